Source: an optimization exercise on an open RTL-to-GDS flow (aim: small area, a short achievable clock period and few clock cycles per item). Production flows keep margins and buffers that such runs may drop.
At most, simulation tests tie the RTL to the original design; equivalence was not proved.
Order is by start time. A run may have started before the one above it ended, and the first run may already hold edits.
Not every run is shown, and edits may drop behaviour that the tests do not exercise.
No functional check of the RTL was part of runs 2 to 4.
The clock port is modelled as an ideal driver, which makes a skipped or thinned clock tree look cheaper than it is; a real chip needs a root buffer or a tree.
Power is estimated from default activity; no workload was simulated.

**flow/constraint.sdc**
```tcl
create_clock -name core_clock -period 11.0 [get_ports {clk}]
set_input_delay 2.2000 -clock core_clock [delete_from_list [all_inputs] [get_ports {clk}]]
set_output_delay 2.2000 -clock core_clock [all_outputs]
set_load 0.01 [all_outputs]
```
**flow/design.v**
```verilog
`timescale 1ns / 1ps
module tcp_segment_header_parse_check (
  input  logic        clk,
  input  logic        rst_n,
  input  logic        push,
  output logic        full,
  input  logic [7:0]  in_data_byte,
  input  logic        in_last_byte,
  input  logic [31:0] in_src_ip,
  input  logic [31:0] in_dst_ip,
  output logic        empty,
  input  logic        pop,
  output logic [2:0]  out_status,
  output logic [15:0] out_source_port,
  output logic [15:0] out_dest_port,
  output logic [31:0] out_seq_number,
  output logic [31:0] out_ack_number,
  output logic [5:0]  out_header_bytes,
  output logic [7:0]  out_flag_bits,
  output logic [15:0] out_window_size,
  output logic [15:0] out_checksum_field,
  output logic [15:0] out_urgent_pointer,
  output logic [15:0] out_data_length
);
  logic         calc_r, fill_r, show_r;
  logic         recv;
  logic         take;
  logic [16:0]  count_r;       
  logic         lt20;
  logic [159:0] hdr_r;         
  logic [15:0]  acc_a_r, acc_b_r;    
  logic [15:0]  ip_c_r, ip_d_r;      
  logic [2:0]   status_r;
  logic [15:0]  dlen_r;
  assign recv = !(calc_r || fill_r || show_r);
  assign take = push && recv;
  assign lt20 = (count_r[16:5] == 12'd0) && (count_r[4:0] < 5'd20);
  logic       hdr_en;
  logic [7:0] hdr_in;
  assign hdr_en = lt20 && (take || calc_r || fill_r);
  assign hdr_in = recv ? in_data_byte : 8'h00;
  always_ff @(posedge clk) begin
    if (hdr_en) hdr_r <= {hdr_r[151:0], hdr_in};
  end
  always_ff @(posedge clk) begin
    if (!rst_n || show_r) begin
      count_r <= '0;
    end else if (take || calc_r || fill_r) begin
      count_r <= {count_r[16] | (&count_r[15:0]), count_r[15:0] + 16'd1};
    end
  end
  logic        even;
  logic [15:0] w;
  logic [15:0] acc_s, acc_m;
  assign even = !count_r[0];
  assign w[15:8] = (take && even) ? in_data_byte : 8'h00;
  assign w[7:0]  = (take && !even) ? in_data_byte
                                   : {6'b0, take && even && !in_last_byte, take && even && in_last_byte};
  assign acc_s = acc_a_r ^ acc_b_r ^ w;
  assign acc_m = (acc_a_r & acc_b_r) | (acc_a_r & w) | (acc_b_r & w);
  always_ff @(posedge clk) begin
    if (!rst_n || show_r) begin
      acc_a_r <= 16'd6;
      acc_b_r <= 16'd0;
    end else begin
      acc_a_r <= acc_s;
      acc_b_r <= {acc_m[14:0], acc_m[15]};
    end
  end
  logic [15:0] p_s, p_m, p_s2, p_m2;
  assign p_s  = in_src_ip[31:16] ^ in_src_ip[15:0] ^ in_dst_ip[31:16];
  assign p_m  = (in_src_ip[31:16] & in_src_ip[15:0]) | (in_src_ip[31:16] & in_dst_ip[31:16]) |
                (in_src_ip[15:0] & in_dst_ip[31:16]);
  assign p_s2 = p_s ^ {p_m[14:0], p_m[15]} ^ in_dst_ip[15:0];
  assign p_m2 = (p_s & {p_m[14:0], p_m[15]}) | (p_s & in_dst_ip[15:0]) |
                ({p_m[14:0], p_m[15]} & in_dst_ip[15:0]);
  always_ff @(posedge clk) begin
    ip_c_r <= p_s2;
    ip_d_r <= {p_m2[14:0], p_m2[15]};
  end
  logic [15:0] f_s, f_m, f_x, f_y, f_s2, f_m2;
  logic        sum_ok;
  assign f_s  = acc_a_r ^ acc_b_r ^ ip_c_r;
  assign f_m  = (acc_a_r & acc_b_r) | (acc_a_r & ip_c_r) | (acc_b_r & ip_c_r);
  assign f_s2 = f_s ^ {f_m[14:0], f_m[15]} ^ ip_d_r;
  assign f_m2 = (f_s & {f_m[14:0], f_m[15]}) | (f_s & ip_d_r) | ({f_m[14:0], f_m[15]} & ip_d_r);
  assign f_x  = f_s2;
  assign f_y  = {f_m2[14:0], f_m2[15]};
  assign sum_ok = (&(f_x ^ f_y)) || ((~|f_x) && (~|f_y)) || ((&f_x) && (&f_y));
  logic [5:0]  hbytes;
  logic [2:0]  status_nxt;
  logic        bad_off;
  assign hbytes  = {hdr_r[63:60], 2'b00};
  assign bad_off = (hbytes < 6'd20) || ((count_r[16:6] == 11'd0) && (hbytes > count_r[5:0]));
  always_comb begin
    if (lt20)             status_nxt = 3'd1;
    else if (bad_off)     status_nxt = 3'd2;
    else if (count_r[16]) status_nxt = 3'd3;
    else if (!sum_ok)     status_nxt = 3'd4;
    else                  status_nxt = 3'd0;
  end
  always_ff @(posedge clk) begin
    if (calc_r) begin
      status_r <= status_nxt;
      dlen_r   <= (status_nxt == 3'd0) ? (count_r[15:0] - {10'd0, hbytes}) : 16'd0;
    end
  end
  always_ff @(posedge clk) begin
    if (!rst_n) begin
      calc_r <= 1'b0;
      fill_r <= 1'b0;
      show_r <= 1'b0;
    end else begin
      calc_r <= take && in_last_byte;
      fill_r <= (calc_r || fill_r) && (count_r < 17'd19);
      show_r <= ((calc_r || fill_r) && !(count_r < 17'd19)) || (show_r && !pop);
    end
  end
  assign full  = !recv;
  assign empty = !show_r;
  assign out_status         = status_r;
  assign out_source_port    = hdr_r[159 -: 16];
  assign out_dest_port      = hdr_r[143 -: 16];
  assign out_seq_number     = hdr_r[127 -: 32];
  assign out_ack_number     = hdr_r[95 -: 32];
  assign out_header_bytes   = hbytes;
  assign out_flag_bits      = hdr_r[55 -: 8];
  assign out_window_size    = hdr_r[47 -: 16];
  assign out_checksum_field = hdr_r[31 -: 16];
  assign out_urgent_pointer = hdr_r[15 -: 16];
  assign out_data_length    = dlen_r;
endmodule
```
**flow/run.sh**
```bash
#!/bin/bash
# synth_recipe.tcl (not shown) runs the flow's synth.tcl, then flattens the netlist and writes it again
# the make line also repeats each setting of config.mk as NAME=value (left out here)
make -C /OpenROAD-flow-scripts/flow DESIGN_CONFIG=/design/flow/config.mk WORK_HOME=/design/flow/orfs CLKGATE_MAP_FILE= SYNTH_SCRIPT=/design/flow/synth_recipe.tcl finish
```
**flow/config.mk**
```make
export PLATFORM = sky130hd
export DESIGN_NAME = tcp_segment_header_parse_check
export DESIGN_NICKNAME = tcp_segment_header_parse_check
export VERILOG_FILES = /design/flow/design.v
export SDC_FILE = /design/flow/constraint.sdc
export NUM_CORES = 4
export LEC_CHECK = 0
export CAP_MARGIN = 20
export CORE_MARGIN = 2
export CORE_UTILIZATION = 40
export SLEW_MARGIN = 20
```
==> flow_metrics.env, run 1 <==
export IMPL_cts_buffers=29
export IMPL_n_antenna_cell=0
export IMPL_start_util_pct=40.4
export IMPL_clk_pin_slew_ps=60
export IMPL_grt_usage_pct=15.1
export IMPL_skew_ps=11.6
export IMPL_pwr_density_cell_nw_per_um2=181
export IMPL_first_pass_iters=4
export IMPL_rsz0062_at_grt="false"
export IMPL_worst_slack_ps=6390
export IMPL_cts_sinks=263
export IMPL_cts_max_path_buffers=3
export IMPL_yosysSeqAreaShare_pct=59.4
export IMPL_critPathLaunchType="flip-flop"
export IMPL_ys_top_cells_by_count="edfxtp_1 (179), buf_4 (159), dfxtp_1 (84)"
export IMPL_clk_latency_ps=540
export IMPL_worstPathRequired_ps=8800
export IMPL_r2r_cells=6
export IMPL_power_mw=2.65
export IMPL_tns_ps=0
export IMPL_critPathKind="flip-flop to output port"
export IMPL_grt_pass1_vias=6466
export IMPL_dp_hpwl_mm=17.2
export IMPL_ant_nets=0
export IMPL_die_h_um=176
export IMPL_critical_path_top_delay_family="flip-flops"
export IMPL_ir_drop_mv=0.101
export IMPL_yosysTopAreaCell="edfxtp_1"
export IMPL_syn_inst=833
export IMPL_layout_nets=1119
export IMPL_cp_slowest_stage_delay_ps=930
export IMPL_vias_per_cell=4.55
export IMPL_hold_path_class="flip-flop to flip-flop"
export IMPL_crit_chain="nor3_1 -> buf_4 -> inv_1 -> clkdlybuf4s50_1"
export IMPL_endpoint_kind="output port"
export IMPL_slew_headroom_pct=35.9
export IMPL_ys_warn_count=1
export IMPL_htree_levels=1
export IMPL_synth_area_leaders="edfxtp_1 (45%), dfxtp_1 (14%), fa_1 (14%), buf_4 (10%), and2_1 (2.6%)"
export IMPL_die_w_um=176
export IMPL_post_synth_top_count_cell="edfxtp_1"
export IMPL_dieArea_um2=31100
export IMPL_cts_tree="built"
export IMPL_worst_slew_pin_slew_ps=937
export IMPL_cts_setup_buffers=0
export IMPL_path_max_fanout=21
export IMPL_worstPathArrival_ps=2410
export IMPL_fin_area_um2=14600
export IMPL_num_vias=6192
export IMPL_power_leakage_nw=5.34
export IMPL_outcome="timing/DRC/antenna clean"
export IMPL_postCtsResizedCells=0
export IMPL_wl_mm=23.0
export IMPL_ys_types=47
export IMPL_cp_slowest_cell="dfxtp_1"
export IMPL_synth_seq_cells=263
export IMPL_root_buffer="clkbuf_16"
export IMPL_hold_path_cell_count=0
export IMPL_drt_iter0_markers=424
export IMPL_synth_ff_type="edfxtp_1"
export IMPL_r2r_end="hdr_r[114]$_DFFE_PP_"
export IMPL_fin_crit_ps=4610
export IMPL_grt_pass1_wl_mm=36.2
export IMPL_fmaxAchievable_mhz=217
export IMPL_placed_cell_area_um2=13700
export IMPL_antenna_found_initial=0
export IMPL_holdPathEnd="hdr_r[66]$_DFFE_PP_"
export IMPL_post_place_ws_ps=5700
export IMPL_area_growth_pct=22.9
export IMPL_syn_area_per_cell_um2=14.3
export IMPL_drive_gt1_share_pct=5.87
export IMPL_synth_top_cell_area_share_pct=45.3
export IMPL_port_buffers=253
export IMPL_async_flop_share_pct=0
export IMPL_wl_per_cell_um=16.9
export IMPL_r2r_setup_slack_ps=7380
export IMPL_fillers=2570
export IMPL_finalCritPeriodShare_pct=41.9
export IMPL_r2r_start="count_r[6]$_SDFFE_PP0N_"
export IMPL_routabilityCongestion=0.871
export IMPL_core_area_um2=29400
export IMPL_cap_violations=0
export IMPL_finalHoldViolations=0
export IMPL_hold_start="hdr_r[58]$_DFFE_PP_"
export IMPL_postCtsHoldBufs=0
export IMPL_std_cell_rows=63
export IMPL_slew_violations=0
export IMPL_cp_buffers_inverters=3
export IMPL_drc=0
export IMPL_synth_edff_count=179
export IMPL_setup_viol=0
export IMPL_io_pins=256
export IMPL_synth_area_um2=11900
export IMPL_grt_max_degree=94
export IMPL_overflow=0
worst register-to-register path, stage by stage (launching register included):
cell	delay, ps
dfxtp_1	400
or4_4	620
nor3_4	320
nand3_1	250
a21oi_4	170
buf_4	720
buf_6	730
power breakdown:
group / leakage (nW) / switching [mW] / internal, mW
sequential: 2.45 / 0.0632 / 1.18
clock: 0.432 / 0.376 / 0.533
combinational: 2.46 / 0.248 / 0.251
area by class of cell:
type / instances / area [um2] / area share, %
Clock inverter: 17 / 140 / 0.960
Inverter: 64 / 240 / 1.65
Sequential cell: 263 / 7060 / 48.3
Multi-Input combinational cell: 336 / 3350 / 23.0
Timing Repair Buffer: 257 / 2570 / 17.6
Tap cell: 390 / 488 / 3.34
Clock buffer: 34 / 754 / 5.17
cells by family after synthesis:
group / count (synthesis) / share of synthesized area, %
xor+xnor: 40 / 2.95
buf+inv: 235 / 12.6
simple gates: 174 / 8.61
compound gates: 29 / 1.70
fa+ha+maj: 91 / 14.7
flops: 263 / 59.4
other cells: 1 / 0.0316
layer usage:
layer	share of wire, %	up-vias	routed length, um	track usage (%)
met5	0	-	0	0
met4	1.7	0	382	3.89
met3	8.7	34	2010	3.77
met2	46	242	10600	24.2
met1	43	3025	10000	20.6
li1	-	2891	-	-
through the flow:
| stage | std cells | util (%) | hold WS [ps] |
|---|---|---|---|
| 2_1_floorplan | 834 | - | 400 |
| 3_3_place_gp | 1310 | 46.6 | 402 |
| 3_5_place_dp | 1310 | 46.6 | 406 |
| 4_1_cts | 1361 | 49.6 | 421 |
| 5_1_grt | 1361 | 49.6 | 433 |
| 6_report | 1361 | 49.6 | 422 |
cells in the final DEF, fill, tap and decap left out, types with 3 or more instances in the layout:
cell,count
a2111oi_0,3
a21oi_1,3
a31oi_1,4
and2_1,49
buf_4,3
clkbuf_1,4
clkbuf_16,29
clkdlybuf4s50_1,253
clkinv_1,4
clkinv_2,7
clkinvlp_4,4
dfxtp_1,84
edfxtp_1,179
fa_1,81
ha_1,10
inv_1,64
nand2_1,13
nand3_1,7
nand4_1,16
nor2_1,29
nor2b_1,5
nor3_1,19
nor3b_1,3
nor4_1,11
nor4b_1,4
o21a_1,3
o21ai_0,5
xnor2_1,23
xor2_1,17
flip-flops by register name, summed over array words and instances, names as in the netlist:
name      count
acc_a_r      16
acc_b_r      16
calc_r        1
count_r      17
dlen_r       16
fill_r        1
hdr_r       160
ip_c_r       16
ip_d_r       16
show_r        1
status_r      3
how the worst max path moves through the flow:
stage / startpoint / end / slack [ps] / cells after the start
detailed placement: push / hdr_r[66]$_DFFE_PP_ / 5700 / 5
CTS: push / hdr_r[155]$_DFFE_PP_ / 6300 / 5
finish: calc_r$_SDFF_PN0_ / full / 6390 / 4
global placement: push / hdr_r[133]$_DFFE_PP_ / 5730 / 5
global route: calc_r$_SDFF_PN0_ / full / 6170 / 4
floorplan: push / hdr_r[0]$_SDFFCE_PP0P_ / 200 / 2
Testbench counts, summed over its fixed seeds: cycles 59,733, bytes 58,469.
==> run 2: changes to the inputs <==
--- a/flow/design.v
+++ b/flow/design.v
@@ -32,5 +32,4 @@
   logic [15:0]  ip_c_r, ip_d_r;      
   logic [2:0]   status_r;
-  logic [15:0]  dlen_r;
   assign recv = !(calc_r || fill_r || show_r);
   assign take = push && recv;
@@ -43,9 +42,16 @@
     if (hdr_en) hdr_r <= {hdr_r[151:0], hdr_in};
   end
+  logic        go_fill;
+  logic [16:0] count_inc;
+  logic [15:0] dlen_nxt;
+  assign go_fill   = (count_r < 17'd19);
+  assign count_inc = {count_r[16] | (&count_r[15:0]), count_r[15:0] + 16'd1};
   always_ff @(posedge clk) begin
-    if (!rst_n || show_r) begin
+    if (!rst_n || (show_r && pop)) begin
       count_r <= '0;
-    end else if (take || calc_r || fill_r) begin
-      count_r <= {count_r[16] | (&count_r[15:0]), count_r[15:0] + 16'd1};
+    end else if (take || ((calc_r || fill_r) && go_fill)) begin
+      count_r <= count_inc;
+    end else if (calc_r || fill_r) begin
+      count_r <= {1'b0, dlen_nxt};
     end
   end
@@ -100,9 +106,7 @@
     else                  status_nxt = 3'd0;
   end
+  assign dlen_nxt = (status_nxt == 3'd0) ? (count_r[15:0] - {10'd0, hbytes}) : 16'd0;
   always_ff @(posedge clk) begin
-    if (calc_r) begin
-      status_r <= status_nxt;
-      dlen_r   <= (status_nxt == 3'd0) ? (count_r[15:0] - {10'd0, hbytes}) : 16'd0;
-    end
+    if (calc_r) status_r <= status_nxt;
   end
   always_ff @(posedge clk) begin
@@ -113,6 +117,6 @@
     end else begin
       calc_r <= take && in_last_byte;
-      fill_r <= (calc_r || fill_r) && (count_r < 17'd19);
-      show_r <= ((calc_r || fill_r) && !(count_r < 17'd19)) || (show_r && !pop);
+      fill_r <= (calc_r || fill_r) && go_fill;
+      show_r <= ((calc_r || fill_r) && !go_fill) || (show_r && !pop);
     end
   end
@@ -129,4 +133,4 @@
   assign out_checksum_field = hdr_r[31 -: 16];
   assign out_urgent_pointer = hdr_r[15 -: 16];
-  assign out_data_length    = dlen_r;
+  assign out_data_length    = count_r[15:0];
 endmodule
--- a/flow/config.mk
+++ b/flow/config.mk
@@ -6,6 +6,6 @@
 export NUM_CORES = 4
 export LEC_CHECK = 0
-export CAP_MARGIN = 20
+export CAP_MARGIN = 50
 export CORE_MARGIN = 2
 export CORE_UTILIZATION = 40
-export SLEW_MARGIN = 20
+export SLEW_MARGIN = 80
==> flow_metrics.env, run 2 <==
export IMPL_outcome="timing/DRC/antenna clean"
export IMPL_clk_latency_ps=530
export IMPL_routabilityCongestion=0.859
export IMPL_wl_mm=24.5
export IMPL_fin_area_um2=14900
export IMPL_hold_start="hdr_r[59]$_DFFE_PP_"
export IMPL_hold_path_cell_count=0
export IMPL_rsz0062_at_grt="false"
export IMPL_io_pins=256
export IMPL_synth_seq_cells=247
export IMPL_ant_nets=0
export IMPL_die_h_um=176
export IMPL_syn_area_per_cell_um2=13.3
export IMPL_drive_gt1_share_pct=13.6
export IMPL_power_leakage_nw=5.61
export IMPL_die_w_um=176
export IMPL_r2r_end="count_r[11]$_SDFFE_PP0P_"
export IMPL_core_area_um2=29400
export IMPL_largest_reg_flops=160
export IMPL_yosysSeqAreaShare_pct=55.4
export IMPL_layout_common_cells="clkdlybuf4s50_1 (250), edfxtp_1 (163), fa_1 (81), dfxtp_1 (66), inv_1 (63)"
export IMPL_dieArea_um2=31000
export IMPL_ys_types=64
export IMPL_dp_hpwl_mm=19.0
export IMPL_cp_slowest_cell="clkdlybuf4s50_1"
export IMPL_port_buffers=253
export IMPL_post_synth_top_count_cell="buf_4"
export IMPL_endpoint_kind="output port"
export IMPL_layout_nets=1180
export IMPL_grt_pass1_vias=6750
export IMPL_fmaxAchievable_mhz=259
export IMPL_holdPathEnd="hdr_r[67]$_DFFE_PP_"
export IMPL_crit_chain="nor3_4 -> inv_1 -> clkdlybuf4s50_1"
export IMPL_pwr_density_cell_nw_per_um2=195
export IMPL_async_flop_share_pct=0
export IMPL_r2r_setup_slack_ps=7700
export IMPL_worstPathRequired_ps=8800
export IMPL_cp_slowest_stage_delay_ps=480
export IMPL_critPathLaunchType="flip-flop"
export IMPL_whs_ps=420
export IMPL_yosysTopAreaCell="edfxtp_1"
export IMPL_mostFrequentLayoutCell="clkdlybuf4s50_1"
export IMPL_first_pass_iters=5
export IMPL_hold_path_class="flip-flop to flip-flop"
export IMPL_synth_area_leaders="edfxtp_1 (41%), dfxtp_1 (14%), fa_1 (14%), buf_4 (11%), inv_1 (2.0%)"
export IMPL_vias_per_cell=4.76
export IMPL_setup_viol=0
export IMPL_ir_drop_mv=0.118
export IMPL_slew_violations=0
export IMPL_drc=0
export IMPL_synth_area_um2=11900
export IMPL_stdcell_count=1423
export IMPL_syn_inst=894
export IMPL_worst_slack_ps=7130
export IMPL_fillers=2504
export IMPL_cts_max_path_buffers=3
export IMPL_cts_setup_buffers=0
export IMPL_std_cell_rows=63
export IMPL_postCtsHoldBufs=0
export IMPL_top_regs="hdr_r: 160 flops, count_r: 17 flops"
export IMPL_cts_buffers=28
export IMPL_grt_usage_pct=15.5
export IMPL_clk_pin_slew_ps=60
export IMPL_post_place_ws_ps=6620
export IMPL_n_antenna_cell=0
export IMPL_overflow=0
export IMPL_skew_ps=20.7
export IMPL_dp_cells=1372
export IMPL_drt_iter0_markers=360
export IMPL_r2r_start="acc_a_r[13]$_SDFF_PP0_"
export IMPL_synth_edff_count=163
export IMPL_cts_sinks=247
export IMPL_post_route_util_pct=50.6
export IMPL_path_max_fanout=3
export IMPL_postCtsResizedCells=0
export IMPL_synth_top_cell_area_share_pct=41.3
export IMPL_grt_pass1_wl_mm=37.5
export IMPL_tns_ps=0
export IMPL_cap_violations=0
export IMPL_power_mw=2.90
export IMPL_antenna_found_initial=0
export IMPL_wl_per_cell_um=17.3
export IMPL_grt_max_degree=36
export IMPL_synth_ff_type="edfxtp_1"
export IMPL_placed_cell_area_um2=13900
export IMPL_finalCritPeriodShare_pct=35.2
export IMPL_area_growth_pct=25.5
export IMPL_worstPathArrival_ps=1670
export IMPL_root_buffer="clkbuf_16"
export IMPL_start_util_pct=40.3
export IMPL_ys_top_cells_by_count="buf_4 (175), edfxtp_1 (163), dfxtp_1 (84)"
export IMPL_r2r_cells=11
export IMPL_largest_register="hdr_r"
export IMPL_ys_warn_count=1
export IMPL_fin_crit_ps=3870
export IMPL_num_vias=6776
export IMPL_htree_levels=1
export IMPL_finalHoldViolations=0
export IMPL_critPathKind="flip-flop to output port"
export IMPL_cts_tree="built"
==> run 2: per-layer routing <==
| metal | part of all wire, % | GRT usage, % |
|---|---|---|
| met1 | 42 | 20.3 |
| met2 | 47 | 25.4 |
| met3 | 8.1 | 3.60 |
| met4 | 3.3 | 5.37 |
| met5 | 0 | 0 |
==> run 2: worst max-delay path by stage <==
| stage | startpoint | to | slack (ps) | cells after the start |
|---|---|---|---|---|
| finish | fill_r$_SDFF_PN0_ | full | 7130 | 3 |
| global route | push | hdr_r[157]$_DFFE_PP_ | 7040 | 8 |
| CTS | fill_r$_SDFF_PN0_ | full | 7080 | 3 |
| detailed placement | push | hdr_r[140]$_DFFE_PP_ | 6620 | 8 |
| global placement | push | hdr_r[10]$_DFFE_PP_ | 6030 | 5 |
| floorplan | push | hdr_r[0]$_SDFFCE_PP0P_ | 1700 | 3 |
==> run 2: layout make-up <==
cell class | instances | area [um2] | area share (%)
tap | 390 | 488 | 3.28
multi-input combinational | 385 | 3840 | 25.8
inverter | 64 | 240 | 1.61
clock inverter | 10 | 106 | 0.714
sequential | 247 | 6600 | 44.3
clock buffer | 41 | 822 | 5.52
timing repair buffer | 286 | 2790 | 18.8
==> run 2: report_power, final <==
part / internal, mW / switching (mW)
registers: 1.16 / 0.0833
logic: 0.361 / 0.371
clock network: 0.563 / 0.356
==> run 2: worst max-delay path, delay by kind of cell, from the launching register on <==
| kind | cells | cell delay (ps) |
|---|---|---|
| simple gates | 1 | 220 |
| flops | 1 | 360 |
| buf+inv | 2 | 560 |
==> run 2: cells by family (layout without fill, tap and decap cells) <==
group / Yosys count / count (layout) / synth area share, %
AND/OR/NAND/NOR: 185 / 185 / 8.87
XOR/XNOR: 23 / 23 / 1.70
flip-flops: 247 / 247 / 55.4
buffers and inverters: 263 / 401 / 14.2
adder cells (fa/ha/maj): 91 / 91 / 14.7
multiplexers: 2 / 2 / 0.190
other: 1 / 2 / 0.0316
AO/OA/AOI/OAI: 82 / 82 / 4.87
==> run 3: changes to the inputs <==
--- a/flow/config.mk
+++ b/flow/config.mk
@@ -6,6 +6,7 @@
 export NUM_CORES = 4
 export LEC_CHECK = 0
-export CAP_MARGIN = 50
+export ABC_CLOCK_PERIOD_IN_PS = 3000
+export CAP_MARGIN = 20
 export CORE_MARGIN = 2
 export CORE_UTILIZATION = 40
-export SLEW_MARGIN = 80
+export SLEW_MARGIN = 20
==> flow_metrics.env, run 3 <==
export IMPL_cap_violations=0
export IMPL_vias_per_cell=4.74
export IMPL_grt_max_degree=137
export IMPL_largest_register="hdr_r"
export IMPL_cts_max_path_buffers=3
export IMPL_dieArea_um2=31000
export IMPL_fmaxAchievable_mhz=239
export IMPL_ys_types=64
export IMPL_cts_sinks=247
export IMPL_fin_area_um2=14400
export IMPL_num_vias=6598
export IMPL_syn_inst=894
export IMPL_core_area_um2=29400
export IMPL_area_growth_pct=21.5
export IMPL_antenna_found_initial=0
export IMPL_top_regs="hdr_r: 160 flops, count_r: 17 flops"
export IMPL_top_usage_layer="met2"
export IMPL_skew_ps=12.2
export IMPL_power_frac_comb_pct=23.8
export IMPL_path_max_fanout=10
export IMPL_yosysSeqAreaShare_pct=55.4
export IMPL_wl_mm=24.2
export IMPL_rsz0062_at_grt="false"
export IMPL_r2r_start="acc_a_r[13]$_SDFF_PP0_"
export IMPL_io_pins=256
export IMPL_ys_warn_count=1
export IMPL_cts_buffers=27
export IMPL_ir_drop_mv=0.127
export IMPL_synth_edff_count=163
export IMPL_hold_path_cell_count=0
export IMPL_finalCritPeriodShare_pct=38.0
export IMPL_drc=0
export IMPL_die_w_um=176
export IMPL_drt_iter0_markers=361
export IMPL_std_cell_rows=63
export IMPL_async_flop_share_pct=0
export IMPL_use_met1_pct=19.8
export IMPL_routabilityCongestion=0.859
export IMPL_grt_use_met3_pct=3.12
export IMPL_cp_startpoint="calc_r$_SDFF_PN0_"
export IMPL_multi_input_area_um2=3630
export IMPL_clk_latency_ps=540
export IMPL_tns_ps=0
export IMPL_cts_tree="built"
export IMPL_worstPathRequired_ps=8800
export IMPL_holdPathEnd="hdr_r[67]$_DFFE_PP_"
export IMPL_fillers=2549
export IMPL_ant_nets=0
export IMPL_critPathLaunchType="flip-flop"
export IMPL_r2r_end="count_r[3]$_SDFFE_PP0P_"
export IMPL_critPathKind="flip-flop to output port"
export IMPL_syn_area_per_cell_um2=13.3
export IMPL_drive_gt1_share_pct=6.39
export IMPL_slew_violations=0
export IMPL_post_place_ws_ps=5980
export IMPL_mostFrequentLayoutCell="clkdlybuf4s50_1"
export IMPL_yosysTopAreaCell="edfxtp_1"
export IMPL_layout_common_cells="clkdlybuf4s50_1 (253), edfxtp_1 (163), dfxtp_1 (84), fa_1 (81), inv_1 (64)"
export IMPL_power_mw=2.82
export IMPL_largest_reg_flops=160
export IMPL_wl_per_cell_um=17.4
export IMPL_layout_nets=1149
export IMPL_dp_hpwl_mm=18.0
export IMPL_switching_share_pct=27.7
export IMPL_grt_use_met2_pct=24.7
export IMPL_power_frac_clock_pct=31.9
export IMPL_setup_viol=0
export IMPL_root_buffer="clkbuf_16"
export IMPL_seqPwrFrac_pct=44.3
export IMPL_start_util_pct=40.3
export IMPL_fin_crit_ps=4180
export IMPL_cts_setup_buffers=0
export IMPL_clk_pin_slew_ps=60
export IMPL_ys_top_cells_by_count="buf_4 (175), edfxtp_1 (163), dfxtp_1 (84)"
export IMPL_ff_latch_area_um2=6580
export IMPL_placed_cell_area_um2=13500
export IMPL_pwr_density_cell_nw_per_um2=195
export IMPL_postCtsResizedCells=0
export IMPL_outcome="timing/DRC/antenna clean"
export IMPL_hold_path_class="flip-flop to flip-flop"
export IMPL_n_antenna_cell=0
export IMPL_endpoint_kind="output port"
export IMPL_r2r_cells=9
export IMPL_hold_start="hdr_r[59]$_DFFE_PP_"
export IMPL_grt_pass1_vias=6592
export IMPL_first_pass_iters=4
export IMPL_htree_levels=1
export IMPL_switchingPower_uw=782
export IMPL_worst_slack_ps=6820
export IMPL_synth_seq_cells=247
export IMPL_r2r_setup_slack_ps=7510
export IMPL_worst_slew_pin_slew_ps=845
export IMPL_finalHoldViolations=0
export IMPL_synth_top_cell_area_share_pct=41.3
export IMPL_worstPathArrival_ps=1980
export IMPL_synth_area_um2=11900
export IMPL_post_synth_top_count_cell="buf_4"
export IMPL_grt_usage_pct=15.1
export IMPL_power_leakage_nw=5.36
export IMPL_grt_pass1_wl_mm=36.5
export IMPL_synth_ff_type="edfxtp_1"
export IMPL_post_route_util_pct=49.0
export IMPL_postCtsHoldBufs=0
export IMPL_intPower_mw=2.04
export IMPL_port_buffers=253
export IMPL_synth_area_leaders="edfxtp_1 (41%), dfxtp_1 (14%), fa_1 (14%), buf_4 (11%), inv_1 (2.0%)"
export IMPL_slew_headroom_pct=43.5
export IMPL_overflow=0
export IMPL_die_h_um=176
==> run 3: power by group through the flow <==
stage	clock, mW	sequential (mW)	combinational, mW
finish	0.897	1.25	0.671
global route	0.962	1.27	0.733
CTS	0.925	1.25	0.674
detailed placement	0	1.27	0.673
global placement	0	1.27	0.665
floorplan	0	1.25	0.481
==> run 3: final cells by class <==
type,instances,share of cell area [%]
Clock inverter,10,0.851
Multi-Input combinational cell,385,25.2
Sequential cell,247,45.6
Inverter,64,1.67
Timing Repair Buffer,256,17.8
Tap cell,390,3.39
Clock buffer,40,5.43
==> run 3: worst max-delay path, stage by stage, from the launching register on <==
cell	delay [ps]
dfxtp_1	380
nor3_4	440
inv_1	120
clkdlybuf4s50_1	500
==> run 3: logic make-up after synthesis <==
group,share of synthesized area [%]
flip-flops,55.4
XOR/XNOR,1.70
AO/OA/AOI/OAI,4.87
other,0.0316
buffers and inverters,14.2
multiplexers,0.190
adder cells (fa/ha/maj),14.7
AND/OR/NAND/NOR,8.87
==> run 3: worst max path at each step <==
stage,endpoint,slack [ps],cells past startpoint
5_1_grt,full,6710,3
3_3_place_gp,hdr_r[10]$_DFFE_PP_,6030,5
6_report,full,6820,3
4_1_cts,hdr_r[2]$_SDFFCE_PP0P_,6600,5
3_5_place_dp,hdr_r[2]$_SDFFCE_PP0P_,5980,5
2_1_floorplan,hdr_r[0]$_SDFFCE_PP0P_,1700,3
==> run 3: per-stage QoR <==
step	std cells	hold slack, ps
2_1_floorplan	895	400
3_5_place_dp	1341	410
3_3_place_gp	1341	404
4_1_cts	1391	418
5_1_grt	1392	418
6_report	1392	422
==> run 3: metal layers <==
layer	part of all wire, %	vias up	wire (um)
met5	0	-	0
met4	3.7	0	906
met3	7.6	54	1850
met2	46	303	11200
met1	42	3181	10200
li1	-	3060	-
==> run 4: changes to the inputs <==
--- a/flow/design.v
+++ b/flow/design.v
@@ -23,6 +23,6 @@
   output logic [15:0] out_data_length
 );
-  logic         calc_r, fill_r, show_r;
-  logic         recv;
+  logic         full_r, calc_r, fill_r, empty_r;
+  logic         recv, show;
   logic         take;
   logic [16:0]  count_r;       
@@ -32,5 +32,6 @@
   logic [15:0]  ip_c_r, ip_d_r;      
   logic [2:0]   status_r;
-  assign recv = !(calc_r || fill_r || show_r);
+  assign recv = !full_r;
+  assign show = !empty_r;
   assign take = push && recv;
   assign lt20 = (count_r[16:5] == 12'd0) && (count_r[4:0] < 5'd20);
@@ -48,5 +49,5 @@
   assign count_inc = {count_r[16] | (&count_r[15:0]), count_r[15:0] + 16'd1};
   always_ff @(posedge clk) begin
-    if (!rst_n || (show_r && pop)) begin
+    if (!rst_n || (show && pop)) begin
       count_r <= '0;
     end else if (take || ((calc_r || fill_r) && go_fill)) begin
@@ -66,5 +67,5 @@
   assign acc_m = (acc_a_r & acc_b_r) | (acc_a_r & w) | (acc_b_r & w);
   always_ff @(posedge clk) begin
-    if (!rst_n || show_r) begin
+    if (!rst_n || show) begin
       acc_a_r <= 16'd6;
       acc_b_r <= 16'd0;
@@ -110,17 +111,23 @@
     if (calc_r) status_r <= status_nxt;
   end
+  logic calc_nxt, fill_nxt, show_nxt;
+  assign calc_nxt = take && in_last_byte;
+  assign fill_nxt = (calc_r || fill_r) && go_fill;
+  assign show_nxt = ((calc_r || fill_r) && !go_fill) || (show && !pop);
   always_ff @(posedge clk) begin
     if (!rst_n) begin
-      calc_r <= 1'b0;
-      fill_r <= 1'b0;
-      show_r <= 1'b0;
+      full_r  <= 1'b0;
+      calc_r  <= 1'b0;
+      fill_r  <= 1'b0;
+      empty_r <= 1'b1;
     end else begin
-      calc_r <= take && in_last_byte;
-      fill_r <= (calc_r || fill_r) && go_fill;
-      show_r <= ((calc_r || fill_r) && !go_fill) || (show_r && !pop);
+      full_r  <= calc_nxt || fill_nxt || show_nxt;
+      calc_r  <= calc_nxt;
+      fill_r  <= fill_nxt;
+      empty_r <= !show_nxt;
     end
   end
-  assign full  = !recv;
-  assign empty = !show_r;
+  assign full  = full_r;
+  assign empty = empty_r;
   assign out_status         = status_r;
   assign out_source_port    = hdr_r[159 -: 16];
==> flow/flow/run.sh (new file) <==
#!/bin/bash
# Layout flow: the standard flow (standard.sh), with
#  - one buf_1 on every input and output port instead of the default port buffer;
#  - the resizer's setup repair asked for extra slack (SETUP_SLACK_MARGIN), so it works on
#    the paths beyond the design's 11 ns constraint; the SDC itself is unchanged.
# Each tool's output goes to the ORFS logs under orfs/logs and to standard.log here.
export BUFFER_PORTS_ARGS="-buffer_cell sky130_fd_sc_hd__buf_1"
export SETUP_SLACK_MARGIN=7.7
bash standard.sh > standard.log 2>&1
==> flow/standard.sh (new file) <==
#!/bin/bash
# synth_recipe.tcl (not shown) runs the flow's synth.tcl, then flattens the netlist and writes it again
# the make line also repeats each setting of config.mk as NAME=value (left out here)
make -C /OpenROAD-flow-scripts/flow DESIGN_CONFIG=/design/flow/config.mk WORK_HOME=/design/flow/orfs CLKGATE_MAP_FILE= SYNTH_SCRIPT=/design/flow/synth_recipe.tcl "${@:-finish}"
--- a/flow/config.mk
+++ b/flow/config.mk
@@ -6,5 +6,4 @@
 export NUM_CORES = 4
 export LEC_CHECK = 0
-export ABC_CLOCK_PERIOD_IN_PS = 3000
 export CAP_MARGIN = 20
 export CORE_MARGIN = 2
removed: flow/run.sh
==> flow_metrics.env, run 4 <==
export IMPL_largest_register="hdr_r"
export IMPL_cts_buffers=28
export IMPL_layout_common_cells="edfxtp_1 (163), buf_4 (121), buf_1 (111), clkbuf_2 (99), fa_1 (81)"
export IMPL_r2r_cells=10
export IMPL_skew_ps=8.27
export IMPL_holdPathEnd="hdr_r[64]$_DFFE_PP_"
export IMPL_port_buffers=253
export IMPL_post_synth_top_count_cell="buf_4"
export IMPL_r2r_setup_slack_ps=7850
export IMPL_setup_viol=0
export IMPL_mostFrequentLayoutCell="edfxtp_1"
export IMPL_drc=0
export IMPL_worstPathRequired_ps=8800
export IMPL_wl_mm=25.5
export IMPL_ys_top_cells_by_count="buf_4 (174), edfxtp_1 (163), dfxtp_1 (85)"
export IMPL_tns_ps=0
export IMPL_first_pass_iters=5
export IMPL_root_buffer="clkbuf_16"
export IMPL_overflow=0
export IMPL_fmaxAchievable_mhz=299
export IMPL_path_max_fanout=2
export IMPL_cts_tree="built"
export IMPL_switching_share_pct=29.8
export IMPL_ys_warn_count=1
export IMPL_clk_latency_ps=530
export IMPL_power_frac_comb_pct=26.1
export IMPL_outcome="timing/DRC/antenna clean"
export IMPL_cts_sinks=248
export IMPL_hold_path_class="flip-flop to flip-flop"
export IMPL_cp_slowest_cell="edfxtp_1"
export IMPL_cap_violations=0
export IMPL_layout_nets=1269
export IMPL_yosysTopAreaCell="edfxtp_1"
export IMPL_ant_nets=0
export IMPL_endpoint_kind="output port"
export IMPL_switchingPower_uw=900
export IMPL_worst_slew_pin_slew_ps=729
export IMPL_async_flop_share_pct=0
export IMPL_hold_path_cell_count=0
export IMPL_synth_top_cell_area_share_pct=41.7
export IMPL_cp_slowest_stage_delay_ps=450
export IMPL_std_cell_rows=62
export IMPL_post_route_util_pct=48.8
export IMPL_critical_path_top_delay_family="flip-flops"
export IMPL_die_h_um=175
export IMPL_crit_chain="buf_6"
export IMPL_pwr_density_cell_nw_per_um2=215
export IMPL_num_vias=7149
export IMPL_ir_drop_mv=0.104
export IMPL_area_growth_pct=19.5
export IMPL_synth_area_leaders="edfxtp_1 (42%), dfxtp_1 (14%), fa_1 (14%), buf_4 (11%), and3_1 (2.5%)"
export IMPL_cts_max_path_buffers=3
export IMPL_synth_edff_count=163
export IMPL_critPathKind="flip-flop to output port"
export IMPL_finalHoldViolations=0
export IMPL_n_antenna_cell=0
export IMPL_io_pins=256
export IMPL_syn_inst=887
export IMPL_slew_headroom_pct=51.0
export IMPL_antenna_found_initial=0
export IMPL_power_leakage_nw=5.83
export IMPL_drive_gt1_share_pct=31.0
export IMPL_synth_seq_cells=248
export IMPL_seqPwrFrac_pct=43.5
export IMPL_htree_levels=1
export IMPL_routabilityCongestion=0.914
export IMPL_grt_pass1_wl_mm=36.8
export IMPL_intPower_mw=2.12
export IMPL_core_area_um2=28800
export IMPL_start_util_pct=40.8
export IMPL_r2r_end="count_r[0]$_SDFFE_PP0P_"
export IMPL_dp_hpwl_mm=17.1
export IMPL_slew_violations=0
export IMPL_r2r_start="acc_a_r[13]$_SDFF_PP0_"
export IMPL_rsz0062_at_grt="true"
export IMPL_wl_per_cell_um=16.9
export IMPL_fin_crit_ps=3350
export IMPL_synth_ff_type="edfxtp_1"
export IMPL_grt_pass1_vias=6713
export IMPL_synth_area_um2=11700
export IMPL_worst_slack_ps=7650
export IMPL_finalCritPeriodShare_pct=30.4
export IMPL_hold_start="hdr_r[56]$_DFFE_PP_"
export IMPL_grt_max_degree=81
export IMPL_top_regs="hdr_r: 160 flops, count_r: 17 flops"
export IMPL_power_frac_clock_pct=30.5
export IMPL_drt_iter0_markers=464
export IMPL_largest_reg_flops=160
export IMPL_cp_buffers_inverters=1
export IMPL_syn_area_per_cell_um2=13.2
export IMPL_dieArea_um2=30700
export IMPL_clk_pin_slew_ps=60
export IMPL_die_w_um=175
export IMPL_critPathLaunchType="flip-flop"
export IMPL_grt_usage_pct=15.3
export IMPL_yosysSeqAreaShare_pct=56.2
export IMPL_post_place_ws_ps=6800
export IMPL_worstPathArrival_ps=1150
export IMPL_vias_per_cell=4.74
export IMPL_ys_types=54
## run 4: changes by cell type after synthesis, sizes merged, moves of 6 or more
| cell | previous run | this run |
|---|---|---|
| nor2 | 23 | 33 |
| nand2 | 23 | 35 |
| nor2b | 1 | 12 |
| and3 | 20 | 47 |
| nand3 | 21 | 14 |
| buf | 189 | 179 |
| and2 | 38 | 0 |
| nor3 | 16 | 10 |
## run 4: layout make-up
type,instances,area (um2)
Fill cell,2500,14700
Sequential cell,248,6660
Multi-Input combinational cell,386,3580
Timing Repair Buffer,376,2160
Clock buffer,33,741
Tap cell,384,480
Inverter,61,229
Clock inverter,19,183
## run 4: cell families (layout without fill, tap and decap cells)
kind of cell	Yosys count	count (layout)	share of synthesized area, %
AO/OA/AOI/OAI	67	67	3.65
XOR/XNOR	24	24	1.79
adder cells (fa/ha/maj)	91	91	14.9
buffers and inverters	255	489	13.9
flip-flops	248	248	56.2
multiplexers	2	2	0.192
other	1	2	0.0319
AND/OR/NAND/NOR	199	200	9.43
## run 4: through the flow
step	instances	hold slack (ps)	total power, mW	instance area, um2
finish	1507	422	3.02	14000
global route	1507	430	3.19	14000
CTS	1447	420	2.96	13400
detailed placement	1337	406	1.97	11800
global placement	1337	403	1.95	11800
floorplan	888	400	1.88	11800
## run 4: routing by layer
layer	global-route usage, %	vias to the layer above	routed length (um)	share of wire, %
met5	0	-	0	0
met4	4.06	0	414	1.6
met3	3.46	40	2240	8.8
met2	25.2	314	12200	48
met1	20.5	3494	10600	42
li1	-	3301	-	-
## run 4: power groups by stage
stage                     Combinational (mW)  Clock [mW]  Sequential (mW)
after floorplan                        0.568           0             1.31
after global placement                 0.611           0             1.34
after detailed placement               0.620           0             1.35
after CTS                              0.702       0.947             1.31
after global routing                   0.869       0.986             1.33
final                                  0.789       0.921             1.31
## run 4: worst max-delay path by stage
stage          cells after the start                      to  slack (ps)                start
6_report                           1  out_urgent_pointer[13]        7650  hdr_r[13]$_DFFE_PP_
5_1_grt                            1  out_urgent_pointer[13]        7600  hdr_r[13]$_DFFE_PP_
2_1_floorplan                      5  hdr_r[0]$_SDFFCE_PP0P_        5520                 push
3_5_place_dp                       6    hdr_r[121]$_DFFE_PP_        6800                 push
3_3_place_gp                       6    hdr_r[105]$_DFFE_PP_        6850                 push
4_1_cts                            1  out_urgent_pointer[13]        7590  hdr_r[13]$_DFFE_PP_
## run 4: timing repair
| action | 4_1_cts | 5_1_grt |
|---|---|---|
| hold buffers | 0 | 0 |
| endpoints found under the setup margin | 266 | 321 |
| gates resized for setup | 85 | 118 |
| gates cloned | 1 | 3 |
| pin swaps | 1 | 0 |
| setup buffers | 57 | 57 |
==> run 5: changes to the inputs <==
--- a/flow/design.v
+++ b/flow/design.v
@@ -36,10 +36,12 @@
   assign take = push && recv;
   assign lt20 = (count_r[16:5] == 12'd0) && (count_r[4:0] < 5'd20);
-  logic       hdr_en;
   logic [7:0] hdr_in;
-  assign hdr_en = lt20 && (take || calc_r || fill_r);
+  logic       hdr_wr;
+  assign hdr_wr = !show;
   assign hdr_in = recv ? in_data_byte : 8'h00;
-  always_ff @(posedge clk) begin
-    if (hdr_en) hdr_r <= {hdr_r[151:0], hdr_in};
+  for (genvar i = 0; i < 20; i++) begin : g_hdr
+    always_ff @(posedge clk) begin
+      if (hdr_wr && count_r == 17'(i)) hdr_r[159-8*i -: 8] <= hdr_in;
+    end
   end
   logic        go_fill;
==> flow/flow/run.sh (replaced) <==
#!/bin/bash
# Layout flow: the standard flow (standard.sh: ORFS synthesis to final layout), with
#  - one buf_1 on every input and output port instead of ORFS's default port buffer;
#  - clock tree synthesis without dummy loads and with larger sink clusters;
#  - the resizer's setup repair asked for extra slack (SETUP_SLACK_MARGIN), so that it also
#    works on paths that already meet the 11 ns constraint. The SDC itself is unchanged.
# make's output goes to standard.log here; ORFS keeps each step's full log under orfs/logs.
export BUFFER_PORTS_ARGS="-buffer_cell sky130_fd_sc_hd__buf_1"
export CTS_ARGS="-sink_clustering_enable -repair_clock_nets -dont_use_dummy_load -sink_clustering_size 30 -sink_clustering_max_diameter 100"
export SETUP_SLACK_MARGIN=7.7
bash standard.sh > standard.log 2>&1
==> flow_metrics.env, run 5 <==
export IMPL_outcome="timing/DRC/antenna clean"
export IMPL_ff_latch_area_um2=6530
export IMPL_largest_register="hdr_r"
export IMPL_path_max_fanout=8
export IMPL_core_area_um2=26800
export IMPL_synth_area_leaders="edfxtp_1 (44%), dfxtp_1 (16%), fa_1 (15%), and3_1 (2.9%), inv_1 (2.2%)"
export IMPL_grt_max_degree=36
export IMPL_r2r_start="acc_a_r[6]$_SDFF_PP0_"
export IMPL_cts_buffers=12
export IMPL_synth_edff_count=159
export IMPL_wl_mm=26.4
export IMPL_endpoint_kind="output port"
export IMPL_vias_per_cell=5.08
export IMPL_layout_nets=1188
export IMPL_n_antenna_cell=0
export IMPL_power_leakage_nw=4.58
export IMPL_syn_inst=768
export IMPL_syn_area_per_cell_um2=14.1
export IMPL_r2r_end="count_r[8]$_SDFFE_PP0P_"
export IMPL_drive_gt1_share_pct=11.0
export IMPL_largest_reg_flops=156
export IMPL_yosysTopAreaCell="edfxtp_1"
export IMPL_cp_slowest_stage_delay_ps=430
export IMPL_cp_slowest_cell="dfxtp_2"
export IMPL_critPathLaunchType="flip-flop"
export IMPL_post_route_util_pct=47.2
export IMPL_post_synth_top_count_cell="edfxtp_1"
export IMPL_overflow=0
export IMPL_crit_chain="buf_1"
export IMPL_critPathKind="flip-flop to output port"
export IMPL_synth_seq_cells=244
export IMPL_slew_violations=0
export IMPL_rsz0062_at_grt="true"
export IMPL_setup_viol=0
export IMPL_fmaxAchievable_mhz=305
export IMPL_dieArea_um2=28500
export IMPL_tns_ps=0
export IMPL_drc=0
export IMPL_clk_latency_ps=480
export IMPL_first_pass_iters=6
export IMPL_htree_levels=1
export IMPL_r2r_setup_slack_ps=7870
export IMPL_async_flop_share_pct=0
export IMPL_synth_area_um2=10900
export IMPL_cts_tree="built"
export IMPL_worstPathRequired_ps=8800
export IMPL_cap_violations=0
export IMPL_ant_nets=0
export IMPL_fin_crit_ps=3280
export IMPL_synth_top_cell_area_share_pct=44.0
export IMPL_die_w_um=169
export IMPL_std_cell_rows=60
export IMPL_drt_iter0_markers=595
export IMPL_wl_per_cell_um=19.5
export IMPL_mostFrequentLayoutCell="buf_1"
export IMPL_area_growth_pct=16.6
export IMPL_root_buffer="clkbuf_16"
export IMPL_worst_slew_pin_slew_ps=1060
export IMPL_num_vias=6897
export IMPL_cts_max_path_buffers=3
export IMPL_cts_sinks=244
export IMPL_cp_buffers_inverters=1
export IMPL_clk_pin_slew_ps=110
export IMPL_whs_ps=576
export IMPL_fillers=2408
export IMPL_ir_drop_mv=0.0956
export IMPL_routabilityCongestion=0.928
export IMPL_fin_area_um2=12700
export IMPL_critical_path_top_delay_family="flip-flops"
export IMPL_multi_input_area_um2=3960
export IMPL_power_mw=1.94
export IMPL_antenna_found_initial=1
export IMPL_grt_pass1_wl_mm=39.6
export IMPL_synth_ff_type="edfxtp_1"
export IMPL_skew_ps=29.6
export IMPL_grt_pass1_vias=6756
export IMPL_finalCritPeriodShare_pct=29.8
export IMPL_yosysSeqAreaShare_pct=59.7
export IMPL_worst_path_stages=1
export IMPL_port_buffers=253
export IMPL_cp_startpoint="count_r[5]$_SDFFE_PP0P_"
export IMPL_start_util_pct=40.5
export IMPL_hold_path_class="flip-flop to flip-flop"
export IMPL_pwr_density_cell_nw_per_um2=153
export IMPL_layout_common_cells="buf_1 (248), edfxtp_1 (159), fa_1 (79), dfxtp_1 (68), inv_1 (63)"
export IMPL_dp_hpwl_mm=19.0
export IMPL_r2r_cells=9
export IMPL_worstPathArrival_ps=1080
export IMPL_ys_warn_count=1
export IMPL_grt_usage_pct=18.1
export IMPL_io_pins=256
export IMPL_crit_end="out_data_length[5]"
export IMPL_ys_types=69
export IMPL_slew_headroom_pct=28.9
export IMPL_placed_cell_area_um2=12000
export IMPL_finalHoldViolations=0
export IMPL_die_h_um=169
export IMPL_top_regs="hdr_r: 156 flops, count_r: 17 flops"
export IMPL_ys_top_cells_by_count="edfxtp_1 (159), dfxtp_1 (85), fa_1 (81)"
-- run 5: worst min path at each step --
| stage | slack (ps) | cells after the start | from | to |
|---|---|---|---|---|
| 6_report | 580 | 2 | count_r[10]$_SDFFE_PP0P_ | count_r[10]$_SDFFE_PP0P_ |
| 5_1_grt | 610 | 2 | count_r[10]$_SDFFE_PP0P_ | count_r[10]$_SDFFE_PP0P_ |
| 4_1_cts | 570 | 2 | count_r[10]$_SDFFE_PP0P_ | count_r[10]$_SDFFE_PP0P_ |
| 3_5_place_dp | 570 | 0 | calc_r$_SDFF_PN0_ | status_r[1]$_DFFE_PP_ |
| 3_3_place_gp | 580 | 0 | calc_r$_SDFF_PN0_ | status_r[1]$_DFFE_PP_ |
| 2_1_floorplan | 500 | 0 | calc_r$_SDFF_PN0_ | status_r[0]$_DFFE_PP_ |
-- run 5: metrics by stage --
stage / worst slack [ps] / std cells
2_1_floorplan: 7400 / 769
3_3_place_gp: 7050 / 1323
3_5_place_dp: 7040 / 1323
4_1_cts: 7650 / 1341
5_1_grt: 7680 / 1357
6_report: 7720 / 1357
-- run 5: layout make-up --
cell class | instances | area share, %
Inverter | 63 | 1.87
Clock buffer | 12 | 2.37
Timing Repair Buffer | 282 | 9.54
Sequential cell | 244 | 51.6
Tap cell | 341 | 3.37
Multi-Input combinational cell | 415 | 31.3
-- run 5: cell families (layout without fill, tap and decap cells) --
| logic type | Yosys count | in the layout | share of synthesized area [%] |
|---|---|---|---|
| mux | 3 | 3 | 0.300 |
| flops | 244 | 244 | 59.7 |
| fa+ha+maj | 93 | 93 | 16.3 |
| compound gates | 78 | 78 | 5.37 |
| simple gates | 221 | 221 | 11.8 |
| buf+inv | 110 | 357 | 5.08 |
| other cells | 1 | 2 | 0.0345 |
| xor+xnor | 18 | 18 | 1.45 |
-- run 5: power breakdown --
part | internal [mW] | switching (mW)
Sequential | 1.03 | 0.0303
Combinational | 0.169 | 0.247
Clock | 0.198 | 0.265
Total | 1.40 | 0.542
-- run 5: per-layer routing --
metal	global-route usage, %	vias up	part of all wire (%)
li1	-	3194	-
met1	25.4	3378	45
met2	29.8	291	46
met3	2.69	32	6.5
met4	4.35	2	2.1
met5	0	-	0.053
-- run 5: repair_timing --
action / 4_1_cts / 5_1_grt
gates resized for setup: 39 / 9
cloned: 0 / 1
endpoints found under the setup margin: 31 / 19
pin swaps: 0 / 1
setup buffers: 6 / 15
hold buffers: 0 / 0
Testbench counts for the RTL of run 5, summed over its fixed seeds: cycles 59,733, bytes 58,469.
==> run 6: changes to the inputs <==
--- a/flow/design.v
+++ b/flow/design.v
@@ -96,5 +96,5 @@
   assign f_x  = f_s2;
   assign f_y  = {f_m2[14:0], f_m2[15]};
-  assign sum_ok = (&(f_x ^ f_y)) || ((~|f_x) && (~|f_y)) || ((&f_x) && (&f_y));
+  assign sum_ok = (&(f_x ^ f_y)) || ((f_x == f_y) && ((&f_x) || !(|f_x)));
   logic [5:0]  hbytes;
   logic [2:0]  status_nxt;
==> flow/flow/run.sh (replaced) <==
#!/bin/bash
# Layout flow: the standard flow (standard.sh: ORFS synthesis to final layout), with
#  - one buf_1 on every input and output port instead of ORFS's default port buffer;
#  - clock tree synthesis without dummy loads, clkbuf_8 leaf buffers in clusters of up to 20
#    sinks, and the H-tree's middle buffer level removed after CTS (flatten_clock.tcl), so
#    every register's clock passes through the root buffer and one leaf buffer;
#  - the resizer's setup repair asked for extra slack (SETUP_SLACK_MARGIN), so that it also
#    works on paths that already meet the 11 ns constraint. The SDC itself is unchanged.
# make's output goes to standard.log here; ORFS keeps each step's full log under orfs/logs.
here=$(pwd)
export BUFFER_PORTS_ARGS="-buffer_cell sky130_fd_sc_hd__buf_1"
export CTS_ARGS="-sink_clustering_enable -repair_clock_nets -dont_use_dummy_load -sink_clustering_size 20 -sink_clustering_max_diameter 60 -buf_list sky130_fd_sc_hd__clkbuf_8 -root_buf sky130_fd_sc_hd__clkbuf_16"
export POST_CTS_TCL="$here/flow/flatten_clock.tcl"
export SETUP_SLACK_MARGIN=7.7
bash standard.sh > standard.log 2>&1
==> flow/flow/flatten_clock.tcl (new file) <==
# Drop the H-tree's middle level of clock buffers, so the root buffer drives the leaf
# buffers directly: every register's clock still passes through exactly two buffers.
set block [ord::get_db_block]
set removed 0
foreach inst [$block getInsts] {
  set name [$inst getName]
  if { ![string match "clkbuf_1_*" $name] } { continue }
  set in_net [[$inst findITerm A] getNet]
  set out_net [[$inst findITerm X] getNet]
  foreach it [$out_net getITerms] {
    if { [$it getInst] != $inst } {
      $it disconnect
      $it connect $in_net
    }
  }
  odb::dbInst_destroy $inst
  odb::dbNet_destroy $out_net
  incr removed
}
puts "flatten_clock: removed $removed middle clock buffers"
estimate_parasitics -placement
--- a/flow/config.mk
+++ b/flow/config.mk
@@ -8,4 +8,4 @@
 export CAP_MARGIN = 20
 export CORE_MARGIN = 2
-export CORE_UTILIZATION = 40
+export CORE_UTILIZATION = 60
 export SLEW_MARGIN = 20
==> flow_metrics.env, run 6 <==
export IMPL_wl_met3_mm=2.21
export IMPL_layout_nets=1141
export IMPL_overflow=0
export IMPL_grt_usage_pct=28.0
export IMPL_hold_path_class="flip-flop to flip-flop"
export IMPL_worstPathRequired_ps=11330
export IMPL_r2r_start="acc_a_r[5]$_SDFF_PP0_"
export IMPL_r2r_cells=9
export IMPL_n_antenna_cell=0
export IMPL_worst_slew_pin_slew_ps=1050
export IMPL_power_frac_comb_pct=25.3
export IMPL_io_pins=256
export IMPL_synth_seq_cells=244
export IMPL_whs_ps=556
export IMPL_outcome="timing/DRC/antenna clean"
export IMPL_cp_startpoint="push"
export IMPL_wl_met2_mm=12.3
export IMPL_wl_mm=25.2
export IMPL_async_flop_share_pct=0
export IMPL_first_pass_iters=5
export IMPL_grt_pass1_wl_mm=37.8
export IMPL_ys_top_cells_by_count="edfxtp_1 (159), dfxtp_1 (85), fa_1 (81)"
export IMPL_die_w_um=136
export IMPL_seqPwrFrac_pct=54.9
export IMPL_switchingPower_uw=554
export IMPL_largest_reg_flops=156
export IMPL_core_area_um2=17100
export IMPL_slew_violations=0
export IMPL_port_buffers=253
export IMPL_clk_latency_ps=420
export IMPL_syn_area_per_cell_um2=14.6
export IMPL_endpoint_kind="flip-flop"
export IMPL_area_growth_pct=18.0
export IMPL_drt_iter0_markers=502
export IMPL_ys_warn_count=1
export IMPL_synth_top_cell_area_share_pct=46.0
export IMPL_worstPathArrival_ps=3690
export IMPL_finalCritPeriodShare_pct=30.6
export IMPL_power_leakage_nw=4.43
export IMPL_mostFrequentLayoutCell="buf_1"
export IMPL_cap_violations=0
export IMPL_top_regs="hdr_r: 156 flops, count_r: 17 flops"
export IMPL_switching_share_pct=28.5
export IMPL_post_route_util_pct=71.6
export IMPL_dp_cells=1157
export IMPL_num_vias=6909
export IMPL_met1_length_mm=10.2
export IMPL_synth_ff_type="edfxtp_1"
export IMPL_skew_ps=39.2
export IMPL_placed_cell_area_um2=11500
export IMPL_tns_ps=0
export IMPL_drc=0
export IMPL_dr_max_layer_used="met4"
export IMPL_pwr_density_cell_nw_per_um2=159
export IMPL_syn_inst=712
export IMPL_dp_hpwl_mm=17.8
export IMPL_fin_area_um2=12300
export IMPL_slew_headroom_pct=30.0
export IMPL_dieArea_um2=18400
export IMPL_rsz0062_at_grt="true"
export IMPL_grt_max_degree=35
export IMPL_ys_types=53
export IMPL_clk_pin_slew_ps=120
export IMPL_ir_drop_mv=0.110
export IMPL_layout_common_cells="buf_1 (250), edfxtp_1 (159), fa_1 (67), dfxtp_1 (58), nor2_1 (45)"
export IMPL_post_synth_top_count_cell="edfxtp_1"
export IMPL_r2r_setup_slack_ps=7720
export IMPL_start_util_pct=60.7
export IMPL_vias_per_cell=5.79
export IMPL_synth_edff_count=159
export IMPL_path_max_fanout=11
export IMPL_grt_pass1_vias=6579
export IMPL_die_h_um=136
export IMPL_ant_nets=0
export IMPL_largest_register="hdr_r"
export IMPL_wl_per_cell_um=21.1
export IMPL_drive_gt1_share_pct=14.0
export IMPL_cts_sinks=244
export IMPL_power_frac_clock_pct=19.8
export IMPL_yosysSeqAreaShare_pct=62.3
export IMPL_routabilityCongestion=0.909
export IMPL_finalHoldViolations=0
export IMPL_critPathKind="input pin to flip-flop"
export IMPL_crit_end="acc_a_r[14]$_SDFF_PP0_"
export IMPL_stdcell_count=1194
export IMPL_yosysTopAreaCell="edfxtp_1"
export IMPL_fin_crit_ps=3360
export IMPL_setup_viol=0
export IMPL_critPathLaunchType="input pin"
export IMPL_std_cell_rows=48
export IMPL_synth_area_leaders="edfxtp_1 (46%), dfxtp_1 (16%), fa_1 (16%), and3_1 (2.6%), nor2_1 (1.7%)"
export IMPL_synth_area_um2=10400
export IMPL_fmaxAchievable_mhz=297
export IMPL_r2r_end="count_r[13]$_SDFFE_PP0P_"
export IMPL_intPower_mw=1.39
export IMPL_antenna_found_initial=0
==> run 6: logic make-up (layout without fill, tap and decap cells) <==
logic type               Yosys count  after routing  synth area share [%]
multiplexers                       3              3                 0.289
buffers and inverters             56            311                  2.76
flip-flops                       244            244                  62.3
other                              1              2                0.0361
AO/OA/AOI/OAI                     81             81                  4.96
AND/OR/NAND/NOR                  216            217                  11.1
XOR/XNOR                          18             18                  1.52
adder cells (fa/ha/maj)           93             93                  17.1
==> run 6: per-layer routing <==
| layer | vias to the layer above | track usage, % |
|---|---|---|
| li1 | 3031 | - |
| met1 | 3443 | 39.4 |
| met2 | 396 | 44.7 |
| met3 | 39 | 5.42 |
| met4 | 0 | 9.38 |
| met5 | - | 0 |
==> run 6: critical path, cell delays in order <==
cell and delay, ps:
buf_2 120, nor2b_2 500, and3_4 290, fa_1 420
and3_1 160
==> run 6: worst min-delay path by stage <==
stage | start | end | slack, ps | cells past startpoint
6_report | calc_r$_SDFF_PN0_ | status_r[2]$_DFFE_PP_ | 560 | 0
2_1_floorplan | calc_r$_SDFF_PN0_ | status_r[0]$_DFFE_PP_ | 490 | 0
3_3_place_gp | calc_r$_SDFF_PN0_ | status_r[2]$_DFFE_PP_ | 510 | 0
5_1_grt | calc_r$_SDFF_PN0_ | status_r[2]$_DFFE_PP_ | 580 | 0
3_5_place_dp | calc_r$_SDFF_PN0_ | status_r[0]$_DFFE_PP_ | 500 | 0
==> run 6: power by group through the flow <==
stage | clock (mW) | combinational [mW] | sequential, mW
2_1_floorplan | 0 | 0.267 | 1.09
3_3_place_gp | 0 | 0.379 | 1.09
3_5_place_dp | 0 | 0.390 | 1.09
5_1_grt | 0.422 | 0.529 | 1.07
6_report | 0.385 | 0.491 | 1.07
==> run 6: through the flow <==
stage | setup WS [ps] | total power [mW]
floorplan | 7500 | 1.35
global placement | 6930 | 1.47
detailed placement | 6860 | 1.48
global route | 7620 | 2.03
finish | 7640 | 1.94
==> run 6: final cells by class <==
type | count | area, um2
Timing Repair Buffer | 281 | 1220
Tap cell | 225 | 282
Sequential cell | 244 | 6520
Multi-Input combinational cell | 414 | 3960
Inverter | 15 | 56.3
Clock buffer | 15 | 218
Fill cell | 1180 | 4860
Testbench counts for the RTL of run 6, summed over its fixed seeds: cycles 59,733, bytes 58,469.
==> run 7: changes to the inputs <==
--- a/flow/design.v
+++ b/flow/design.v
@@ -96,5 +96,5 @@
   assign f_x  = f_s2;
   assign f_y  = {f_m2[14:0], f_m2[15]};
-  assign sum_ok = (&(f_x ^ f_y)) || ((f_x == f_y) && ((&f_x) || !(|f_x)));
+  assign sum_ok = (&(f_x ^ f_y)) || ((~|f_x) && (~|f_y)) || ((&f_x) && (&f_y));
   logic [5:0]  hbytes;
   logic [2:0]  status_nxt;
==> flow/flow/run.sh (replaced) <==
#!/bin/bash
# Layout flow: the standard flow (standard.sh: ORFS synthesis to final layout), with
#  - one buf_1 on every input and output port instead of ORFS's default port buffer;
#  - clock tree synthesis without dummy loads, clkbuf_8 leaf buffers in clusters of up to 16
#    sinks, and the H-tree's middle buffer level removed after CTS (flatten_clock.tcl), so
#    every register's clock passes through the root buffer and one leaf buffer;
#  - the resizer's setup repair asked for extra slack (SETUP_SLACK_MARGIN), so that it also
#    works on paths that already meet the 11 ns constraint. The SDC itself is unchanged.
# make's output goes to standard.log here; ORFS keeps each step's full log under orfs/logs.
here=$(pwd)
export BUFFER_PORTS_ARGS="-buffer_cell sky130_fd_sc_hd__buf_1"
export CTS_ARGS="-sink_clustering_enable -repair_clock_nets -dont_use_dummy_load -sink_clustering_size 16 -sink_clustering_max_diameter 50 -buf_list sky130_fd_sc_hd__clkbuf_8 -root_buf sky130_fd_sc_hd__clkbuf_16"
export POST_CTS_TCL="$here/flow/flatten_clock.tcl"
export SETUP_SLACK_MARGIN=7.7
bash standard.sh > standard.log 2>&1
==> flow_metrics.env, run 7 <==
export IMPL_ant_nets=0
export IMPL_slew_headroom_pct=27.6
export IMPL_fmaxAchievable_mhz=308
export IMPL_finalHoldViolations=0
export IMPL_clk_pin_slew_ps=90
export IMPL_power_leakage_nw=4.51
export IMPL_crit_chain="buf_1 -> nor2b_2 -> buf_8 -> and3_4 -> fa_2 -> or2_4"
export IMPL_wl_per_cell_um=21.4
export IMPL_routabilityCongestion=0.933
export IMPL_die_h_um=139
export IMPL_overflow=0
export IMPL_post_place_ws_ps=7040
export IMPL_yosysTopAreaCell="edfxtp_1"
export IMPL_ys_types=69
export IMPL_synth_ff_type="edfxtp_1"
export IMPL_dieArea_um2=19200
export IMPL_ir_drop_mv=0.129
export IMPL_async_flop_share_pct=0
export IMPL_syn_inst=768
export IMPL_endpoint_kind="flip-flop"
export IMPL_worstPathArrival_ps=3580
export IMPL_drive_gt1_share_pct=10.3
export IMPL_stdcell_count=1248
export IMPL_worst_slack_ps=7750
export IMPL_grt_pass1_wl_mm=41.4
export IMPL_io_pins=256
export IMPL_slew_violations=0
export IMPL_tns_ps=0
export IMPL_path_max_fanout=28
export IMPL_core_area_um2=17800
export IMPL_cap_violations=0
export IMPL_die_w_um=139
export IMPL_cp_slowest_cell="fa_2"
export IMPL_start_util_pct=60.9
export IMPL_worst_slew_pin_slew_ps=1080
export IMPL_ff_latch_area_um2=6520
export IMPL_worstPathRequired_ps=11330
export IMPL_num_vias=7233
export IMPL_first_pass_iters=8
export IMPL_outcome="timing/DRC/antenna clean"
export IMPL_cts_sinks=244
export IMPL_hold_path_class="flip-flop to flip-flop"
export IMPL_finalCritPeriodShare_pct=29.5
export IMPL_grt_max_degree=36
export IMPL_ys_warn_count=1
export IMPL_post_route_util_pct=69.6
export IMPL_ys_top_cells_by_count="edfxtp_1 (159), dfxtp_1 (85), fa_1 (81)"
export IMPL_port_buffers=253
export IMPL_synth_top_cell_area_share_pct=44.0
export IMPL_critPathKind="input pin to flip-flop"
export IMPL_top_regs="hdr_r: 156 flops, count_r: 17 flops"
export IMPL_rsz0062_at_grt="false"
export IMPL_area_growth_pct=14.4
export IMPL_multi_input_area_um2=3960
export IMPL_pwr_density_cell_nw_per_um2=154
export IMPL_layout_common_cells="buf_1 (252), edfxtp_1 (159), fa_1 (79), dfxtp_1 (69), inv_1 (63)"
export IMPL_synth_area_leaders="edfxtp_1 (44%), dfxtp_1 (16%), fa_1 (15%), and3_1 (2.9%), inv_1 (2.2%)"
export IMPL_std_cell_rows=49
export IMPL_drt_iter0_markers=639
export IMPL_synth_seq_cells=244
export IMPL_antenna_found_initial=0
export IMPL_grt_pass1_vias=7259
export IMPL_vias_per_cell=5.80
export IMPL_dp_hpwl_mm=19.4
export IMPL_critPathLaunchType="input pin"
export IMPL_layout_nets=1189
export IMPL_synth_edff_count=159
export IMPL_fillers=1285
export IMPL_clk_latency_ps=430
export IMPL_largest_register="hdr_r"
export IMPL_wl_mm=26.7
export IMPL_dp_cells=1212
export IMPL_largest_reg_flops=156
export IMPL_grt_usage_pct=28.7
export IMPL_mostFrequentLayoutCell="buf_1"
export IMPL_drc=0
export IMPL_setup_viol=0
export IMPL_skew_ps=38.1
export IMPL_fin_area_um2=12400
export IMPL_post_synth_top_count_cell="edfxtp_1"
export IMPL_yosysSeqAreaShare_pct=59.7
export IMPL_cp_slowest_stage_delay_ps=430
export IMPL_fin_crit_ps=3250
export IMPL_placed_cell_area_um2=11900
export IMPL_syn_area_per_cell_um2=14.1
export IMPL_synth_area_um2=10900
==> run 7: where the power goes <==
group          total [mW]  internal [mW]  leakage, nW  switching [mW]
Sequential           1.06           1.03         2.16          0.0303
Combinational       0.413          0.168         2.21           0.245
Clock               0.437          0.170        0.149           0.267
Total                1.91           1.37         4.51           0.542
==> run 7: worst paths after layout <==
kind / slack [ps] / cells past startpoint / end / from
worst max-delay path: 7750 / 6 / acc_a_r[2]$_SDFF_PP1_ / push
worst min-delay path: 570 / 2 / count_r[5]$_SDFFE_PP0P_ / count_r[5]$_SDFFE_PP0P_
worst max register to register: 7820 / 9 / count_r[9]$_SDFFE_PP0P_ / acc_a_r[3]$_SDFF_PP0_
worst min register to register: 570 / 2 / count_r[5]$_SDFFE_PP0P_ / count_r[5]$_SDFFE_PP0P_
==> run 7: area by class of cell <==
| cell class | instances | share of cell area [%] |
|---|---|---|
| flip-flops and latches | 244 | 52.5 |
| multi-input cells | 415 | 31.9 |
| repair buffers | 275 | 9.05 |
| clock buffers | 20 | 2.31 |
| well taps | 229 | 2.31 |
| inverters | 63 | 1.90 |
| diodes | 2 | 0.0403 |
==> run 7: metal layers <==
metal | share of wire [%] | wire (um) | vias to the layer above | track usage, %
met3 | 9.2 | 2460 | 49 | 7.59
met1 | 39 | 10300 | 3558 | 37.0
met5 | 0 | 0 | - | 0
met2 | 50 | 13300 | 429 | 47.4
li1 | - | - | 3197 | -
met4 | 2.3 | 604 | 0 | 11.0
==> run 7: worst max-delay path: cells and delay by family <==
family                   cells  cell delay, ps
adder cells (fa/ha/maj)      1             430
AND/OR/NAND/NOR              3             620
buffers and inverters        2             320
==> run 7: cell families after synthesis <==
group / after synthesis / share of synthesized area [%]
flops: 244 / 59.7
fa+ha+maj: 93 / 16.3
compound gates: 78 / 5.37
mux: 3 / 0.300
simple gates: 221 / 11.8
buf+inv: 110 / 5.08
other cells: 1 / 0.0345
xor+xnor: 18 / 1.45
==> run 7: through the flow <==
| step | power, mW | hold WS (ps) |
|---|---|---|
| after floorplan | 1.36 | 504 |
| after global placement | 1.48 | 553 |
| after detailed placement | 1.49 | 563 |
| after global routing | 2.01 | 587 |
| final | 1.91 | 573 |
Testbench counts for the RTL of run 7, summed over its fixed seeds: cycles 59,733, bytes 58,469.
==> run 8: changes to the inputs <==
--- a/flow/design.v
+++ b/flow/design.v
@@ -23,20 +23,22 @@
   output logic [15:0] out_data_length
 );
-  logic         full_r, calc_r, fill_r, empty_r;
+  logic         full_r, calc_r, fill_r, zap_r, empty_r;
   logic         recv, show;
   logic         take;
-  logic [16:0]  count_r;       
-  logic         lt20;
+  logic [16:0]  count_r;
+  logic         past20_r;
+  logic         long_r;
   logic [159:0] hdr_r;         
   logic [15:0]  acc_a_r, acc_b_r;    
   logic [15:0]  ip_c_r, ip_d_r;      
   logic [2:0]   status_r;
-  assign recv = !full_r;
-  assign show = !empty_r;
-  assign take = push && recv;
-  assign lt20 = (count_r[16:5] == 12'd0) && (count_r[4:0] < 5'd20);
+  logic [5:0]   hbytes;
+  assign recv   = !full_r;
+  assign show   = !empty_r;
+  assign take   = push && recv;
+  assign hbytes = {hdr_r[63:60], 2'b00};
   logic [7:0] hdr_in;
   logic       hdr_wr;
-  assign hdr_wr = !show;
+  assign hdr_wr = !show && !past20_r;
   assign hdr_in = recv ? in_data_byte : 8'h00;
   for (genvar i = 0; i < 20; i++) begin : g_hdr
@@ -45,16 +47,27 @@
     end
   end
+  logic        at19;
   logic        go_fill;
-  logic [16:0] count_inc;
-  logic [15:0] dlen_nxt;
-  assign go_fill   = (count_r < 17'd19);
-  assign count_inc = {count_r[16] | (&count_r[15:0]), count_r[15:0] + 16'd1};
+  logic        long_now;
+  logic        pre_ok;
+  assign at19    = !past20_r && (count_r == 17'd19);
+  assign go_fill = !past20_r && (count_r < 17'd19);
+  assign long_now = long_r || (past20_r && !count_r[16] && (&count_r[15:6]) &&
+                               ({1'b0, count_r[5:2]} + {1'b0, hbytes[5:2]} >= 5'd16));
   always_ff @(posedge clk) begin
     if (!rst_n || (show && pop)) begin
-      count_r <= '0;
-    end else if (take || ((calc_r || fill_r) && go_fill)) begin
-      count_r <= count_inc;
-    end else if (calc_r || fill_r) begin
-      count_r <= {1'b0, dlen_nxt};
+      count_r  <= '0;
+      past20_r <= 1'b0;
+      long_r   <= 1'b0;
+    end else begin
+      long_r <= long_now;
+      if (take && at19) begin
+        count_r  <= 17'd20 - {11'd0, hbytes};
+        past20_r <= 1'b1;
+      end else if (take || ((calc_r || fill_r) && go_fill)) begin
+        count_r <= count_r + 17'd1;
+      end else if (((calc_r || fill_r) && !pre_ok) || zap_r) begin
+        count_r <= '0;
+      end
     end
   end
@@ -96,25 +109,24 @@
   assign f_x  = f_s2;
   assign f_y  = {f_m2[14:0], f_m2[15]};
-  assign sum_ok = (&(f_x ^ f_y)) || ((~|f_x) && (~|f_y)) || ((&f_x) && (&f_y));
-  logic [5:0]  hbytes;
-  logic [2:0]  status_nxt;
-  logic        bad_off;
-  assign hbytes  = {hdr_r[63:60], 2'b00};
-  assign bad_off = (hbytes < 6'd20) || ((count_r[16:6] == 11'd0) && (hbytes > count_r[5:0]));
+  assign sum_ok = (&(f_x ^ f_y)) || ((f_x == f_y) && ((&f_x) || !(|f_x)));
+  logic [2:0] status_nxt;
+  logic       bad_off;
+  assign bad_off = (hbytes < 6'd20) || (count_r[16] && !long_now);
   always_comb begin
-    if (lt20)             status_nxt = 3'd1;
-    else if (bad_off)     status_nxt = 3'd2;
-    else if (count_r[16]) status_nxt = 3'd3;
-    else if (!sum_ok)     status_nxt = 3'd4;
-    else                  status_nxt = 3'd0;
+    if (!past20_r)    status_nxt = 3'd1;
+    else if (bad_off) status_nxt = 3'd2;
+    else if (long_now) status_nxt = 3'd3;
+    else if (!sum_ok) status_nxt = 3'd4;
+    else              status_nxt = 3'd0;
   end
-  assign dlen_nxt = (status_nxt == 3'd0) ? (count_r[15:0] - {10'd0, hbytes}) : 16'd0;
+  assign pre_ok = past20_r && !bad_off && !long_now;
   always_ff @(posedge clk) begin
     if (calc_r) status_r <= status_nxt;
   end
-  logic calc_nxt, fill_nxt, show_nxt;
+  logic calc_nxt, fill_nxt, zap_nxt, show_nxt;
   assign calc_nxt = take && in_last_byte;
   assign fill_nxt = (calc_r || fill_r) && go_fill;
-  assign show_nxt = ((calc_r || fill_r) && !go_fill) || (show && !pop);
+  assign zap_nxt  = calc_r && pre_ok && !sum_ok;
+  assign show_nxt = ((calc_r || fill_r) && !go_fill && !zap_nxt) || zap_r || (show && !pop);
   always_ff @(posedge clk) begin
     if (!rst_n) begin
@@ -122,9 +134,11 @@
       calc_r  <= 1'b0;
       fill_r  <= 1'b0;
+      zap_r   <= 1'b0;
       empty_r <= 1'b1;
     end else begin
-      full_r  <= calc_nxt || fill_nxt || show_nxt;
+      full_r  <= calc_nxt || fill_nxt || zap_nxt || show_nxt;
       calc_r  <= calc_nxt;
       fill_r  <= fill_nxt;
+      zap_r   <= zap_nxt;
       empty_r <= !show_nxt;
     end
==> flow_metrics.env, run 8 <==
export IMPL_hold_path_class="flip-flop to flip-flop"
export IMPL_synth_simple_area_share_pct=9.63
export IMPL_yosysTopAreaCell="edfxtp_1"
export IMPL_ys_warn_count=1
export IMPL_synth_comb_area_leader="adder cells"
export IMPL_worstPathRequired_ps=11290
export IMPL_synth_compound_area_share_pct=4.99
export IMPL_ys_types=71
export IMPL_critPathKind="input pin to flip-flop"
export IMPL_wl_mm=24.0
export IMPL_slew_headroom_pct=38.1
export IMPL_largest_reg_flops=156
export IMPL_skew_ps=30.8
export IMPL_drt_iter0_markers=567
export IMPL_grt_pass1_vias=6552
export IMPL_port_buffers=253
export IMPL_worst_slew_pin_slew_ps=925
export IMPL_die_w_um=135
export IMPL_drive_gt1_share_pct=9.38
export IMPL_worst_slack_ps=7650
export IMPL_area_growth_pct=15.7
export IMPL_die_h_um=135
export IMPL_grt_pass1_wl_mm=36.7
export IMPL_pwr_density_cell_nw_per_um2=155
export IMPL_yosysSeqAreaShare_pct=63.3
export IMPL_dieArea_um2=18300
export IMPL_cts_sinks=247
export IMPL_io_pins=256
export IMPL_synth_area_um2=10300
export IMPL_syn_area_per_cell_um2=14.8
export IMPL_ys_top_cells_by_count="edfxtp_1 (159), dfxtp_1 (88), fa_1 (80)"
export IMPL_clk_pin_slew_ps=60
export IMPL_post_place_ws_ps=6890
export IMPL_antenna_found_initial=0
export IMPL_rsz0062_at_grt="true"
export IMPL_switching_share_pct=26.8
export IMPL_layout_nets=1128
export IMPL_ir_drop_mv=0.109
export IMPL_finalHoldViolations=0
export IMPL_core_area_um2=16700
export IMPL_async_flop_share_pct=0
export IMPL_power_frac_clock_pct=23.3
export IMPL_finalCritPeriodShare_pct=30.4
export IMPL_layout_common_cells="buf_1 (252), edfxtp_1 (159), fa_1 (80), dfxtp_1 (73), nor2_1 (62)"
export IMPL_synth_xor_area_share_pct=1.36
export IMPL_vias_per_cell=5.61
export IMPL_tns_ps=0
export IMPL_synth_seq_cells=247
export IMPL_start_util_pct=61.8
export IMPL_synth_edff_count=159
export IMPL_outcome="timing/DRC/antenna clean"
export IMPL_overflow=0
export IMPL_seqPwrFrac_pct=57.6
export IMPL_ant_nets=0
export IMPL_switchingPower_uw=497
export IMPL_intPower_mw=1.36
export IMPL_ff_latch_area_um2=6570
export IMPL_cap_violations=0
export IMPL_fillers=1166
export IMPL_num_vias=6609
export IMPL_power_frac_comb_pct=19.1
export IMPL_synth_ff_type="edfxtp_1"
export IMPL_critPathLaunchType="input pin"
export IMPL_n_antenna_cell=0
export IMPL_synth_top_cell_area_share_pct=46.2
export IMPL_largest_register="hdr_r"
export IMPL_power_leakage_nw=4.05
export IMPL_synth_area_leaders="edfxtp_1 (46%), dfxtp_1 (17%), fa_1 (16%), nor2_1 (2.4%), inv_1 (1.7%)"
export IMPL_clk_latency_ps=430
export IMPL_top_regs="hdr_r: 156 flops, count_r: 17 flops"
export IMPL_grt_max_degree=29
export IMPL_wl_per_cell_um=20.3
export IMPL_multi_input_area_um2=3510
export IMPL_drc=0
export IMPL_fmaxAchievable_mhz=299
export IMPL_endpoint_kind="flip-flop"
export IMPL_setup_viol=0
export IMPL_path_max_fanout=6
export IMPL_mostFrequentLayoutCell="buf_1"
export IMPL_dp_hpwl_mm=17.7
export IMPL_routabilityCongestion=0.856
export IMPL_grt_usage_pct=27.5
export IMPL_slew_violations=0
export IMPL_synth_fa_ha_area_share_pct=16.7
export IMPL_first_pass_iters=5
export IMPL_synth_mux_area_share_pct=0.206
export IMPL_fin_crit_ps=3350
export IMPL_post_synth_top_count_cell="edfxtp_1"
export IMPL_syn_inst=697
export IMPL_std_cell_rows=47
export IMPL_worstPathArrival_ps=3640
## run 8: cell count changes after synthesis, sizes merged, moves of 11 or more
| cell | change |
|---|---|
| buf | -11 |
| nor4 | -14 |
| and3 | -43 |
| nor2 | +25 |
| nand3 | -13 |
| nand2 | +21 |
| inv | -16 |
## run 8: through the flow
stage	std cells	hold WS, ps	utilization [%]	total power [mW]	area (um2)
final	1179	498	71.6	1.86	12000
after global routing	1179	515	71.6	1.96	12000
after detailed placement	1141	486	68.2	1.44	11400
after global placement	1141	487	68.2	1.43	11400
after floorplan	698	455	-	1.33	10400
## run 8: layout make-up
type	instances	share of cell area, %
multi-input combinational	371	29.4
timing repair buffer	274	9.50
inverter	47	1.48
clock buffer	20	2.40
tap	220	2.30
sequential	247	55.0
## run 8: worst paths after layout
path         slack, ps                   from                       to  depth (start not counted)
min reg2reg        500     empty_r$_SDFF_PN1_    acc_a_r[1]$_SDFF_PP1_                          1
min                500     empty_r$_SDFF_PN1_    acc_a_r[1]$_SDFF_PP1_                          1
max reg2reg       7970  acc_a_r[8]$_SDFF_PP0_         zap_r$_SDFF_PN0_                          8
max               7650                   push  count_r[8]$_SDFFE_PP0P_                          7
## run 8: cell families after synthesis
logic type	count (synthesis)
flops	247
buf+inv	80
simple gates	192
compound gates	69
xor+xnor	16
other cells	1
fa+ha+maj	90
mux	2
## run 8: routing by layer
layer / up-vias / track usage, % / part of all wire [%]
met5: - / 0 / 0
met4: 0 / 6.13 / 1.5
met3: 36 / 6.92 / 8.1
met2: 348 / 45.5 / 50
met1: 3288 / 37.7 / 40
li1: 2937 / - / -
## run 8: power by group through the flow
stage | logic [mW] | registers (mW) | clock network [mW]
finish | 0.355 | 1.07 | 0.432
global route | 0.403 | 1.07 | 0.482
detailed placement | 0.349 | 1.09 | 0
floorplan | 0.244 | 1.09 | 0
global placement | 0.341 | 1.09 | 0
## run 8: worst max-delay path, stage by stage
cell,delay [ps]
buf_6,70
nor2b_4,160
nand4_1,160
or3_4,450
and2_4,200
a32o_1,230
a31o_1,180
Testbench counts for the RTL of run 8, summed over its fixed seeds: cycles 60,017, bytes 58,469.
==> run 9: changes to the inputs <==
--- a/flow/design.v
+++ b/flow/design.v
@@ -55,19 +55,23 @@
   assign long_now = long_r || (past20_r && !count_r[16] && (&count_r[15:6]) &&
                                ({1'b0, count_r[5:2]} + {1'b0, hbytes[5:2]} >= 5'd16));
+  logic [16:0] count_step, count_idle;
+  assign count_step = at19 ? (17'd20 - {11'd0, hbytes}) : (count_r + 17'd1);
+  always_comb begin
+    if (show && pop)                                      count_idle = '0;
+    else if ((calc_r || fill_r) && go_fill)               count_idle = count_r + 17'd1;
+    else if (((calc_r || fill_r) && !pre_ok) || zap_r)    count_idle = '0;
+    else                                                  count_idle = count_r;
+  end
+  always_ff @(posedge clk) begin
+    if (!rst_n) count_r <= '0;
+    else        count_r <= take ? count_step : count_idle;
+  end
   always_ff @(posedge clk) begin
     if (!rst_n || (show && pop)) begin
-      count_r  <= '0;
       past20_r <= 1'b0;
       long_r   <= 1'b0;
     end else begin
       long_r <= long_now;
-      if (take && at19) begin
-        count_r  <= 17'd20 - {11'd0, hbytes};
-        past20_r <= 1'b1;
-      end else if (take || ((calc_r || fill_r) && go_fill)) begin
-        count_r <= count_r + 17'd1;
-      end else if (((calc_r || fill_r) && !pre_ok) || zap_r) begin
-        count_r <= '0;
-      end
+      if (take && at19) past20_r <= 1'b1;
     end
   end
==> flow_metrics.env, run 9 <==
export IMPL_grt_max_degree=29
export IMPL_power_leakage_nw=4.01
export IMPL_synth_comb_area_leader="adder cells"
export IMPL_area_growth_pct=15.3
export IMPL_grt_usage_pct=27.8
export IMPL_critical_path_top_delay_family="simple AND/OR/NAND/NOR gates"
export IMPL_synth_simple_area_share_pct=9.62
export IMPL_hold_path_class="flip-flop to flip-flop"
export IMPL_core_area_um2=16600
export IMPL_grt_pass1_vias=6615
export IMPL_synth_compound_area_share_pct=4.21
export IMPL_pwr_density_cell_nw_per_um2=158
export IMPL_vias_per_cell=5.55
export IMPL_slew_violations=0
export IMPL_synth_fa_ha_area_share_pct=16.9
export IMPL_critPathLaunchType="input pin"
export IMPL_fin_crit_ps=3270
export IMPL_syn_inst=698
export IMPL_mostFrequentLayoutCell="buf_1"
export IMPL_intPower_mw=1.35
export IMPL_first_pass_iters=4
export IMPL_switchingPower_uw=507
export IMPL_ir_drop_mv=0.127
export IMPL_power_frac_comb_pct=19.4
export IMPL_tns_ps=0
export IMPL_finalHoldViolations=0
export IMPL_dp_hpwl_mm=17.5
export IMPL_start_util_pct=61.5
export IMPL_layout_nets=1124
export IMPL_grt_pass1_wl_mm=36.7
export IMPL_largest_register="hdr_r"
export IMPL_power_frac_clock_pct=23.1
export IMPL_fmaxAchievable_mhz=306
export IMPL_critPathKind="input pin to flip-flop"
export IMPL_port_buffers=253
export IMPL_worstPathRequired_ps=11320
export IMPL_cp_slowest_cell="or4_4"
export IMPL_rsz0062_at_grt="true"
export IMPL_drt_iter0_markers=418
export IMPL_num_vias=6517
export IMPL_die_w_um=134
export IMPL_antenna_found_initial=0
export IMPL_ys_top_cells_by_count="edfxtp_1 (159), dfxtp_1 (88), fa_1 (80)"
export IMPL_synth_area_leaders="edfxtp_1 (47%), dfxtp_1 (17%), fa_1 (16%), nor2_1 (2.4%), inv_1 (1.6%)"
export IMPL_cp_common_cell="nand2_4"
export IMPL_power_mw=1.85
export IMPL_largest_reg_flops=156
export IMPL_n_antenna_cell=0
export IMPL_ant_nets=0
export IMPL_cp_slowest_stage_delay_ps=480
export IMPL_wl_mm=23.7
export IMPL_dieArea_um2=18100
export IMPL_die_h_um=134
export IMPL_synth_edff_count=159
export IMPL_wl_per_cell_um=20.2
export IMPL_top_regs="hdr_r: 156 flops, count_r: 17 flops"
export IMPL_cap_violations=0
export IMPL_finalCritPeriodShare_pct=29.7
export IMPL_crit_chain="buf_1 -> nand2b_4 -> nand2_4 -> or4_4 -> nand2_4 -> o31ai_1 -> a211oi_1"
export IMPL_ys_types=53
export IMPL_synth_area_um2=10200
export IMPL_std_cell_rows=47
export IMPL_clk_pin_slew_ps=70
export IMPL_drc=0
export IMPL_switching_share_pct=27.4
export IMPL_drive_gt1_share_pct=7.85
export IMPL_skew_ps=41.0
export IMPL_worstPathArrival_ps=3590
export IMPL_synth_top_cell_area_share_pct=46.8
export IMPL_overflow=0
export IMPL_ys_warn_count=1
export IMPL_worst_slew_pin_slew_ps=1040
export IMPL_outcome="timing/DRC/antenna clean"
export IMPL_yosysSeqAreaShare_pct=64.1
export IMPL_setup_viol=0
export IMPL_cts_sinks=247
export IMPL_layout_common_cells="buf_1 (252), edfxtp_1 (159), fa_1 (80), dfxtp_1 (77), nor2_1 (63)"
export IMPL_post_synth_top_count_cell="edfxtp_1"
export IMPL_synth_mux_area_share_pct=0.110
export IMPL_yosysTopAreaCell="edfxtp_1"
export IMPL_seqPwrFrac_pct=57.5
export IMPL_clk_latency_ps=430
export IMPL_endpoint_kind="flip-flop"
export IMPL_slew_headroom_pct=29.8
export IMPL_synth_ff_type="edfxtp_1"
export IMPL_path_max_fanout=12
export IMPL_syn_area_per_cell_um2=14.6
export IMPL_cp_buffers_inverters=1
export IMPL_synth_xor_area_share_pct=1.37
export IMPL_synth_seq_cells=247
export IMPL_routabilityCongestion=0.875
export IMPL_io_pins=256
export IMPL_async_flop_share_pct=0
run 9: cell types whose count changed in the layout (fill, tap and decap cells not counted), moves of 5 or more:
cell | previous run | this run
a211oi_1 | 1 | 9
a21oi_1 | 13 | 19
a21oi_2 | 5 | 0
nor3_1 | 9 | 15
xnor2_1 | 14 | 2
xor2_1 | 2 | 14
run 9: final cells by class:
class,instances,area (um2)
Sequential cell,247,6560
Fill cell,1197,4830
Multi-Input combinational cell,374,3390
Timing Repair Buffer,270,1080
Clock buffer,20,287
Tap cell,220,275
Inverter,44,165
run 9: worst paths after layout:
kind,from,slack [ps],cells after the start,end
min reg2reg,long_r$_SDFF_PP0_,520,2,long_r$_SDFF_PP0_
max reg2reg,acc_a_r[3]$_SDFF_PP0_,8080,7,empty_r$_SDFF_PN1_
max,push,7730,7,count_r[12]$_SDFFE_PN0P_
min,long_r$_SDFF_PP0_,520,2,long_r$_SDFF_PP0_
run 9: worst min-delay path, cell delays in order (launching register included):
cell and delay (ps):
dfxtp_1 320, a21oi_1 60, nor2_1 100
run 9: stage by stage:
stage	instance area, um2	instances	util, %	worst slack [ps]	hold slack (ps)
detailed placement	11300	1141	68.2	7050	500
finish	11800	1175	70.9	7730	516
global route	11800	1175	70.9	7690	583
global placement	11300	1141	68.2	7200	494
floorplan	10300	699	-	7630	467
run 9: kinds of logic after synthesis:
group                    after synthesis
XOR/XNOR                              16
AO/OA/AOI/OAI                         65
adder cells (fa/ha/maj)               90
buffers and inverters                 78
flip-flops                           247
AND/OR/NAND/NOR                      200
multiplexers                           1
other                                  1
run 9: layer usage:
| metal | vias to the layer above | track usage, % | part of all wire, % |
|---|---|---|---|
| li1 | 2919 | - | - |
| met1 | 3258 | 36.8 | 41 |
| met2 | 307 | 46.1 | 50 |
| met3 | 33 | 5.56 | 7.1 |
| met4 | 0 | 10.6 | 2.3 |
| met5 | - | 0 | 0 |
run 9: power groups by stage:
stage               sequential (mW)  clock, mW  combinational [mW]
finish                         1.07      0.428               0.359
global route                   1.07      0.471               0.402
detailed placement             1.09          0               0.354
global placement               1.09          0               0.350
floorplan                      1.09          0               0.234
Testbench counts for the RTL of run 9, summed over its fixed seeds: cycles 60,017, bytes 58,469.
==> run 10: changes to the inputs <==
--- a/flow/design.v
+++ b/flow/design.v
@@ -44,5 +44,5 @@
   for (genvar i = 0; i < 20; i++) begin : g_hdr
     always_ff @(posedge clk) begin
-      if (hdr_wr && count_r == 17'(i)) hdr_r[159-8*i -: 8] <= hdr_in;
+      if (hdr_wr && count_r[4:0] == 5'(i)) hdr_r[159-8*i -: 8] <= hdr_in;
     end
   end
@@ -51,6 +51,6 @@
   logic        long_now;
   logic        pre_ok;
-  assign at19    = !past20_r && (count_r == 17'd19);
-  assign go_fill = !past20_r && (count_r < 17'd19);
+  assign at19    = !past20_r && (count_r[4:0] == 5'd19);
+  assign go_fill = !past20_r && (count_r[4:0] < 5'd19);
   assign long_now = long_r || (past20_r && !count_r[16] && (&count_r[15:6]) &&
                                ({1'b0, count_r[5:2]} + {1'b0, hbytes[5:2]} >= 5'd16));
==> flow_metrics.env, run 10 <==
export IMPL_cts_sinks=247
export IMPL_drt_iter0_markers=447
export IMPL_worstPathRequired_ps=11290
export IMPL_synth_ff_type="edfxtp_1"
export IMPL_hold_path_class="flip-flop to flip-flop"
export IMPL_start_util_pct=61.3
export IMPL_r2r_start="acc_a_r[15]$_SDFF_PP0_"
export IMPL_outcome="timing/DRC/antenna clean"
export IMPL_overflow=0
export IMPL_pwr_density_cell_nw_per_um2=157
export IMPL_cap_violations=0
export IMPL_wl_per_cell_um=19.7
export IMPL_r2r_cells=8
export IMPL_critPathKind="input pin to flip-flop"
export IMPL_grt_usage_pct=26.6
export IMPL_slew_violations=0
export IMPL_rsz0062_at_grt="false"
export IMPL_synth_edff_count=159
export IMPL_layout_nets=1119
export IMPL_fin_crit_ps=3260
export IMPL_clk_latency_ps=440
export IMPL_wl_mm=23.0
export IMPL_finalCritPeriodShare_pct=29.6
export IMPL_area_growth_pct=16.2
export IMPL_skew_ps=33.4
export IMPL_post_route_util_pct=71.2
export IMPL_routabilityCongestion=0.869
export IMPL_yosysSeqAreaShare_pct=64.3
export IMPL_mostFrequentLayoutCell="buf_1"
export IMPL_synth_seq_cells=247
export IMPL_async_flop_share_pct=0
export IMPL_dieArea_um2=18000
export IMPL_syn_inst=679
export IMPL_grt_use_met3_pct=5.82
export IMPL_power_leakage_nw=4.12
export IMPL_first_pass_iters=5
export IMPL_syn_area_per_cell_um2=15.0
export IMPL_grt_max_degree=30
export IMPL_drc=0
export IMPL_ys_types=54
export IMPL_path_max_fanout=8
export IMPL_io_pins=256
export IMPL_top_usage_layer="met2"
export IMPL_post_place_ws_ps=7090
export IMPL_synth_top_cell_area_share_pct=47.0
export IMPL_core_area_um2=16600
export IMPL_use_met1_pct=34.9
export IMPL_finalHoldViolations=0
export IMPL_critPathLaunchType="input pin"
export IMPL_whs_ps=505
export IMPL_antenna_found_initial=0
export IMPL_worstPathArrival_ps=3550
export IMPL_grt_pass1_vias=6337
export IMPL_setup_viol=0
export IMPL_num_vias=6361
export IMPL_layout_common_cells="buf_1 (253), edfxtp_1 (159), dfxtp_1 (81), fa_1 (80), nor2_1 (63)"
export IMPL_ys_top_cells_by_count="edfxtp_1 (159), dfxtp_1 (88), fa_1 (80)"
export IMPL_synth_area_um2=10200
export IMPL_n_antenna_cell=0
export IMPL_grt_use_met2_pct=44.5
export IMPL_cp_startpoint="pop"
export IMPL_endpoint_kind="flip-flop"
export IMPL_largest_register="hdr_r"
export IMPL_yosysTopAreaCell="edfxtp_1"
export IMPL_hold_path_cell_count=1
export IMPL_slew_headroom_pct=27.6
export IMPL_post_synth_top_count_cell="edfxtp_1"
export IMPL_top_regs="hdr_r: 156 flops, count_r: 17 flops"
export IMPL_grt_pass1_wl_mm=35.1
export IMPL_vias_per_cell=5.44
export IMPL_worst_slack_ps=7740
export IMPL_die_w_um=134
export IMPL_r2r_end="empty_r$_SDFF_PN1_"
export IMPL_holdPathEnd="acc_a_r[2]$_SDFF_PP1_"
export IMPL_largest_reg_flops=156
export IMPL_hold_start="empty_r$_SDFF_PN1_"
export IMPL_worst_slew_pin_slew_ps=1080
export IMPL_dp_hpwl_mm=16.6
export IMPL_clk_pin_slew_ps=70
export IMPL_ant_nets=0
export IMPL_r2r_setup_slack_ps=8070
export IMPL_die_h_um=134
export IMPL_std_cell_rows=47
export IMPL_ys_warn_count=1
export IMPL_synth_area_leaders="edfxtp_1 (47%), dfxtp_1 (17%), fa_1 (16%), nor2_1 (2.4%), inv_1 (1.7%)"
export IMPL_port_buffers=253
export IMPL_tns_ps=0
export IMPL_fmaxAchievable_mhz=307
export IMPL_ir_drop_mv=0.107
export IMPL_drive_gt1_share_pct=8.32
[run 10: cell count changes in the layout (fill, tap and decap cells not counted), moves of 5 or more]
cell / before / now
dfxtp_2: 6 / 1
a211oi_1: 9 / 3
nor2b_1: 3 / 12
nand2_1: 35 / 26
nand3_1: 12 / 6
a21boi_0: 0 / 5
nor3_1: 15 / 6
buf_4: 17 / 27
a31oi_1: 2 / 7
and3_1: 6 / 12
[run 10: how the worst max path moves through the flow]
stage | end | slack [ps] | depth (start not counted)
6_report | count_r[13]$_SDFFE_PN0P_ | 7740 | 7
5_1_grt | hdr_r[30]$_DFFE_PP_ | 7710 | 2
3_5_place_dp | count_r[6]$_SDFFE_PN0P_ | 7090 | 7
3_3_place_gp | count_r[6]$_SDFFE_PN0P_ | 7230 | 7
2_1_floorplan | count_r[13]$_SDFFE_PN0P_ | 7670 | 8
[run 10: critical path, cell delays in order]
cell and delay, ps:
buf_1 180, nand2b_4 80, nand3b_1 160, nor4_4 80
a21o_2 300, or2_4 270, o221a_1 270
[run 10: cell families (layout without fill, tap and decap cells)]
family / count (synthesis) / in the layout / share of synthesized area, %
AOI/OAI and AO/OA: 57 / 58 / 3.85
xor gates and xnor gates: 19 / 19 / 1.64
adders and majority gates: 91 / 91 / 17.1
buffers and inverters: 79 / 346 / 3.67
DFF: 247 / 247 / 64.3
muxes: 1 / 1 / 0.111
other: 1 / 2 / 0.0369
and+or+nand+nor: 184 / 185 / 9.28
[run 10: routing by layer]
layer	share of wire, %	wire (um)	up-vias
met5	0	0	-
met3	6.9	1580	36
met2	51	11600	290
met4	2.0	467	0
li1	-	-	2860
met1	40	9300	3175
[run 10: report_power, final]
| part | internal, mW | switching [mW] | leakage [nW] |
|---|---|---|---|
| logic | 0.138 | 0.206 | 1.79 |
| registers | 1.04 | 0.0257 | 2.18 |
| clock network | 0.178 | 0.266 | 0.156 |
[run 10: final cells by class]
type | count | area, um2
flip-flops and latches | 247 | 6560
fillers | 1233 | 4780
multi-input cells | 356 | 3350
repair buffers | 280 | 1150
clock buffers | 21 | 300
well taps | 220 | 275
inverters | 45 | 169
[run 10: through the flow]
step / power (mW) / cells / cell area, um2
finish: 1.85 / 1169 / 11800
global route: 1.94 / 1169 / 11800
detailed placement: 1.42 / 1126 / 11300
global placement: 1.41 / 1126 / 11300
floorplan: 1.31 / 680 / 10200
Testbench counts for the RTL of run 10, summed over its fixed seeds: cycles 60,017, bytes 58,469.
==> run 11: changes to the inputs <==
--- a/flow/config.mk
+++ b/flow/config.mk
@@ -8,4 +8,4 @@
 export CAP_MARGIN = 20
 export CORE_MARGIN = 2
-export CORE_UTILIZATION = 60
+export CORE_UTILIZATION = 50
 export SLEW_MARGIN = 20
==> flow_metrics.env, run 11 <==
export IMPL_yosysSeqAreaShare_pct=64.3
export IMPL_synth_mux_area_share_pct=0.111
export IMPL_intPower_mw=1.35
export IMPL_clk_pin_slew_ps=100
export IMPL_clk_latency_ps=440
export IMPL_synth_ff_type="edfxtp_1"
export IMPL_synth_xor_area_share_pct=1.64
export IMPL_endpoint_kind="output port"
export IMPL_path_max_fanout=11
export IMPL_outcome="timing/DRC/antenna clean"
export IMPL_worst_path_stages=1
export IMPL_routabilityCongestion=0.889
export IMPL_largest_reg_flops=156
export IMPL_setup_viol=0
export IMPL_layout_nets=1106
export IMPL_cap_violations=0
export IMPL_n_antenna_cell=0
export IMPL_num_vias=6239
export IMPL_power_mw=1.86
export IMPL_synth_seq_cells=247
export IMPL_port_buffers=253
export IMPL_synth_compound_area_share_pct=3.85
export IMPL_post_synth_top_count_cell="edfxtp_1"
export IMPL_io_pins=256
export IMPL_cts_sinks=247
export IMPL_placed_cell_area_um2=11300
export IMPL_drc=0
export IMPL_critical_path_top_delay_family="flip-flops"
export IMPL_core_area_um2=20100
export IMPL_fillers=1620
export IMPL_finalHoldViolations=0
export IMPL_cp_buffers_inverters=1
export IMPL_r2r_cells=8
export IMPL_grt_pass1_vias=6202
export IMPL_cp_slowest_cell="dfxtp_4"
export IMPL_fin_area_um2=11800
export IMPL_skew_ps=38.7
export IMPL_drt_iter0_markers=441
export IMPL_crit_chain="clkbuf_2"
export IMPL_dp_hpwl_mm=17.3
export IMPL_grt_usage_pct=22.6
export IMPL_top_regs="hdr_r: 156 flops, count_r: 17 flops"
export IMPL_slew_violations=0
export IMPL_cp_startpoint="full_r$_SDFF_PN0_"
export IMPL_die_w_um=147
export IMPL_pwr_density_cell_nw_per_um2=157
export IMPL_ir_drop_mv=0.105
export IMPL_antenna_found_initial=0
export IMPL_synth_area_um2=10200
export IMPL_first_pass_iters=5
export IMPL_syn_area_per_cell_um2=15.0
export IMPL_rsz0062_at_grt="true"
export IMPL_switchingPower_uw=506
export IMPL_synth_comb_area_leader="adder cells"
export IMPL_vias_per_cell=5.17
export IMPL_post_route_util_pct=58.7
export IMPL_ant_nets=0
export IMPL_grt_pass1_wl_mm=35.8
export IMPL_ys_warn_count=1
export IMPL_syn_inst=679
export IMPL_area_growth_pct=16.1
export IMPL_synth_area_leaders="edfxtp_1 (47%), dfxtp_1 (17%), fa_1 (16%), nor2_1 (2.4%), inv_1 (1.7%)"
export IMPL_start_util_pct=50.6
export IMPL_power_frac_clock_pct=23.9
export IMPL_async_flop_share_pct=0
export IMPL_synth_top_cell_area_share_pct=47.0
export IMPL_synth_simple_area_share_pct=9.28
export IMPL_dieArea_um2=21500
export IMPL_overflow=0
export IMPL_largest_register="hdr_r"
export IMPL_power_frac_comb_pct=18.8
export IMPL_hold_start="empty_r$_SDFF_PN1_"
export IMPL_r2r_start="acc_a_r[15]$_SDFF_PP0_"
export IMPL_drive_gt1_share_pct=7.91
export IMPL_ys_top_cells_by_count="edfxtp_1 (159), dfxtp_1 (88), fa_1 (80)"
export IMPL_worst_slew_pin_slew_ps=1050
export IMPL_std_cell_rows=52
export IMPL_worstPathArrival_ps=1050
export IMPL_cp_slowest_stage_delay_ps=450
export IMPL_critPathLaunchType="flip-flop"
export IMPL_switching_share_pct=27.2
export IMPL_grt_max_degree=30
export IMPL_yosysTopAreaCell="edfxtp_1"
export IMPL_wl_mm=23.2
export IMPL_finalCritPeriodShare_pct=29.6
export IMPL_power_leakage_nw=4.08
export IMPL_fmaxAchievable_mhz=308
export IMPL_mostFrequentLayoutCell="buf_1"
export IMPL_hold_path_cell_count=1
export IMPL_wl_per_cell_um=19.2
export IMPL_worstPathRequired_ps=8800
export IMPL_layout_common_cells="buf_1 (252), edfxtp_1 (159), fa_1 (80), dfxtp_1 (74), nor2_1 (62)"
export IMPL_critPathKind="flip-flop to output port"
export IMPL_fin_crit_ps=3250
export IMPL_tns_ps=0
export IMPL_slew_headroom_pct=29.2
export IMPL_ys_types=54
export IMPL_synth_edff_count=159
export IMPL_hold_path_class="flip-flop to flip-flop"
export IMPL_synth_fa_ha_area_share_pct=17.1
export IMPL_die_h_um=147
export IMPL_seqPwrFrac_pct=57.3
==> run 11: worst paths after layout <==
check | to | slack, ps
max | full | 7750
min | acc_a_r[2]$_SDFF_PP1_ | 480
max reg2reg | empty_r$_SDFF_PN1_ | 7960
min reg2reg | acc_a_r[2]$_SDFF_PP1_ | 480
==> run 11: final cells by class <==
class,instances,area (um2),area share [%]
Multi-Input combinational cell,354,3330,28.2
Inverter,45,169,1.43
Tap cell,270,338,2.86
Clock buffer,21,300,2.54
Sequential cell,247,6570,55.7
Timing Repair Buffer,269,1090,9.27
==> run 11: per-layer routing <==
metal  share of wire, %  vias to the layer above  global-route usage [%]
li1                   -                     2840                       -
met1                 41                     3065                    29.1
met2                 50                      303                    37.5
met3                7.4                       31                    6.38
met4                2.0                        0                    7.52
met5                  0                        -                       0
==> run 11: power by group through the flow <==
stage               registers (mW)  logic, mW  clock network, mW
floorplan                     1.08      0.227                  0
global route                  1.07      0.391              0.486
global placement              1.09      0.339                  0
finish                        1.06      0.350              0.443
detailed placement            1.09      0.345                  0
==> run 11: logic make-up (layout without fill, tap and decap cells) <==
group | Yosys count | count (layout)
other cells | 1 | 2
simple gates | 184 | 184
compound gates | 57 | 57
flops | 247 | 247
xor+xnor | 19 | 19
fa+ha+maj | 91 | 91
buf+inv | 79 | 335
mux | 1 | 1
==> run 11: stage by stage <==
stage | hold slack (ps) | setup WS, ps | cells
after floorplan | 477 | 7670 | 680
after global placement | 518 | 7220 | 1174
after detailed placement | 534 | 7020 | 1174
after global routing | 496 | 7690 | 1206
final | 481 | 7750 | 1206
==> run 12: changes to the inputs <==
--- a/flow/flow/run.sh
+++ b/flow/flow/run.sh
@@ -12,4 +12,4 @@
 export CTS_ARGS="-sink_clustering_enable -repair_clock_nets -dont_use_dummy_load -sink_clustering_size 16 -sink_clustering_max_diameter 50 -buf_list sky130_fd_sc_hd__clkbuf_8 -root_buf sky130_fd_sc_hd__clkbuf_16"
 export POST_CTS_TCL="$here/flow/flatten_clock.tcl"
-export SETUP_SLACK_MARGIN=7.7
+export SETUP_SLACK_MARGIN=7.75
 bash standard.sh > standard.log 2>&1
==> flow_metrics.env, run 12 <==
export IMPL_outcome="timing/DRC/antenna clean"
export IMPL_grt_pass1_wl_mm=36.5
export IMPL_synth_area_um2=10200
export IMPL_critPathKind="flip-flop to output port"
export IMPL_fmaxAchievable_mhz=303
export IMPL_worst_slew_pin_slew_ps=1070
export IMPL_fin_crit_ps=3300
export IMPL_intPower_mw=1.37
export IMPL_top_regs="hdr_r: 156 flops, count_r: 17 flops"
export IMPL_crit_chain="clkbuf_2"
export IMPL_n_antenna_cell=0
export IMPL_largest_reg_flops=156
export IMPL_path_max_fanout=16
export IMPL_clk_pin_slew_ps=80
export IMPL_setup_viol=0
export IMPL_syn_inst=679
export IMPL_critPathLaunchType="flip-flop"
export IMPL_worstPathArrival_ps=1100
export IMPL_power_frac_clock_pct=24.3
export IMPL_rsz0062_at_grt="true"
export IMPL_die_h_um=147
export IMPL_dp_hpwl_mm=17.7
export IMPL_seqPwrFrac_pct=56.4
export IMPL_yosysTopAreaCell="edfxtp_1"
export IMPL_use_met1_pct=27.7
export IMPL_worstPathRequired_ps=8800
export IMPL_top_usage_layer="met2"
export IMPL_critical_path_top_delay_family="flip-flops"
export IMPL_first_pass_iters=5
export IMPL_cap_violations=0
export IMPL_routabilityCongestion=0.793
export IMPL_syn_area_per_cell_um2=15.0
export IMPL_endpoint_kind="output port"
export IMPL_std_cell_rows=52
export IMPL_ant_nets=0
export IMPL_synth_top_cell_area_share_pct=47.0
export IMPL_synth_area_leaders="edfxtp_1 (47%), dfxtp_1 (17%), fa_1 (16%), nor2_1 (2.4%), inv_1 (1.7%)"
export IMPL_dieArea_um2=21500
export IMPL_async_flop_share_pct=0
export IMPL_overflow=0
export IMPL_fillers=1656
export IMPL_grt_usage_pct=23.1
export IMPL_drt_iter0_markers=465
export IMPL_start_util_pct=50.6
export IMPL_power_leakage_nw=4.21
export IMPL_grt_max_degree=30
export IMPL_grt_use_met3_pct=6.44
export IMPL_post_synth_top_count_cell="edfxtp_1"
export IMPL_area_growth_pct=17.7
export IMPL_ir_drop_mv=0.107
export IMPL_yosysSeqAreaShare_pct=64.3
export IMPL_pwr_density_cell_nw_per_um2=158
export IMPL_synth_edff_count=159
export IMPL_synth_seq_cells=247
export IMPL_wl_mm=24.2
export IMPL_mostFrequentLayoutCell="buf_1"
export IMPL_ys_warn_count=1
export IMPL_skew_ps=38.8
export IMPL_whs_ps=476
export IMPL_tns_ps=0
export IMPL_wl_per_cell_um=19.9
export IMPL_drive_gt1_share_pct=11.4
export IMPL_core_area_um2=20100
export IMPL_ys_types=54
export IMPL_grt_pass1_vias=6482
export IMPL_antenna_found_initial=0
export IMPL_switchingPower_uw=516
export IMPL_vias_per_cell=5.24
export IMPL_io_pins=256
export IMPL_largest_register="hdr_r"
export IMPL_ys_top_cells_by_count="edfxtp_1 (159), dfxtp_1 (88), fa_1 (80)"
export IMPL_drc=0
export IMPL_num_vias=6396
export IMPL_die_w_um=147
export IMPL_cp_slowest_stage_delay_ps=470
export IMPL_finalHoldViolations=0
export IMPL_synth_ff_type="edfxtp_1"
export IMPL_grt_use_met2_pct=40.2
export IMPL_cp_slowest_cell="dfxtp_4"
export IMPL_clk_latency_ps=440
export IMPL_switching_share_pct=27.4
export IMPL_power_frac_comb_pct=19.2
export IMPL_slew_violations=0
export IMPL_layout_nets=1121
export IMPL_cts_sinks=247
export IMPL_slew_headroom_pct=28.1
export IMPL_hold_path_class="flip-flop to flip-flop"
export IMPL_finalCritPeriodShare_pct=30.0
export IMPL_layout_common_cells="buf_1 (235), edfxtp_1 (159), fa_1 (80), dfxtp_1 (73), nor2_1 (62)"
export IMPL_cp_buffers_inverters=1
export IMPL_port_buffers=253
-- run 12: cell families (layout without fill, tap and decap cells) --
family / after synthesis / in the layout / synth area share, %
simple gates: 184 / 185 / 9.28
xor+xnor: 19 / 19 / 1.64
other cells: 1 / 2 / 0.0369
fa+ha+maj: 91 / 91 / 17.1
compound gates: 57 / 58 / 3.85
buf+inv: 79 / 348 / 3.67
flops: 247 / 247 / 64.3
mux: 1 / 1 / 0.111
-- run 12: cell type report --
type	instances	area [um2]	area share, %
flip-flops and latches	247	6580	55.0
multi-input cells	356	3360	28.1
repair buffers	280	1180	9.91
well taps	270	338	2.82
clock buffers	23	328	2.74
inverters	45	169	1.41
-- run 12: layer usage --
layer | routed length (um) | part of all wire, %
met1 | 9410 | 39
met2 | 12600 | 52
met3 | 1630 | 6.7
met4 | 632 | 2.6
met5 | 0 | 0
-- run 12: power groups by stage --
stage          Clock [mW]  Sequential [mW]  Combinational [mW]
2_1_floorplan           0             1.08               0.228
3_3_place_gp            0             1.09               0.355
3_5_place_dp            0             1.09               0.357
5_1_grt             0.505             1.07               0.404
6_report            0.459             1.06               0.363
-- run 12: final timing paths --
check	start	to	slack, ps	cells after the start
worst min register to register	empty_r$_SDFF_PN1_	acc_a_r[2]$_SDFF_PP1_	480	1
worst max register to register	acc_a_r[15]$_SDFF_PP0_	empty_r$_SDFF_PN1_	8060	8
worst max-delay path	count_r[2]$_SDFFE_PN0P_	out_data_length[2]	7700	1
worst min-delay path	empty_r$_SDFF_PN1_	acc_a_r[2]$_SDFF_PP1_	480	1
-- run 12: per-stage QoR --
step | cell area, um2 | util (%) | std cells | power (mW) | setup slack [ps]
after global routing | 12000 | 59.5 | 1221 | 1.98 | 7670
after global placement | 11300 | 56.4 | 1176 | 1.44 | 7180
after floorplan | 10200 | - | 680 | 1.31 | 7670
after detailed placement | 11300 | 56.4 | 1176 | 1.45 | 7010
final | 12000 | 59.5 | 1221 | 1.89 | 7700

==> separate check: timing with driven ports <==
In the flow no input, the clock included, has a driving cell. The finished layouts below were timed again as built, in two steps. Step 1 assumes that a clkbuf_16 drives the clock port and a buf_2 every other input. Step 2 moves the port delays by t, midway between the first and last clock arrival at a register: inputs arrive t later, outputs are due t later. That takes back most of the time a late clock gives input paths. Three values: ideal, step 1, step 2; two values: the first two.
run	shift t [ns]	setup WS [ns]	hold WS [ns]	slew at the worst register clock pin (ns)	pins driven straight from the clock port
run 1	0.580	6.394 / 6.344 / 5.997	0.422 / 0.422 / 0.422	0.06 / 0.06	1
run 2	0.568	7.132 / 7.086 / 6.609	0.420 / 0.420 / 0.420	0.06 / 0.06	1
run 3	0.581	6.824 / 6.778 / 6.271	0.422 / 0.422 / 0.422	0.06 / 0.06	1
run 4	0.575	7.651 / 7.603 / 7.172	0.422 / 0.422 / 0.422	0.06 / 0.06	1
run 5	0.514	7.719 / 7.672 / 7.271	0.576 / 0.576 / 0.576	0.11 / 0.11	1
run 6	0.449	7.635 / 7.644 / 7.195	0.556 / 0.556 / 0.556	0.12 / 0.12	1
run 7	0.459	7.751 / 7.720 / 7.317	0.573 / 0.573 / 0.573	0.09 / 0.09	1
run 8	0.452	7.652 / 7.634 / 7.182	0.498 / 0.498 / 0.498	0.10 / 0.10	1
run 9	0.458	7.731 / 7.708 / 7.294	0.516 / 0.516 / 0.516	0.10 / 0.10	1
run 10	0.460	7.739 / 7.730 / 7.278	0.505 / 0.505 / 0.505	0.10 / 0.10	1
run 11	0.460	7.749 / 7.706 / 7.314	0.481 / 0.481 / 0.481	0.10 / 0.10	1
run 12	0.468	7.702 / 7.657 / 7.304	0.476 / 0.476 / 0.476	0.09 / 0.09	1
After both steps setup and hold are still met in every run listed. For run 3, which loses most, drivers alone change the setup slack by -0.046 ns; drivers and shift together by -0.553 ns.
